Context: an optimization exercise on an open-source flow, tuned for small area, a short achievable clock period and few clock cycles. The choices shown serve that exercise and are no tape-out recipe.
RTL that was checked went through simulation tests only; none was proved equivalent to the original.
The runs stand in the order in which they began. Some may have run side by side, so a run need not build on the results above it, and the first need not be the original design.
Not every run is shown, and edits may drop behaviour that the tests do not exercise.
No functional check of the RTL was part of runs 5 to 7.
Power figures rest on the tool's default switching activity, not on a simulated workload.

===== design.v =====
module lif_update_unit #(
  parameter int unsigned LANES      = 16,
  parameter int unsigned DW         = 32,
  parameter int unsigned AW         = 5,
  parameter int unsigned LEAK_SHIFT = 4,
  parameter logic [DW-1:0] V_RESET  = '0
) (
  input  logic                clk,
  input  logic                rst,
  input  logic                start,
  input  logic [AW-1:0]       base_addr,
  input  logic [LANES*DW-1:0] cur_in,
  input  logic [LANES*DW-1:0] vol_in,
  input  logic [DW-1:0]       vt_in,
  input  logic                stall,
  output logic                busy,
  output logic                done,
  output logic                wb_we,
  output logic [AW-1:0]       wb_wa,
  output logic [DW-1:0]       wb_wd,
  output logic [LANES-1:0]    spike_out,
  output logic [4:0]          spike_cnt
);
  localparam int unsigned LW = (LANES > 1) ? $clog2(LANES) : 1;
  localparam logic [1:0] IDLE = 2'd0;
  localparam logic [1:0] RUN  = 2'd1;
  localparam logic [1:0] DONE = 2'd2;
  logic [1:0]    state;
  logic [LW-1:0] lane;
  logic [DW-1:0] cur_r [LANES];
  logic [DW-1:0] vol_r [LANES];
  logic [DW-1:0] vt_r;
  logic [AW-1:0] base_r;
  logic signed [DW-1:0] v, c, vl;
  logic        [DW:0]   sum;
  logic        [DW-1:0] sat;
  logic                 fire;
  always_comb begin
    v   = vol_r[lane];
    c   = cur_r[lane];
    vl  = v - (v >>> LEAK_SHIFT);
    sum = {vl[DW-1], vl} + {c[DW-1], c};
    sat = sum[DW-1:0];
    if (sum[DW] != sum[DW-1])
      sat = sum[DW] ? {1'b1, {(DW-1){1'b0}}} : {1'b0, {(DW-1){1'b1}}};
    fire = $signed(sat) >= $signed(vt_r);
  end
  assign busy = (state != IDLE);
  always_ff @(posedge clk) begin
    if (rst) begin
      state     <= IDLE;
      lane      <= '0;
      done      <= 1'b0;
      wb_we     <= 1'b0;
      wb_wa     <= '0;
      wb_wd     <= '0;
      spike_out <= '0;
      spike_cnt <= '0;
      vt_r      <= '0;
      base_r    <= '0;
      for (int unsigned i = 0; i < LANES; i++) begin
        cur_r[i] <= '0;
        vol_r[i] <= '0;
      end
    end else begin
      done  <= 1'b0;
      wb_we <= 1'b0;
      case (state)
        IDLE: if (start) begin
          for (int unsigned i = 0; i < LANES; i++) begin
            cur_r[i] <= cur_in[DW*i +: DW];
            vol_r[i] <= vol_in[DW*i +: DW];
          end
          vt_r      <= vt_in;
          base_r    <= base_addr;
          spike_out <= '0;
          spike_cnt <= '0;
          lane      <= '0;
          state     <= RUN;
        end
        RUN: if (!stall) begin
          wb_we <= 1'b1;
          wb_wa <= base_r + AW'(lane);
          wb_wd <= fire ? V_RESET : sat;
          if (fire) begin
            spike_out[lane] <= 1'b1;
            spike_cnt       <= spike_cnt + 5'd1;
          end
          if (lane == LW'(LANES - 1)) begin
            lane  <= '0;
            state <= DONE;
          end else begin
            lane <= lane + 1'b1;
          end
        end
        DONE: begin
          done  <= 1'b1;
          state <= IDLE;
        end
        default: state <= IDLE;
      endcase
    end
  end
endmodule

===== run.sh =====
#!/bin/bash
# synth_recipe.tcl (not shown) runs the flow's synth.tcl, then flattens the netlist and writes it again
# the make line also repeats each setting of config.mk as NAME=value (left out here)
make -C /OpenROAD-flow-scripts/flow DESIGN_CONFIG=/design/flow/config.mk WORK_HOME=/design/flow/orfs CLKGATE_MAP_FILE= SYNTH_SCRIPT=/design/flow/synth_recipe.tcl finish

===== config.mk =====
export PLATFORM = sky130hd
export DESIGN_NAME = lif_update_unit
export DESIGN_NICKNAME = lif_update_unit
export VERILOG_FILES = /design/flow/design.v
export SDC_FILE = /design/flow/constraint.sdc
export NUM_CORES = 4
export LEC_CHECK = 0
export CAP_MARGIN = 20
export CORE_MARGIN = 2
export CORE_UTILIZATION = 40
export SLEW_MARGIN = 20

===== constraint.sdc =====
create_clock -name core_clock -period 10.0 [get_ports {clk}]
set_input_delay 2.0000 -clock core_clock [delete_from_list [all_inputs] [get_ports {clk}]]
set_output_delay 2.0000 -clock core_clock [all_outputs]
set_load 0.01 [all_outputs]

==> results of run 1 <==
[synth_stat cells, drive strengths merged, types with 6 or more instances]
cell        n  area share (%)
nor2b      12            0.15
xnor2      36            0.65
o21a       40            0.62
nand4b     10            0.18
o211ai      7            0.12
a221oi     83             1.5
a21oi    1178              12
nand2    2217              17
a22o       99             1.8
and2       13            0.17
a22oi     225             3.5
o31ai       8            0.14
o21ai      75            0.82
a211oi     14            0.24
ha        106             2.7
a21o       38            0.59
nand2b      7           0.090
nand3      42            0.43
buf        50            0.54
and3       37            0.48
o21bai      6           0.092
mux2i      11            0.23
clkbuf    457             3.6
a2111oi     8            0.18
a31oi       8            0.10
xor2       20            0.36
dfxtp    1127              46
nor2      155             1.2
a222oi     54             1.1
inv        86            0.66
nand4      61            0.78
a41oi      17            0.30
nor3       24            0.27
[registers in the layout (all words and copies together) (netlist names)]
signal and count:
wb_we 1, base_r 5, wb_wd 32, state 2, vt_r 32, wb_wa 5, cur_r 512, spike_out 16
lane 4, done 1, spike_cnt 5, vol_r 512
[how the worst min path moves through the flow]
| stage | start | endpoint | slack, ns | cells past startpoint |
|---|---|---|---|---|
| global placement | cur_r[3][1]$_SDFFE_PP0P_ | cur_r[3][1]$_SDFFE_PP0P_ | 0.44 | 2 |
| global route | cur_r[4][23]$_SDFFE_PP0P_ | cur_r[4][23]$_SDFFE_PP0P_ | 0.47 | 2 |
| CTS | vol_r[10][23]$_SDFFE_PP0P_ | vol_r[10][23]$_SDFFE_PP0P_ | 0.45 | 2 |
| detailed placement | cur_r[3][4]$_SDFFE_PP0P_ | cur_r[3][4]$_SDFFE_PP0P_ | 0.45 | 2 |
| finish | cur_r[3][4]$_SDFFE_PP0P_ | cur_r[3][4]$_SDFFE_PP0P_ | 0.45 | 2 |
| floorplan | cur_r[3][11]$_SDFFE_PP0P_ | cur_r[3][11]$_SDFFE_PP0P_ | 0.43 | 2 |
[repair_timing]
action	4_1_cts	5_1_grt
hold endpoints to repair	0	0
setup endpoints to repair	15	53
resized for setup	1	14
setup buffers	0	7
pin swaps	0	1
[logic make-up (layout without fill, tap and decap cells)]
logic type | after synthesis | count (layout) | share of synthesized area [%]
and+or+nand+nor | 2600 | 2600 | 21.1
xor gates and xnor gates | 56 | 56 | 1.00
muxes | 15 | 15 | 0.325
AOI/OAI and AO/OA | 1893 | 1893 | 23.8
DFF | 1127 | 1127 | 46.2
buffers and inverters | 593 | 1560 | 4.77
adders and majority gates | 109 | 109 | 2.84
other | 0 | 46 | 0
[worst max-delay path: cells and delay by family (launching register included)]
family | cells | cell delay [ns]
buf+inv | 3 | 0.43
mux | 1 | 0.25
xor+xnor | 1 | 0.55
flops | 1 | 0.31
fa+ha+maj | 5 | 1.81
compound gates | 20 | 4.10
simple gates | 7 | 1.89
[layout make-up]
cell class	instances	area (µm²)	area share, %
multi-input cells	4673	24100	36.6
flip-flops and latches	1127	22600	34.2
repair buffers	1242	12300	18.7
clock buffers	174	3710	5.63
well taps	1625	2030	3.08
clock inverters	58	768	1.16
inverters	86	323	0.489
diodes	46	115	0.175
[layer usage]
layer,wire length (µm),vias up,GRT usage [%]
li1,-,23711,-
met1,103000,25135,50.6
met2,114000,2787,60.1
met3,24400,528,9.38
met4,13500,34,20.4
met5,235,-,0
[power by group]
part | switching, mW | internal [mW] | leakage [nW]
Clock | 2.04 | 3.01 | 2.21
Combinational | 2.08 | 1.40 | 12.8
Sequential | 0.224 | 4.77 | 9.24
[through the flow]
step	setup WS [ns]	cell area, µm²	hold WS, ns	util (%)	setup TNS (ns)
final	0.564	66000	0.453	54.3	0
after global routing	0.00993	65900	0.467	54.3	0
after CTS	0.109	65700	0.453	54.1	0
after detailed placement	-0.0149	61200	0.446	50.4	-0.0188
after global placement	0.116	61200	0.441	50.4	0
after floorplan	1.42	48900	0.432	-	0
==> flow_metrics.tcl, run 1 <==
set metrics [dict create \
    avgSynthCellArea_um2 7.64 \
    tightestPinTransition_ns 1.25 \
    post-route-period-util_pct 94.4 \
    drt-initial-drc-count 6730 \
    wl_um 255000 \
    synth-seq-cells 1127 \
    cts.sinks 1127 \
    ctsRootBufferMaster "clkbuf_16" \
    slew_violations 0 \
    powerDensity_mw_per_mm2 205 \
    fin_nets 8434 \
    netlist_instances 6393 \
    worstSetupEndpoint "wb_wd[20]$_SDFFE_PP0P_" \
    start_util_pct 40.2 \
    reg2reg_depth 37 \
    setup_viol 0 \
    numCtsBuffers 130 \
    antenna_found_initial 72 \
    die_w_um 353 \
    yosys_warnings 3 \
    cp.arrival_ns 10.12 \
    rsz0062_at_grt "false" \
    instances_no_fill 9031 \
    skew_ns 0.0287 \
    via_per_inst 5.78 \
    drive_above_1_share_pct 5.50 \
    cts_tree "built" \
    cts_buffer_depth 3 \
    crit_fanout 25 \
    clk_latency_ns 0.76 \
    final.fill_count 11732 \
    post_drt_wl_per_cell_um 28.2 \
    drv_cap 0 \
    ir_drop_mv 0.180 \
    critical-path-max-stage-delay_ns 0.57 \
    vias 52195 \
    core_area_mm2 0.122 \
    die_h_um 353 \
    start_kind "flop" \
    grt_pass1_vias 48679 \
    ys_seq_area_share_pct 46.2 \
    grt_pass1_wl_um 355000 \
    ys.flop_type "dfxtp_1" \
    hold_buffers 0 \
    ctsHtreeMaxLevel 4 \
    slew_headroom_pct 16.8 \
    cellLeakagePower_nw 24.3 \
    first_pass_iters 9 \
    fin_crit_ns 9.44 \
    r2r_end "wb_wd[20]$_SDFFE_PP0P_" \
    critPathLaunch "lane[1]$_SDFFE_PP0P_" \
    dp_hpwl_um 194000 \
    finalHoldViolCount 0 \
    mostFrequentLayoutCells "nand2_1, a21oi_1, dfxtp_1, clkdlybuf4s50_1, a22oi_1" \
    r2r-start "lane[1]$_SDFFE_PP0P_" \
    layout.cells.most_common "nand2_1" \
    clkTransAtPathRegs_ns 0.06 \
    ant_nets 0 \
    syn_to_final_growth_pct 35.0 \
    grt_overflow 0 \
    critPathKind "flop to flop" \
    synth_fp_nets 7567 \
    portBuffers 1125 \
    cpMaxStageDelayCell "and3_4" \
    num_rows 128 \
    reg2reg_slack_ns 0.56 \
    hp-class "flop to flop" \
    max_clock_freq_ghz 0.106 \
    crit_top_cell "a21o_1" \
    track_usage_pct 39.0 \
    dieArea_mm2 0.125 \
    synth_edf_count 0 \
    ys_types 82 \
    required_ns 10.69 \
    ioPinCount 1126 \
    p_total_mw 13.5 \
    gp_routability_congestion 1.00 \
    grt_max_degree 219 \
    netlist_area_mm2 0.0489 \
    dp.cells 8746 \
    crit_path_end_kind "flop" \
    route.detailed.drc 0 \
    run_status "finished clean" \
    async_flop_share_pct 0 \
]
Testbench counts, summed over its fixed seeds: cycles 21,608.
==> inputs of run 2 (changes only) <==
==> design.v (replaced) <==
module lif_update_unit #(
  parameter int unsigned LANES      = 16,
  parameter int unsigned DW         = 32,
  parameter int unsigned AW         = 5,
  parameter int unsigned LEAK_SHIFT = 4
) (
  input  logic                clk,
  input  logic                rst,
  input  logic                start,
  input  logic [AW-1:0]       base_addr,
  input  logic [LANES*DW-1:0] cur_in,
  input  logic [LANES*DW-1:0] vol_in,
  input  logic [DW-1:0]       vt_in,
  input  logic                stall,
  output logic                busy,
  output logic                done,
  output logic                wb_we,
  output logic [AW-1:0]       wb_wa,
  output logic [DW-1:0]       wb_wd,
  output logic [LANES-1:0]    spike_out,
  output logic [4:0]          spike_cnt
);
  localparam int unsigned LW = $clog2(LANES);
  logic [LANES*DW-1:0] snap_v, snap_c;
  logic [DW-1:0]       vt_r;
  logic [AW-1:0]       base_r;
  logic                pend;           
  logic [LW-1:0]       ptr;            
  logic                val1, first1, last1;
  logic [DW-1:0]       v1, c1, t1;
  logic                val2, first2, last2, fire2;
  logic [DW:0]         s2;
  logic                full, last_o;
  localparam int unsigned XW = DW + 2;
  logic [XW-1:0] xa, xb, xc, xt, sum1, car1, sum2, car2, s_x, d_x;
  logic          fire1;
  always_comb begin
    xa = {{2{v1[DW-1]}}, v1};
    xb = ~{{(2+LEAK_SHIFT){v1[DW-1]}}, v1[DW-1:LEAK_SHIFT]};
    xc = {{2{c1[DW-1]}}, c1};
    xt = ~{{2{t1[DW-1]}}, t1};
    sum1 = xa ^ xb ^ xc;
    car1 = {((xa & xb) | (xa & xc) | (xb & xc)), 1'b1} ;
    s_x  = sum1 + car1;
    sum2 = sum1 ^ car1 ^ xt;
    car2 = {((sum1 & car1) | (sum1 & xt) | (car1 & xt)), 1'b1};
    d_x  = sum2 + car2;
    fire1 = ~d_x[XW-1] | (t1 == {1'b1, {(DW-1){1'b0}}});
  end
  logic [DW-1:0] wd2;
  logic          negovf;
  always_comb begin
    negovf = s2[DW] & ~s2[DW-1];
    wd2 = fire2 ? '0 : (negovf ? {1'b1, {(DW-1){1'b0}}} : s2[DW-1:0]);
  end
  logic adv, rd, acc;
  logic pend_n, full_n, we_n, last_o_n;
  logic [LW-1:0] ptr_n;
  always_comb begin
    acc    = start & ~busy;
    adv    = ~full | wb_we;
    rd     = adv & pend;
    pend_n = acc ? 1'b1 : ((rd && ptr == LW'(LANES-1)) ? 1'b0 : pend);
    ptr_n  = acc ? '0 : (rd ? ptr + 1'b1 : ptr);
    full_n = adv ? val2 : full;
    last_o_n = (adv && val2) ? last2 : last_o;
    we_n   = full_n & ~stall;
  end
  always_ff @(posedge clk) begin
    if (~busy) begin
      snap_v <= vol_in;
      snap_c <= cur_in;
      vt_r   <= vt_in;
      base_r <= base_addr;
    end
    if (adv) begin
      v1 <= snap_v[DW*ptr +: DW];
      c1 <= snap_c[DW*ptr +: DW];
      t1 <= vt_r;
      first1 <= (ptr == '0);
      last1  <= (ptr == LW'(LANES-1));
      s2 <= s_x[DW:0];
      fire2  <= fire1;
      first2 <= first1;
      last2  <= last1;
      if (val2) begin
        wb_wd <= wd2;
        wb_wa <= first2 ? base_r : wb_wa + 1'b1;
      end
    end
    last_o <= last_o_n;
    ptr    <= ptr_n;
  end
  always_ff @(posedge clk) begin
    if (rst) begin
      pend      <= 1'b0;
      val1      <= 1'b0;
      val2      <= 1'b0;
      full      <= 1'b0;
      wb_we     <= 1'b0;
      done      <= 1'b0;
      busy      <= 1'b0;
      spike_out <= '0;
      spike_cnt <= '0;
    end else begin
      pend  <= pend_n;
      if (adv) begin
        val1 <= pend;
        val2 <= val1;
        if (val2) begin
          spike_out <= {fire2, spike_out[LANES-1:1]};
          spike_cnt <= (first2 ? 5'd0 : spike_cnt) + {4'd0, fire2};
        end
      end
      full  <= full_n;
      wb_we <= we_n;
      done  <= we_n & last_o_n;
      busy  <= pend_n & ~(ptr_n == LW'(LANES-1) & (~full_n | we_n));
    end
  end
endmodule
==> run 2 against run 1 <==
Die area grew 3.5%. Cell area increased by 3.4%. Register-to-register slack better by 5.6 ns. Critical path type unchanged. Critical endpoint is now fire2$_DFFE_PN_. Largest cell class is now flip-flops and latches. Critical path depth shrank 25.
==> flow_metrics.tcl, run 2 <==
set metrics [dict create \
    drv_cap 0 \
    slew_violations 0 \
    max_clock_freq_ghz 0.262 \
    antenna_found_initial 101 \
    ant_nets 0 \
    grt_pass1_wl_um 239000 \
    ys_types 58 \
    synth.area.top_cells "edfxtp_1, mux4_2, fa_1" \
    grt_overflow 0 \
    mostFrequentLayoutCells "edfxtp_1, clkdlybuf4s50_1, mux4_2, inv_1, clkbuf_16" \
    fin_nets 4819 \
    hold_buffers 0 \
    tightestPinTransition_ns 1.20 \
    num_rows 130 \
    die_w_um 360 \
    fin_crit_ns 3.82 \
    drive_above_1_share_pct 14.7 \
    crit_fanout 2 \
    drt-initial-drc-count 3431 \
    synthMostInstantiatedCell "edfxtp_1" \
    worst_slack_ns 6.18 \
    p_total_mw 16.5 \
    gp_routability_congestion 0.907 \
    finalHoldViolCount 0 \
    slew_headroom_pct 19.7 \
    post-place-ws_ns 6.07 \
    skew_ns 0.0306 \
    grt_max_degree 192 \
    vias 28748 \
    cp.arrival_ns 4.35 \
    hp-class "flop to flop" \
    powerDensity_mw_per_mm2 242 \
    run_status "finished clean" \
    cts_buffer_depth 3 \
    avgSynthCellArea_um2 20.9 \
    die_h_um 360 \
    layout.cells.most_common "edfxtp_1" \
    cp_cell_sequence "fa_1, fa_1, inv_1, ha_1, and4b_1, a211o_1, a21o_1, a221oi_1, o31ai_1, a31oi_1, xnor2_1, o21ai_1" \
    crit_path_end_kind "flop" \
    grt_pass1_vias 29013 \
    portBuffers 1125 \
    cpMaxStageDelayCell "fa_1" \
    yosysTopAreaCellShare_pct 73.1 \
    dp.cells 5127 \
    setup_viol 0 \
    async_flop_share_pct 0 \
    required_ns 10.53 \
    holdWs_ns 0.419 \
    numCtsBuffers 139 \
    synth_fp_nets 3615 \
    top_regs "snap_c: 512 flops, snap_v: 512 flops, s2: 33 flops" \
    clk_latency_ns 0.79 \
    synth-seq-cells 1265 \
    synth_edf_count 1232 \
    wl_um 178000 \
    syn_to_final_growth_pct 34.8 \
    ctsRootBufferMaster "clkbuf_16" \
    start_kind "flop" \
    ys.flop_type "edfxtp_1" \
    netlist_area_mm2 0.0506 \
    ctsHtreeMaxLevel 4 \
    ioPinCount 1126 \
    core_area_mm2 0.126 \
    via_per_inst 5.31 \
    cts_setup_buffers 0 \
    first_pass_iters 5 \
    ir_drop_mv 0.179 \
    track_usage_pct 27.4 \
    netlist_instances 2416 \
    critical-path-max-stage-delay_ns 0.59 \
    instances_no_fill 5418 \
    dieArea_mm2 0.129 \
    post_drt_wl_per_cell_um 32.8 \
    dp_hpwl_um 138000 \
    route.detailed.drc 0 \
    cts_tree "built" \
    clkTransAtPathRegs_ns 0.06 \
    cellLeakagePower_nw 24.0 \
    cts_resized 0 \
    ys_seq_area_share_pct 74.4 \
    cts.sinks 1265 \
    ys_top_cells_by_count "edfxtp_1, mux4_2, inv_1" \
    crit_top_cell "fa_1" \
    synth_top_area_cell "edfxtp_1" \
    yosys_warnings 1 \
    rsz0062_at_grt "false" \
    start_util_pct 40.3 \
    critPathKind "flop to flop" \
    post-route-period-util_pct 38.2 \
]
[run 2: cell types whose count changed after synthesis, sizes merged, moves of 61 or more]
cell,before,now
nand2,2217,80
edfxtp,0,1232
a21oi,1178,69
dfxtp,1127,33
clkbuf,457,45
mux4,0,320
a22oi,225,1
nor2,155,30
inv,86,190
a22o,99,0
a221oi,83,4
fa,3,64
[run 2: kinds of logic (layout without fill, tap and decap cells)]
| group | count (synthesis) | count (layout) | share of synthesized area, % |
|---|---|---|---|
| flops | 1265 | 1265 | 74.4 |
| mux | 321 | 321 | 14.3 |
| buf+inv | 280 | 1590 | 2.25 |
| simple gates | 215 | 215 | 2.10 |
| compound gates | 166 | 166 | 2.08 |
| fa+ha+maj | 134 | 134 | 4.26 |
| xor+xnor | 35 | 35 | 0.606 |
| other cells | 0 | 42 | 0 |
[run 2: metal layers]
metal  track usage [%]  part of all wire (%)  routed length, µm  up-vias
met5                 0                  0.20                349        -
met4              6.78                   2.2               3890       52
met3              7.82                   9.4              16800      276
met2              44.4                    49              86600     1348
met1              36.7                    39              70200    14882
li1                  -                     -                  -    12190
[run 2: critical path: cells and delay by family, from the launching register on]
kind / cells / cell delay, ns
buffers and inverters: 1 / 0.05
AOI/OAI and AO/OA: 6 / 1.23
and+or+nand+nor: 1 / 0.19
xor gates and xnor gates: 1 / 0.15
DFF: 1 / 0.55
adders and majority gates: 3 / 1.40
[run 2: layout make-up]
class / count / area [µm²]
Tap cell: 1650 / 2060
Sequential cell: 1265 / 37700
Antenna cell: 42 / 105
Timing Repair Buffer: 1153 / 11600
Multi-Input combinational cell: 871 / 11800
Fill cell: 9883 / 57400
Clock inverter: 69 / 581
Inverter: 190 / 723
Clock buffer: 178 / 3680
[run 2: worst paths after layout]
check / startpoint / end / slack (ns) / depth (start not counted)
setup reg to reg: v1[6]$_DFFE_PN_ / fire2$_DFFE_PN_ / 6.18 / 12
hold reg to reg: first1$_DFFE_PN_ / first2$_DFFE_PN_ / 0.42 / 0
setup / recovery: v1[6]$_DFFE_PN_ / fire2$_DFFE_PN_ / 6.18 / 12
hold / removal: first1$_DFFE_PN_ / first2$_DFFE_PN_ / 0.42 / 0
[run 2: metrics by stage]
| stage | util (%) | TNS (ns) | cell area (µm²) |
|---|---|---|---|
| final | 54.3 | 0 | 68200 |
| after global routing | 54.3 | 0 | 68100 |
| after CTS | 54.2 | 0 | 68000 |
| after detailed placement | 50.8 | 0 | 63800 |
| after global placement | 50.8 | 0 | 63800 |
| after floorplan | - | -7114.84 | 50600 |
[run 2: report_power, final]
group          leakage [nW]  switching [mW]  total, mW  internal (mW)
sequential             12.8           0.330       6.95           6.62
combinational          9.17            2.48       4.65           2.18
clock                  2.08            2.12       4.89           2.76
total                  24.0            4.93       16.5           11.6
Testbench counts for the RTL of run 2, summed over its fixed seeds: cycles 19,232.
==> inputs of run 3 (changes only) <==
==> flow/run.sh (new file) <==
#!/bin/bash
# Standard ORFS layout with smaller input-port buffers and a tighter internal
# repair target (the SDC is the standard flow's own, unchanged).
set -euo pipefail
export BUFFER_PORTS_ARGS="-buffer_cell sky130_fd_sc_hd__buf_1"
export SETUP_SLACK_MARGIN=6.7
export ABC_CLOCK_PERIOD_IN_PS=3300
bash standard.sh > flow_standard.log 2>&1
==> standard.sh (new file) <==
#!/bin/bash
# synth_recipe.tcl (not shown) runs the flow's synth.tcl, then flattens the netlist and writes it again
# the make line also repeats each setting of config.mk as NAME=value (left out here)
make -C /OpenROAD-flow-scripts/flow DESIGN_CONFIG=/design/flow/config.mk WORK_HOME=/design/flow/orfs CLKGATE_MAP_FILE= SYNTH_SCRIPT=/design/flow/synth_recipe.tcl "${@:-finish}"
removed: run.sh
==> run 3 against run 2 <==
First-iteration DRC count shrank 1.8%. Maximum frequency rose by 9.0%. Die area stayed put. Synthesized area did not move.
==> flow_metrics.tcl, run 3 <==
set metrics [dict create \
    ir_drop_mv 0.173 \
    track_usage_pct 25.8 \
    synthMostInstantiatedCell "edfxtp_1" \
    syn_to_final_growth_pct 22.5 \
    worst_slack_ns 6.50 \
    drv_cap 0 \
    dieArea_mm2 0.129 \
    start_kind "flop" \
    powerDensity_mw_per_mm2 268 \
    path_delay_family "compound AO/OA/AOI/OAI gates" \
    grt_max_degree 191 \
    synth_edf_count 1232 \
    ys_types 58 \
    async_flop_share_pct 0 \
    first_pass_iters 5 \
    crit_path_end_kind "flop" \
    grt_pass1_wl_um 227000 \
    dp.cells 5126 \
    core_area_mm2 0.126 \
    yosys_warnings 1 \
    dp_hpwl_um 128000 \
    synth.area.top_cells "edfxtp_1, mux4_2, fa_1" \
    cellLeakagePower_nw 21.4 \
    ys_top_cells_by_count "edfxtp_1, mux4_2, inv_1" \
    portBuffers 1125 \
    post-route-cell-area_mm2 0.0620 \
    yosys.area_share.simple_pct 2.10 \
    start_util_pct 40.3 \
    critical-path-max-stage-delay_ns 0.52 \
    clk_latency_ns 0.77 \
    hp-class "flop to flop" \
    post_drt_wl_per_cell_um 31.0 \
    ys_seq_area_share_pct 74.4 \
    slew_headroom_pct 25.9 \
    route.detailed.drc 0 \
    avgSynthCellArea_um2 20.9 \
    num_rows 130 \
    via_per_inst 5.31 \
    synthAdderAreaFrac_pct 4.26 \
    vias 28901 \
    netlist_instances 2416 \
    mostFrequentLayoutCells "edfxtp_1, buf_1, mux4_2, inv_1, clkbuf_16" \
    synth_top_area_cell "edfxtp_1" \
    grt_pass1_vias 28923 \
    rsz0062_at_grt "true" \
    ctsRootBufferMaster "clkbuf_16" \
    cp.arrival_ns 4.00 \
    drive_above_1_share_pct 18.7 \
    cp_cell_sequence "fa_1, fa_1, inv_1, ha_1, a21o_1, a211o_1, a21o_1, a221oi_2, o31ai_2, a31oi_1, xnor2_1, o21ai_1" \
    synth_comb_area_leader "multiplexers" \
    ant_nets 0 \
    synthMuxAreaShare_pct 14.3 \
    wl_um 169000 \
    ctsHtreeMaxLevel 4 \
    post-route-period-util_pct 35.0 \
    antenna_found_initial 103 \
    top_regs "snap_c: 512 flops, snap_v: 512 flops, s2: 33 flops" \
    ioPinCount 1126 \
    yosysTopAreaCellShare_pct 73.1 \
    netlist_area_mm2 0.0506 \
    ys.flop_type "edfxtp_1" \
    drt-initial-drc-count 3368 \
    gp_routability_congestion 0.932 \
    path_buf_inv 1 \
    cts_tree "built" \
    fin_nets 4840 \
    holdWs_ns 0.412 \
    die_h_um 360 \
    numCtsBuffers 138 \
    instances_no_fill 5441 \
    hold_buffers 0 \
    cts.sinks 1265 \
    synth_compound_area_share_pct 2.08 \
    synthXorXnorAreaFrac_pct 0.606 \
    reg2reg_slack_ns 6.50 \
    crit_fanout 2 \
    setup_viol 0 \
    clkTransAtPathRegs_ns 0.06 \
    required_ns 10.50 \
    finalHoldViolCount 0 \
    skew_ns 0.0198 \
    post-place-ws_ns 6.27 \
    die_w_um 360 \
    layout.cells.most_common "edfxtp_1" \
    p_total_mw 16.6 \
    max_clock_freq_ghz 0.285 \
    synth-seq-cells 1265 \
    cts_buffer_depth 3 \
    fin_crit_ns 3.50 \
    grt_overflow 0 \
    synth_fp_nets 3615 \
    cpMaxStageDelayCell "fa_1" \
    tightestPinTransition_ns 1.11 \
    run_status "finished clean" \
    placed_area_mm2 0.0568 \
    slew_violations 0 \
    critPathKind "flop to flop" \
]
[run 3: cell counts after synthesis]
Identical to the previous run, type by type.
[run 3: cell type report]
type | count | area [µm²]
Fill cell | 10606 | 63600
Sequential cell | 1265 | 37700
Multi-Input combinational cell | 871 | 12000
Timing Repair Buffer | 1175 | 4920
Clock buffer | 175 | 3720
Tap cell | 1650 | 2060
Inverter | 190 | 722
Clock inverter | 79 | 717
Antenna cell | 36 | 90.1
[run 3: stage by stage]
stage	util, %	TNS (ns)
floorplan	-	-7114.84
global placement	45.2	0
detailed placement	45.2	0
CTS	49.0	0
global route	49.3	0
finish	49.4	0
[run 3: worst paths after layout]
check	startpoint	to	cells after the start
setup / recovery	v1[6]$_DFFE_PN_	fire2$_DFFE_PN_	12
hold / removal	vt_r[13]$_DFFE_PN_	t1[13]$_DFFE_PN_	0
setup reg to reg	v1[6]$_DFFE_PN_	fire2$_DFFE_PN_	12
hold reg to reg	vt_r[13]$_DFFE_PN_	t1[13]$_DFFE_PN_	0
[run 3: power breakdown]
group          internal (mW)  switching (mW)  total [mW]
Clock                   2.86            2.14        5.00
Combinational           2.11            2.65        4.76
Sequential              6.62           0.256        6.87
[run 3: cells by family (layout without fill, tap and decap cells)]
logic type	after synthesis	after routing
compound gates	166	166
fa+ha+maj	134	134
buf+inv	280	1619
other cells	0	36
flops	1265	1265
mux	321	321
xor+xnor	35	35
simple gates	215	215
[run 3: repair_timing]
item | CTS | global route
resized for setup | 85 | 66
pin swaps | 16 | 22
setup buffers | 14 | 9
gates cloned | 2 | 0
endpoints found under the setup margin | 98 | 140
[run 3: routing by layer]
| layer | share of wire, % | vias to the layer above | GRT usage [%] |
|---|---|---|---|
| met5 | 0.15 | - | 0 |
| met4 | 2.5 | 42 | 7.88 |
| li1 | - | 12226 | - |
| met3 | 9.9 | 258 | 8.08 |
| met2 | 48 | 1433 | 40.3 |
| met1 | 40 | 14942 | 34.9 |
==> inputs of run 4 (changes only) <==
--- a/flow/run.sh
+++ b/flow/run.sh
@@ -4,5 +4,4 @@
 set -euo pipefail
 export BUFFER_PORTS_ARGS="-buffer_cell sky130_fd_sc_hd__buf_1"
-export SETUP_SLACK_MARGIN=6.7
 export ABC_CLOCK_PERIOD_IN_PS=3300
 bash standard.sh > flow_standard.log 2>&1
==> run 4 against run 3 <==
Still clean on timing, DRC and antenna. Synthesized area stayed put. Worst hold slack worse by 0.0010 ns. Synthesized cell count stayed put. Worst setup slack worse by 0.28 ns. Clock skew is 0.0010 ns higher. Non-clock buffer count is 25 lower. Largest cell class unchanged.
==> flow_metrics.tcl, run 4 <==
set metrics [dict create \
    vias 28740 \
    numCtsBuffers 138 \
    mostFrequentLayoutCells "edfxtp_1, buf_1, mux4_2, inv_1, clkbuf_16" \
    crit_fanout 2 \
    synth_edf_count 1232 \
    crit_top_cell "fa_1" \
    clk_latency_ns 0.77 \
    ctsRootBufferMaster "clkbuf_16" \
    yosysTopAreaCellShare_pct 73.1 \
    track_usage_pct 25.7 \
    synth_top_area_cell "edfxtp_1" \
    cts_tree "built" \
    ys_types 58 \
    via_per_inst 5.31 \
    synth_fp_nets 3615 \
    first_pass_iters 6 \
    tightestPinTransition_ns 1.07 \
    top_regs "snap_c: 512 flops, snap_v: 512 flops, s2: 33 flops" \
    worst_slack_ns 6.22 \
    ir_drop_mv 0.173 \
    max_clock_freq_ghz 0.264 \
    ys.flop_type "edfxtp_1" \
    hp-class "flop to flop" \
    final_core_util_pct 48.8 \
    netlist_instances 2416 \
    cts_setup_buffers 0 \
    dp_hpwl_um 128000 \
    start_kind "flop" \
    grt_max_degree 191 \
    ys_top_cells_by_count "edfxtp_1, mux4_2, inv_1" \
    instances_no_fill 5417 \
    num_rows 130 \
    dp.cells 5126 \
    synth.area.top_cells "edfxtp_1, mux4_2, fa_1" \
    layout.cells.most_common "edfxtp_1" \
    synthMostInstantiatedCell "edfxtp_1" \
    rsz0062_at_grt "false" \
    drive_above_1_share_pct 15.0 \
    finalHoldViolCount 0 \
    whs_endpoint "t1[13]$_DFFE_PN_" \
    avgSynthCellArea_um2 20.9 \
    path_buf_inv 1 \
    critical-path-max-stage-delay_ns 0.59 \
    core_area_mm2 0.126 \
    cts_buffer_depth 3 \
    setup_viol 0 \
    post-route-period-util_pct 37.8 \
    cpMaxStageDelayCell "fa_1" \
    cts_resized 0 \
    run_status "finished clean" \
    antenna_found_initial 101 \
    reg2reg_slack_ns 6.22 \
    cp.depth 12 \
    synth-seq-cells 1265 \
    r2r_end "fire2$_DFFE_PN_" \
    required_ns 10.50 \
    grt_pass1_wl_um 226000 \
    path_delay_family "adder cells" \
    wl_um 167000 \
    hold_buffers 0 \
    cp_cell_sequence "fa_1, inv_1, fa_1, ha_1, and4b_1, a211o_1, a21o_1, a221oi_1, o31ai_1, a31oi_1, xnor2_1, o21ai_1" \
    slew_headroom_pct 28.5 \
    start_util_pct 40.3 \
    critPathKind "flop to flop" \
    gp_routability_congestion 0.932 \
    post_drt_wl_per_cell_um 30.8 \
    ioPinCount 1126 \
    r2r-start "v1[5]$_DFFE_PN_" \
    fin_crit_ns 3.78 \
    hold_start "vt_r[13]$_DFFE_PN_" \
    drt-initial-drc-count 3369 \
    crit_path_end_kind "flop" \
    powerDensity_mw_per_mm2 266 \
    skew_ns 0.0208 \
    grt_pass1_vias 28819 \
    fin_setup_tns_ns 0 \
    die_h_um 360 \
    async_flop_share_pct 0 \
    cp.arrival_ns 4.28 \
    ant_nets 0 \
    die_w_um 360 \
    route.detailed.drc 0 \
    min_path_cells 0 \
    cts.sinks 1265 \
    post-place-ws_ns 6.27 \
    drv_cap 0 \
    ctsHtreeMaxLevel 4 \
    netlist_area_mm2 0.0506 \
    cellLeakagePower_nw 21.0 \
    clkTransAtPathRegs_ns 0.07 \
    reg2reg_depth 12 \
    dieArea_mm2 0.129 \
    fin_nets 4815 \
    portBuffers 1125 \
    grt_overflow 0 \
    slew_violations 0 \
    ys_seq_area_share_pct 74.4 \
    yosys_warnings 1 \
    syn_to_final_growth_pct 21.2 \
]
run 4: cell types whose count changed in the layout (fill, tap and decap cells not counted), moves of 6 or more:
cell / before / now
buf_1: 1067 / 1125
buf_2: 24 / 0
buf_4: 40 / 17
dfxtp_1: 6 / 28
clkbuf_2: 21 / 0
dfxtp_2: 22 / 1
buf_6: 13 / 0
ha_1: 57 / 70
ha_2: 8 / 0
a21oi_1: 61 / 67
run 4: power by group:
group          switching, mW  leakage [nW]  internal, mW  total (mW)
Sequential             0.258          12.8          6.62        6.88
Combinational           2.50          6.09          1.91        4.41
Clock                   2.13          2.16          2.86        5.00
Total                   4.89          21.0          11.4        16.3
run 4: cell type report:
cell class,count,area (µm²)
antenna,37,92.6
timing repair buffer,1150,4510
clock inverter,79,717
multi-input combinational,871,11800
clock buffer,175,3720
inverter,190,722
tap,1650,2060
fill,10657,64300
sequential,1265,37700
run 4: worst reg2reg max path, stage by stage, from the launching register on:
cell	delay, ns
edfxtp_1	0.42
fa_1	0.59
inv_1	0.09
fa_1	0.46
ha_1	0.28
and4b_1	0.21
a211o_1	0.28
a21o_1	0.19
a221oi_1	0.34
o31ai_1	0.18
a31oi_1	0.22
xnor2_1	0.14
o21ai_1	0.10
run 4: per-stage QoR:
stage          area (µm²)  power, mW  hold WS [ns]
2_1_floorplan       50600       10.2         0.400
3_3_place_gp        56800       11.4         0.403
3_5_place_dp        56800       11.4         0.405
4_1_cts             61200       16.4         0.407
5_1_grt             61300       17.2         0.424
6_report            61300       16.3         0.411
run 4: kinds of logic after synthesis:
kind of cell	synth area share, %
and+or+nand+nor	2.10
AOI/OAI and AO/OA	2.08
DFF	74.4
xor gates and xnor gates	0.606
adders and majority gates	4.26
muxes	14.3
buffers and inverters	2.25
run 4: per-layer routing:
metal  part of all wire (%)  wire length (µm)  track usage [%]  up-vias
met3                     10             16700             8.11      264
li1                       -                 -                -    12181
met2                     48             79500             40.2     1426
met1                     40             66100             34.5    14827
met5                   0.16               274                0        -
met4                    2.6              4380             7.63       42
run 4: worst max-delay path by stage:
stage / from / to / slack (ns)
4_1_cts: v1[5]$_DFFE_PN_ / fire2$_DFFE_PN_ / 6.24
6_report: v1[5]$_DFFE_PN_ / fire2$_DFFE_PN_ / 6.22
3_5_place_dp: v1[7]$_DFFE_PN_ / fire2$_DFFE_PN_ / 6.27
5_1_grt: v1[5]$_DFFE_PN_ / fire2$_DFFE_PN_ / 6.06
2_1_floorplan: busy$_SDFF_PP0_ / base_r[0]$_DFFE_PN_ / -6.71
3_3_place_gp: v1[7]$_DFFE_PN_ / fire2$_DFFE_PN_ / 6.30
==> inputs of run 5 (changes only) <==
==> design.v (replaced) <==
module lif_update_unit #(
  parameter int unsigned LANES      = 16,
  parameter int unsigned DW         = 32,
  parameter int unsigned AW         = 5,
  parameter int unsigned LEAK_SHIFT = 4
) (
  input  logic                clk,
  input  logic                rst,
  input  logic                start,
  input  logic [AW-1:0]       base_addr,
  input  logic [LANES*DW-1:0] cur_in,
  input  logic [LANES*DW-1:0] vol_in,
  input  logic [DW-1:0]       vt_in,
  input  logic                stall,
  output logic                busy,
  output logic                done,
  output logic                wb_we,
  output logic [AW-1:0]       wb_wa,
  output logic [DW-1:0]       wb_wd,
  output logic [LANES-1:0]    spike_out,
  output logic [4:0]          spike_cnt
);
  logic [LANES*DW-1:0] snap_v, snap_c;
  logic [DW-1:0]       vt_r;
  logic [AW-1:0]       base_r;
  logic                pend;           
  logic [LANES-1:0]    sel;            
  logic                val1, first1, last1, tmin1;
  logic [DW-1:0]       vl1, c1;
  logic [DW:0]         ct1;
  logic                full, last_o;
  logic [DW-1:0] v_s, c_s, vl_s;
  logic [DW:0]   ct_s;
  always_comb begin
    v_s = '0;
    c_s = '0;
    for (int i = 0; i < LANES; i++) begin
      v_s = v_s | ({DW{sel[i]}} & snap_v[DW*i +: DW]);
      c_s = c_s | ({DW{sel[i]}} & snap_c[DW*i +: DW]);
    end
    vl_s = v_s - {{LEAK_SHIFT{v_s[DW-1]}}, v_s[DW-1:LEAK_SHIFT]};
    ct_s = {c_s[DW-1], c_s} - {vt_r[DW-1], vt_r};
  end
  logic [DW:0]   s_x;
  logic [DW+1:0] d_x;
  logic          fire1, negovf;
  logic [DW-1:0] wd1;
  always_comb begin
    s_x = {vl1[DW-1], vl1} + {c1[DW-1], c1};
    d_x = {{2{vl1[DW-1]}}, vl1} + {ct1[DW], ct1};
    fire1  = ~d_x[DW+1] | tmin1;
    negovf = s_x[DW] & ~s_x[DW-1];
    wd1 = fire1 ? '0 : (negovf ? {1'b1, {(DW-1){1'b0}}} : s_x[DW-1:0]);
  end
  logic adv, rd, acc;
  logic pend_n, full_n, we_n, last_o_n;
  logic [LANES-1:0] sel_n;
  always_comb begin
    acc    = start & ~busy;
    adv    = ~full | wb_we;
    rd     = adv & pend;
    pend_n = acc ? 1'b1 : ((rd && sel[LANES-1]) ? 1'b0 : pend);
    sel_n  = acc ? LANES'(1) : (rd ? {sel[LANES-2:0], sel[LANES-1]} : sel);
    full_n = adv ? val1 : full;
    last_o_n = (adv && val1) ? last1 : last_o;
    we_n   = full_n & ~stall;
  end
  always_ff @(posedge clk) begin
    if (~busy) begin
      snap_v <= vol_in;
      snap_c <= cur_in;
      vt_r   <= vt_in;
      base_r <= base_addr;
    end
    if (adv) begin
      vl1    <= vl_s;
      c1     <= c_s;
      ct1    <= ct_s;
      tmin1  <= (vt_r == {1'b1, {(DW-1){1'b0}}});
      first1 <= sel[0];
      last1  <= sel[LANES-1];
      if (val1) begin
        wb_wd <= wd1;
        wb_wa <= first1 ? base_r : wb_wa + 1'b1;
      end
    end
    last_o <= last_o_n;
    sel    <= sel_n;
  end
  always_ff @(posedge clk) begin
    if (rst) begin
      pend      <= 1'b0;
      val1      <= 1'b0;
      full      <= 1'b0;
      wb_we     <= 1'b0;
      done      <= 1'b0;
      busy      <= 1'b0;
      spike_out <= '0;
      spike_cnt <= '0;
    end else begin
      pend <= pend_n;
      if (adv) begin
        val1 <= pend;
        if (val1) begin
          spike_out <= {fire1, spike_out[LANES-1:1]};
          spike_cnt <= (first1 ? 5'd0 : spike_cnt) + {4'd0, fire1};
        end
      end
      full  <= full_n;
      wb_we <= we_n;
      done  <= we_n & last_o_n;
      busy  <= pend_n & ~(sel_n[LANES-1] & (~full_n | we_n));
    end
  end
endmodule
--- a/flow/run.sh
+++ b/flow/run.sh
@@ -4,4 +4,5 @@
 set -euo pipefail
 export BUFFER_PORTS_ARGS="-buffer_cell sky130_fd_sc_hd__buf_1"
+export SETUP_SLACK_MARGIN=6.8
 export ABC_CLOCK_PERIOD_IN_PS=3300
 bash standard.sh > flow_standard.log 2>&1
==> run 5 against run 4 <==
Global-route usage grew 8.5 points. Cell area up 7.7%. Clock power barely moved. Worst hold slack improved by 0.028 ns. Clock skew increased by 0.034 ns. Wire length grew 34%. Die area decreased by 2.8%. Critical endpoint is now vl1[31]$_DFFE_PN_. Synthesized area is 2.8% lower. Register-to-register slack got worse by 0.08 ns. Largest cell class unchanged. Worst setup slack got worse by 0.076 ns. Count of clock-buffer cells in the layout unchanged.
==> flow_metrics.tcl, run 5 <==
set metrics [dict create \
    finalHoldViolCount 0 \
    synth-seq-cells 1242 \
    syn_to_final_growth_pct 34.3 \
    drive_above_1_share_pct 20.9 \
    regArea_mm2 0.0370 \
    via_per_inst 5.97 \
    dieArea_mm2 0.126 \
    synthMostInstantiatedCell "edfxtp_1" \
    fin_crit_ns 3.86 \
    ys_top_cells_by_count "edfxtp_1, a22oi_1, nand2_1" \
    synth_fp_nets 4245 \
    gp_routability_congestion 1.03 \
    ir_drop_mv 0.208 \
    drt-initial-drc-count 5975 \
    grt_pass1_wl_um 290000 \
    cellLeakagePower_nw 23.6 \
    hp-class "flop to flop" \
    grt_pass1_vias 35257 \
    start_util_pct 40.3 \
    synth.area.top_cells "edfxtp_1, a22oi_1, ha_1" \
    ctsRootBufferMaster "clkbuf_16" \
    netlist_instances 3047 \
    setup_viol 0 \
    wl_um 224000 \
    placed_area_mm2 0.0553 \
    netlist_area_mm2 0.0492 \
    post-route-period-util_pct 38.6 \
    skew_ns 0.0553 \
    final.fill_count 10095 \
    portBuffers 1125 \
    ioPinCount 1126 \
    clkTransAtPathRegs_ns 0.06 \
    num_rows 128 \
    slew_headroom_pct 25.2 \
    route.detailed.drc 0 \
    crit_fanout 15 \
    start_kind "flop" \
    multi_input_area_mm2 0.0138 \
    critical-path-max-stage-delay_ns 0.60 \
    ys_types 74 \
    crit_path_end_kind "flop" \
    grt_max_degree 186 \
    hold_buffers 0 \
    yosysTopAreaCellShare_pct 73.2 \
    cp_cell_sequence "buf_12, buf_16, a22oi_2, nand2_1, or4_4, ha_4, a21oi_2, a21boi_2, nor2_2, o211a_1, o32ai_4, o221a_4, a31o_4, o41ai_2" \
    fin_nets 5679 \
    layout.cells.most_common "edfxtp_1" \
    run_status "finished clean" \
    core_area_mm2 0.122 \
    ctsHtreeMaxLevel 4 \
    cts_tree "built" \
    powerDensity_mw_per_mm2 252 \
    rsz0062_at_grt "true" \
    yosys_warnings 1 \
    first_pass_iters 6 \
    synth_top_area_cell "edfxtp_1" \
    clk_latency_ns 0.79 \
    cp.arrival_ns 4.45 \
    avgSynthCellArea_um2 16.1 \
    required_ns 10.59 \
    die_h_um 355 \
    cts_buffer_depth 3 \
    antenna_found_initial 128 \
    track_usage_pct 34.2 \
    cpMaxStageDelayCell "or4_4" \
    ys_seq_area_share_pct 75.0 \
    tightestPinTransition_ns 1.12 \
    die_w_um 355 \
    p_total_mw 16.7 \
    dp_hpwl_um 155000 \
    mostFrequentLayoutCells "edfxtp_1, buf_1, a22oi_1, buf_4, nand2_1" \
    cts.sinks 1242 \
    ys.flop_type "edfxtp_1" \
    slew_violations 0 \
    synth_edf_count 1198 \
    ant_nets 0 \
    critPathKind "flop to flop" \
    vias 37537 \
    post-route-cell-area_mm2 0.0660 \
    top_regs "snap_c: 512 flops, snap_v: 512 flops, ct1: 33 flops" \
    max_clock_freq_ghz 0.259 \
    drv_cap 0 \
    grt_overflow 0 \
    post_drt_wl_per_cell_um 35.6 \
    async_flop_share_pct 0 \
    numCtsBuffers 137 \
]
[run 5: cell types whose count changed in the layout (fill, tap and decap cells not counted), sizes merged, moves of 100 or more]
cell | previous run | this run
buf | 1150 | 1399
mux4 | 320 | 0
a22oi | 1 | 225
a22o | 0 | 145
nand2 | 80 | 180
a221oi | 4 | 151
[run 5: cells by family after synthesis]
group                      after synthesis  share of synthesized area (%)
DFF                                   1242                           75.0
AOI/OAI and AO/OA                      864                           13.2
and+or+nand+nor                        494                           5.16
buffers and inverters                  240                           1.90
adders and majority gates              133                           3.43
xor gates and xnor gates                70                           1.25
muxes                                    4                         0.0865
[run 5: area by class of cell]
type | instances | area share (%)
clock inverters | 69 | 1.04
well taps | 1625 | 3.08
flip-flops and latches | 1242 | 55.9
clock buffers | 175 | 5.58
inverters | 99 | 0.583
diodes | 80 | 0.303
multi-input cells | 1565 | 20.9
repair buffers | 1436 | 12.6
[run 5: where the power goes]
| part | total, mW | internal (mW) | switching, mW |
|---|---|---|---|
| Clock | 5.01 | 2.83 | 2.18 |
| Sequential | 6.89 | 6.51 | 0.383 |
| Combinational | 4.76 | 2.15 | 2.61 |
[run 5: routing by layer]
layer / global-route usage (%) / up-vias / share of wire, % / wire [µm]
li1: - / 15354 / - / -
met1: 44.9 / 18700 / 37 / 83400
met2: 53.1 / 2851 / 46 / 102000
met3: 9.60 / 580 / 12 / 26200
met4: 15.1 / 52 / 5.2 / 11600
met5: 0 / - / 0.15 / 334
[run 5: timing repair]
item | CTS | global route
setup buffers | 191 | 54
pin swaps | 149 | 120
gates resized for setup | 472 | 261
gates cloned | 19 | 5
setup endpoints to repair | 407 | 415
[run 5: stage by stage]
stage | setup WS [ns] | hold slack [ns] | TNS (ns) | utilization, % | cells
after floorplan | -6.71 | 0.411 | -7114.84 | - | 3047
after global placement | 4.88 | 0.427 | 0 | 45.4 | 5698
after global routing | 6.09 | 0.466 | 0 | 54.1 | 6265
after detailed placement | 4.88 | 0.431 | 0 | 45.4 | 5698
after CTS | 6.23 | 0.445 | 0 | 52.5 | 6152
final | 6.14 | 0.439 | 0 | 54.2 | 6291
[run 5: path summary, 6_finish.rpt]
kind	end	depth (start not counted)	from	slack (ns)
worst min register to register	last_o$_DFF_P_	2	last_o$_DFF_P_	0.44
worst max-delay path	vl1[31]$_DFFE_PN_	14	sel[1]$_SDFFE_PP0P_	6.14
worst max register to register	vl1[31]$_DFFE_PN_	14	sel[1]$_SDFFE_PP0P_	6.14
worst min-delay path	last_o$_DFF_P_	2	last_o$_DFF_P_	0.44
[run 5: critical path, delay by kind of cell, from the launching register on]
kind                       cells  cell delay, ns
buffers and inverters          2            0.31
DFF                            1            0.41
adders and majority gates      1            0.30
AOI/OAI and AO/OA              8            1.78
and+or+nand+nor                3            0.84
==> inputs of run 6 (changes only) <==
--- a/config.mk
+++ b/config.mk
@@ -8,4 +8,4 @@
 export CAP_MARGIN = 20
 export CORE_MARGIN = 2
-export CORE_UTILIZATION = 40
+export CORE_UTILIZATION = 65
 export SLEW_MARGIN = 20
==> run 6 against run 5 <==
The flow now stops in 3_2_place_iop. Synthesized area unchanged. Synthesized cell count unchanged.
==> flow_metrics.tcl, run 6 <==
set metrics [dict create \
    ys_top_cells_by_count "edfxtp_1, a22oi_1, nand2_1" \
    async_flop_share_pct 0 \
    avgSynthCellArea_um2 16.1 \
    netlist_instances 3047 \
    run_status "stopped before the end" \
    ys_seq_area_share_pct 75.0 \
    haltStage "3_2_place_iop" \
    die_w_um 279 \
    ys_types 74 \
    num_rows 100 \
    synth_top_area_cell "edfxtp_1" \
    synth_edf_count 1198 \
    ys.flop_type "edfxtp_1" \
    synth-seq-cells 1242 \
    tool.error "[ERROR PPL-0024] Number of IO pins (1126) exceeds maximum number of available positions (1004). Increase the die perimeter from 1116.08um to 1531.36um." \
    yosysTopAreaCellShare_pct 73.2 \
    synthMostInstantiatedCell "edfxtp_1" \
    synth_fp_nets 4245 \
    die_h_um 279 \
    yosys_warnings 1 \
    netlist_area_mm2 0.0492 \
    synth.area.top_cells "edfxtp_1, a22oi_1, ha_1" \
    start_util_pct 65.8 \
]
[run 6: cell counts after synthesis]
No cell type changed its count.
[run 6: logic make-up after synthesis]
family / Yosys count / share of synthesized area (%)
xor+xnor: 70 / 1.25
mux: 4 / 0.0865
buf+inv: 240 / 1.90
fa+ha+maj: 133 / 3.43
simple gates: 494 / 5.16
compound gates: 864 / 13.2
flops: 1242 / 75.0
==> inputs of run 7 (changes only) <==
==> flow/run.sh (replaced) <==
#!/bin/bash
# Standard ORFS layout with smaller input-port buffers, a smaller clock tree
# (no dummy loads, clkbuf_4/8) and a tighter internal repair target (the SDC
# is the standard flow's own, unchanged). Each tool's output is in orfs/logs; make's own
# output is in flow_standard.log.
set -euo pipefail
export BUFFER_PORTS_ARGS="-buffer_cell sky130_fd_sc_hd__buf_1"
export SETUP_SLACK_MARGIN=6.8
export ABC_CLOCK_PERIOD_IN_PS=3300
export CTS_ARGS="-sink_clustering_enable -repair_clock_nets -dont_use_dummy_load -root_buf sky130_fd_sc_hd__clkbuf_16 -buf_list {sky130_fd_sc_hd__clkbuf_4 sky130_fd_sc_hd__clkbuf_8}"
bash standard.sh > flow_standard.log 2>&1
--- a/config.mk
+++ b/config.mk
@@ -8,4 +8,4 @@
 export CAP_MARGIN = 20
 export CORE_MARGIN = 2
-export CORE_UTILIZATION = 65
+export CORE_UTILIZATION = 40
 export SLEW_MARGIN = 20
==> run 7 against run 6 <==
Now clean on timing, DRC and antenna. Synthesized cell count stayed put. Synthesized area stayed put.
==> flow_metrics.tcl, run 7 <==
set metrics [dict create \
    drt-initial-drc-count 5888 \
    syn_to_final_growth_pct 31.9 \
    async_flop_share_pct 0 \
    finalHoldViolCount 0 \
    grt_pass1_vias 35989 \
    gp_routability_congestion 1.03 \
    instances_no_fill 6291 \
    dieArea_mm2 0.126 \
    dp_hpwl_um 155000 \
    ctsRootBufferMaster "clkbuf_16" \
    whs_endpoint "last_o$_DFF_P_" \
    cts_tree "built" \
    numCtsBuffers 206 \
    avgSynthCellArea_um2 16.1 \
    r2r-start "sel[3]$_SDFFE_PP0P_" \
    netlist_instances 3047 \
    antenna_found_initial 145 \
    portBuffers 1125 \
    run_status "finished clean" \
    synth_top_area_cell "edfxtp_1" \
    post-route-period-util_pct 38.9 \
    yosysTopAreaCellShare_pct 73.2 \
    min_path_cells 2 \
    multi_input_area_mm2 0.0138 \
    cp_cell_sequence "buf_12, buf_4, a22oi_2, nand4_1, or3_4, ha_1, a21boi_2, nor2_2, o211a_1, o32ai_4, o221a_2, a311o_1, xor2_1" \
    crit_fanout 7 \
    via_per_inst 5.99 \
    fin_nets 5769 \
    clk_latency_ns 0.82 \
    ys_types 74 \
    path_delay_family "compound AO/OA/AOI/OAI gates" \
    ys_top_cells_by_count "edfxtp_1, a22oi_1, nand2_1" \
    netlist_area_mm2 0.0492 \
    critPathKind "flop to flop" \
    mostFrequentLayoutCells "edfxtp_1, buf_1, clkbuf_8, a22oi_1, buf_4" \
    reg2reg_slack_ns 6.11 \
    hold_buffers 0 \
    grt_max_degree 186 \
    first_pass_iters 8 \
    track_usage_pct 34.6 \
    slew_headroom_pct 24.7 \
    skew_ns 0.142 \
    required_ns 10.44 \
    cts_buffer_depth 3 \
    ctsHtreeMaxLevel 4 \
    synth-seq-cells 1242 \
    grt_overflow 0 \
    reg2reg_depth 13 \
    crit_path_end_kind "flop" \
    cp.arrival_ns 4.34 \
    clkTransAtPathRegs_ns 0.05 \
    dp.cells 5698 \
    max_clock_freq_ghz 0.257 \
    r2r_end "vl1[29]$_DFFE_PN_" \
    synth_fp_nets 4245 \
    start_util_pct 40.3 \
    route.detailed.drc 0 \
    tightestPinTransition_ns 1.13 \
    ys_seq_area_share_pct 75.0 \
    critical-path-max-stage-delay_ns 0.48 \
    synth.area.top_cells "edfxtp_1, a22oi_1, ha_1" \
    layout.cells.most_common "edfxtp_1" \
    final.fill_count 10215 \
    die_w_um 355 \
    cellLeakagePower_nw 23.0 \
    p_total_mw 15.4 \
    ioPinCount 1126 \
    top_regs "snap_c: 512 flops, snap_v: 512 flops, ct1: 33 flops" \
    rsz0062_at_grt "true" \
    grt_pass1_wl_um 294000 \
    hold_start "last_o$_DFF_P_" \
    post_drt_wl_per_cell_um 35.9 \
    powerDensity_mw_per_mm2 237 \
    ant_nets 0 \
    regArea_mm2 0.0370 \
    fin_crit_ns 3.89 \
    cpMaxStageDelayCell "or3_4" \
    start_kind "flop" \
    synth_edf_count 1198 \
    num_rows 128 \
    die_h_um 355 \
    drive_above_1_share_pct 21.8 \
    wl_um 226000 \
    ir_drop_mv 0.158 \
    ys.flop_type "edfxtp_1" \
    path_buf_inv 2 \
    hp-class "flop to flop" \
    vias 37698 \
    yosys_warnings 1 \
    core_area_mm2 0.122 \
    synthMostInstantiatedCell "edfxtp_1" \
    slew_violations 0 \
    setup_viol 0 \
    drv_cap 0 \
    cts.sinks 1242 \
]
## run 7: cells by family after synthesis
logic type / share of synthesized area [%]
simple gates: 5.16
flops: 75.0
compound gates: 13.2
xor+xnor: 1.25
buf+inv: 1.90
fa+ha+maj: 3.43
mux: 0.0865
## run 7: timing repair
action	4_1_cts	5_1_grt
setup endpoints to repair	407	204
setup buffers	205	58
endpoints found under the hold margin	0	0
pin swaps	177	120
gates resized for setup	559	188
gates cloned	25	2
## run 7: how the worst max path moves through the flow
stage	cells past startpoint	slack (ns)	end	start
CTS	17	6.18	vl1[30]$_DFFE_PN_	sel[0]$_SDFFE_PP1P_
detailed placement	14	4.88	ct1[30]$_DFFE_PN_	sel[4]$_SDFFE_PP0P_
floorplan	1	-6.71	base_r[0]$_DFFE_PN_	busy$_SDFF_PP0_
global placement	14	4.88	ct1[30]$_DFFE_PN_	sel[4]$_SDFFE_PP0P_
finish	13	6.11	vl1[29]$_DFFE_PN_	sel[3]$_SDFFE_PP0P_
global route	17	6.02	vl1[30]$_DFFE_PN_	sel[8]$_SDFFE_PP0P_
## run 7: layout make-up
cell class / count / area share, %
tap: 1625 / 3.14
multi-input combinational: 1565 / 21.2
antenna: 97 / 0.374
sequential: 1242 / 57.0
clock buffer: 206 / 4.39
timing repair buffer: 1457 / 13.3
inverter: 99 / 0.610
## run 7: worst reg2reg max path, cell delays in order, from the launching register on
cell and delay (ns):
dfxtp_4 0.40, buf_12 0.17, buf_4 0.16, a22oi_2 0.27
nand4_1 0.26, or3_4 0.48, ha_1 0.41, a21boi_2 0.22
nor2_2 0.17, o211a_1 0.26, o32ai_4 0.13, o221a_2 0.29
a311o_1 0.28, xor2_1 0.14
## run 7: metrics by stage
stage / cell area (µm²) / setup WS, ns / TNS, ns / hold slack [ns] / utilization [%]
detailed placement: 55300 / 4.88 / 0 / 0.431 / 45.4
finish: 64800 / 6.11 / 0 / 0.438 / 53.2
global route: 64800 / 6.02 / 0 / 0.464 / 53.1
CTS: 63300 / 6.18 / 0 / 0.443 / 51.9
floorplan: 49200 / -6.71 / -7114.84 / 0.411 / -
global placement: 55300 / 4.88 / 0 / 0.427 / 45.4
## run 7: metal layers
layer  track usage [%]  up-vias  wire, µm
met2              53.3     2880    103000
met4              17.4       54     12000
met3              10.3      610     27800
met5                 0        -       557
li1                  -    15417         -
met1              44.6    18737     82200
## run 7: report_power, final
part / switching [mW] / internal, mW / leakage [nW]
clock network: 1.90 / 1.81 / 1.49
registers: 0.372 / 6.51 / 12.6
logic: 2.64 / 2.16 / 8.96
==> inputs of run 8 (changes only) <==
--- a/design.v
+++ b/design.v
@@ -26,10 +26,11 @@
   logic                pend;           
   logic [LANES-1:0]    sel;            
-  logic                val1, first1, last1, tmin1;
-  logic [DW-1:0]       vl1, c1;
-  logic [DW:0]         ct1;
+  logic                val1, first1, last1;
+  logic [DW-1:0]       v1, c1, t1;
+  logic                val2, first2, last2, tmin2;
+  logic [DW-1:0]       vl2, c2;
+  logic [DW:0]         ct2;
   logic                full, last_o;
-  logic [DW-1:0] v_s, c_s, vl_s;
-  logic [DW:0]   ct_s;
+  logic [DW-1:0] v_s, c_s;
   always_comb begin
     v_s = '0;
@@ -39,17 +40,21 @@
       c_s = c_s | ({DW{sel[i]}} & snap_c[DW*i +: DW]);
     end
-    vl_s = v_s - {{LEAK_SHIFT{v_s[DW-1]}}, v_s[DW-1:LEAK_SHIFT]};
-    ct_s = {c_s[DW-1], c_s} - {vt_r[DW-1], vt_r};
+  end
+  logic [DW-1:0] vl_1;
+  logic [DW:0]   ct_1;
+  always_comb begin
+    vl_1 = v1 - {{LEAK_SHIFT{v1[DW-1]}}, v1[DW-1:LEAK_SHIFT]};
+    ct_1 = {c1[DW-1], c1} - {t1[DW-1], t1};
   end
   logic [DW:0]   s_x;
   logic [DW+1:0] d_x;
-  logic          fire1, negovf;
-  logic [DW-1:0] wd1;
+  logic          fire2, negovf;
+  logic [DW-1:0] wd2;
   always_comb begin
-    s_x = {vl1[DW-1], vl1} + {c1[DW-1], c1};
-    d_x = {{2{vl1[DW-1]}}, vl1} + {ct1[DW], ct1};
-    fire1  = ~d_x[DW+1] | tmin1;
+    s_x = {vl2[DW-1], vl2} + {c2[DW-1], c2};
+    d_x = {{2{vl2[DW-1]}}, vl2} + {ct2[DW], ct2};
+    fire2  = ~d_x[DW+1] | tmin2;
     negovf = s_x[DW] & ~s_x[DW-1];
-    wd1 = fire1 ? '0 : (negovf ? {1'b1, {(DW-1){1'b0}}} : s_x[DW-1:0]);
+    wd2 = fire2 ? '0 : (negovf ? {1'b1, {(DW-1){1'b0}}} : s_x[DW-1:0]);
   end
   logic adv, rd, acc;
@@ -62,6 +67,6 @@
     pend_n = acc ? 1'b1 : ((rd && sel[LANES-1]) ? 1'b0 : pend);
     sel_n  = acc ? LANES'(1) : (rd ? {sel[LANES-2:0], sel[LANES-1]} : sel);
-    full_n = adv ? val1 : full;
-    last_o_n = (adv && val1) ? last1 : last_o;
+    full_n = adv ? val2 : full;
+    last_o_n = (adv && val2) ? last2 : last_o;
     we_n   = full_n & ~stall;
   end
@@ -74,13 +79,18 @@
     end
     if (adv) begin
-      vl1    <= vl_s;
+      v1     <= v_s;
       c1     <= c_s;
-      ct1    <= ct_s;
-      tmin1  <= (vt_r == {1'b1, {(DW-1){1'b0}}});
+      t1     <= vt_r;
       first1 <= sel[0];
       last1  <= sel[LANES-1];
-      if (val1) begin
-        wb_wd <= wd1;
-        wb_wa <= first1 ? base_r : wb_wa + 1'b1;
+      vl2    <= vl_1;
+      c2     <= c1;
+      ct2    <= ct_1;
+      tmin2  <= (t1 == {1'b1, {(DW-1){1'b0}}});
+      first2 <= first1;
+      last2  <= last1;
+      if (val2) begin
+        wb_wd <= wd2;
+        wb_wa <= first2 ? base_r : wb_wa + 1'b1;
       end
     end
@@ -92,4 +102,5 @@
       pend      <= 1'b0;
       val1      <= 1'b0;
+      val2      <= 1'b0;
       full      <= 1'b0;
       wb_we     <= 1'b0;
@@ -102,7 +113,8 @@
       if (adv) begin
         val1 <= pend;
-        if (val1) begin
-          spike_out <= {fire1, spike_out[LANES-1:1]};
-          spike_cnt <= (first1 ? 5'd0 : spike_cnt) + {4'd0, fire1};
+        val2 <= val1;
+        if (val2) begin
+          spike_out <= {fire2, spike_out[LANES-1:1]};
+          spike_cnt <= (first2 ? 5'd0 : spike_cnt) + {4'd0, fire2};
         end
       end
==> flow/run.sh (replaced) <==
#!/bin/bash
# Standard ORFS layout with smaller input-port buffers and a tighter internal
# repair target (the SDC is the standard flow's own, unchanged).
set -euo pipefail
export BUFFER_PORTS_ARGS="-buffer_cell sky130_fd_sc_hd__buf_1"
export SETUP_SLACK_MARGIN=6.8
export ABC_CLOCK_PERIOD_IN_PS=3300
bash standard.sh > flow_standard.log 2>&1
==> run 8 against run 7 <==
Still clean. Die area up 5.9%. Final cell count decreased by 0.35%. Highest routed layer unchanged. Largest cell class unchanged. Critical endpoint is now wb_wd[31]. Synthesized area up 6.0%.
==> flow_metrics.tcl, run 8 <==
set metrics [dict create \
    grt_pass1_vias 33703 \
    wl_um 218000 \
    p_seq_share_pct 45.4 \
    synth.area.top_cells "edfxtp_1, a221oi_1, a22o_1" \
    netlist_area_mm2 0.0521 \
    synthAdderAreaFrac_pct 3.24 \
    start_kind "flop" \
    fin_crit_ns 3.38 \
    avgSynthCellArea_um2 16.8 \
    cts_buffer_depth 3 \
    run_status "finished clean" \
    ant_nets 0 \
    die_w_um 365 \
    vias 36417 \
    wl_met1_um 83800 \
    finalHoldViolCount 0 \
    synthMostInstantiatedCell "edfxtp_1" \
    slew_headroom_pct 18.0 \
    post-route-period-util_pct 33.8 \
    ir_drop_mv 0.166 \
    numCtsBuffers 144 \
    required_ns 8.00 \
    skew_ns 0.0271 \
    cellLeakagePower_nw 22.6 \
    route.detailed.drc 0 \
    final.fill_count 11110 \
    start_util_pct 40.3 \
    grt_max_degree 191 \
    clock_power_share_pct 33.4 \
    ctsRootBufferMaster "clkbuf_16" \
    r2r-start "vl2[2]$_DFFE_PN_" \
    gp_routability_congestion 0.961 \
    instances_no_fill 6269 \
    syn_to_final_growth_pct 23.6 \
    clkTransAtPathRegs_ns 0.06 \
    critPathKind "flop to output port" \
    route.met2.wl_um 96200 \
    cts.sinks 1341 \
    setup_viol 0 \
    dr.max_layer_used "met5" \
    mostFrequentLayoutCells "edfxtp_1, buf_1, a221oi_1, a22o_1, clkbuf_16" \
    yosysTopAreaCellShare_pct 74.7 \
    max_clock_freq_ghz 0.296 \
    crit_path_end_kind "output port" \
    ys_seq_area_share_pct 76.4 \
    cp.arrival_ns 1.38 \
    r2r_end "spike_cnt[4]$_SDFFE_PP0P_" \
    via_per_inst 5.81 \
    powerDensity_mw_per_mm2 254 \
    fin_setup_tns_ns 0 \
    drt-initial-drc-count 5004 \
    ioPinCount 1126 \
    drv_cap 0 \
    internal-power_mw 11.6 \
    wl_met3_um 29500 \
    ys.flop_type "edfxtp_1" \
    async_flop_share_pct 0 \
    antenna_found_initial 149 \
    ctsHtreeMaxLevel 4 \
    first_pass_iters 6 \
    synth_edf_count 1296 \
    cpMaxStageDelayCell "edfxtp_1" \
    min_path_cells 0 \
    yosys_warnings 1 \
    die_h_um 365 \
    layout.cells.most_common "edfxtp_1" \
    fin_nets 5518 \
    dp.cells 5871 \
    post_drt_wl_per_cell_um 34.7 \
    hold_start "vt_r[22]$_DFFE_PN_" \
    critical-path-max-stage-delay_ns 0.44 \
    final_core_util_pct 49.8 \
    whs_endpoint "t1[22]$_DFFE_PN_" \
    hold_buffers 0 \
    slew_violations 0 \
    cp_cell_sequence "clkbuf_2" \
    synth_comb_area_leader "compound AO/OA/AOI/OAI gates" \
    cts_tree "built" \
    synth-seq-cells 1341 \
    dp_hpwl_um 164000 \
    drive_above_1_share_pct 10.4 \
    track_usage_pct 31.5 \
    hp-class "flop to flop" \
    cp.depth 1 \
    ys_top_cells_by_count "edfxtp_1, a221oi_1, a22o_1" \
    yosys.area_share.simple_pct 4.16 \
    path_buf_inv 1 \
    top_regs "snap_c: 512 flops, snap_v: 512 flops, ct2: 33 flops" \
    grt_pass1_wl_um 281000 \
    crit_fanout 1 \
    switching_share_pct 29.1 \
    holdWs_ns 0.412 \
    path_delay_family "flip-flops" \
    grt_overflow 0 \
    synth_compound_area_share_pct 13.0 \
    reg2reg_slack_ns 6.77 \
    synth_fp_nets 4298 \
    clk_latency_ns 0.79 \
    p_sw_mw 4.76 \
    num_rows 132 \
    synthXorXnorAreaFrac_pct 1.23 \
    synth_top_area_cell "edfxtp_1" \
    core_area_mm2 0.129 \
    netlist_instances 3100 \
    dieArea_mm2 0.133 \
    portBuffers 1125 \
    reg2reg_depth 16 \
    ys_types 70 \
    rsz0062_at_grt "true" \
    synthMuxAreaShare_pct 0.101 \
    tightestPinTransition_ns 1.23 \
    combPwrFrac_pct 21.2 \
]
==> run 8: metal layers <==
| metal | vias up | global-route usage [%] |
|---|---|---|
| met5 | - | 0 |
| met4 | 90 | 11.2 |
| met3 | 488 | 11.0 |
| met2 | 2316 | 46.4 |
| met1 | 18237 | 43.2 |
| li1 | 15286 | - |
==> run 8: power by group through the flow <==
stage	combinational (mW)	sequential [mW]	clock, mW
floorplan	2.16	7.56	0
global placement	3.10	7.51	0
detailed placement	3.12	7.53	0
CTS	3.22	7.42	5.53
global route	3.78	7.47	5.74
finish	3.46	7.43	5.47
==> run 8: kinds of logic after synthesis <==
logic type	count (synthesis)
fa+ha+maj	133
compound gates	858
mux	5
simple gates	447
xor+xnor	73
buf+inv	243
flops	1341
==> run 8: how the worst max path moves through the flow <==
| stage | end | start | slack [ns] |
|---|---|---|---|
| after floorplan | base_r[0]$_DFFE_PN_ | busy$_SDFF_PP0_ | -6.71 |
| after global placement | spike_cnt[4]$_SDFFE_PP0P_ | vl2[2]$_DFFE_PN_ | 5.96 |
| after detailed placement | spike_cnt[4]$_SDFFE_PP0P_ | vl2[2]$_DFFE_PN_ | 6.13 |
| after CTS | wb_wd[31] | wb_wd[31]$_SDFFCE_PP0P_ | 6.55 |
| after global routing | wb_wd[31] | wb_wd[31]$_SDFFCE_PP0P_ | 6.58 |
| final | wb_wd[31] | wb_wd[31]$_SDFFCE_PP0P_ | 6.62 |
==> run 8: final cells by class <==
type / count / area, µm² / area share (%)
flip-flops and latches: 1341 / 39900 / 62.0
multi-input cells: 1516 / 11500 / 17.9
repair buffers: 1217 / 5340 / 8.30
clock buffers: 180 / 3790 / 5.89
well taps: 1742 / 2180 / 3.39
clock inverters: 81 / 995 / 1.55
inverters: 99 / 405 / 0.630
diodes: 92 / 230 / 0.358
repair inverters: 1 / 5.00 / 0.00778
==> run 8: timing repair <==
action / 4_1_cts / 5_1_grt
gates cloned: 1 / 3
gates resized for setup: 126 / 50
setup endpoints to repair: 452 / 359
setup buffers: 22 / 17
pin swaps: 2 / 11
==> run 8: stage by stage <==
step,area [µm²],power [mW],setup WS (ns)
3_5_place_dp,58400,10.6,6.13
4_1_cts,63800,16.2,6.55
5_1_grt,64200,17.0,6.58
2_1_floorplan,52100,9.72,-6.71
3_3_place_gp,58400,10.6,5.96
6_report,64400,16.4,6.62
Testbench counts for the RTL of run 8, summed over its fixed seeds: cycles 19,232.
==> inputs of run 9 (changes only) <==
==> flow/run.sh (replaced) <==
#!/bin/bash
# Standard ORFS layout with smaller input-port buffers, a smaller clock tree
# (no dummy loads, clkbuf_4/8) and a tighter internal repair target (the SDC
# is the standard flow's own, unchanged). Each tool's output is in orfs/logs; make's own
# output is in flow_standard.log.
set -euo pipefail
export BUFFER_PORTS_ARGS="-buffer_cell sky130_fd_sc_hd__buf_1"
export SETUP_SLACK_MARGIN=6.8
export ABC_CLOCK_PERIOD_IN_PS=3300
export CTS_ARGS="-sink_clustering_enable -repair_clock_nets -dont_use_dummy_load -root_buf sky130_fd_sc_hd__clkbuf_16 -buf_list {sky130_fd_sc_hd__clkbuf_4 sky130_fd_sc_hd__clkbuf_8}"
bash standard.sh > flow_standard.log 2>&1
==> run 9 against run 8 <==
Still clean. Synthesized area is the same. Clock power decreased by 29%. Cell area is 2.7% lower. Final cell count fell by 0.64%. Worst setup slack better by 0.034 ns. Utilization shrank 1.4 points. Clock skew up 0.099 ns. Sequential share of layout area grew 1.7 points. Sequential cell count unchanged. Worst hold slack lost 0.0071 ns. Sequential power about the same. Synthesized cell count unchanged. Largest cell class unchanged. Highest routed layer unchanged.
==> flow_metrics.tcl, run 9 <==
set metrics [dict create \
    synth_top_area_cell "edfxtp_1" \
    netlist_instances 3100 \
    yosysTopAreaCellShare_pct 74.7 \
    vias 36420 \
    start_util_pct 40.3 \
    start_kind "flop" \
    layout.cells.most_common "edfxtp_1" \
    holdWs_ns 0.405 \
    max_clock_freq_ghz 0.299 \
    crit_fanout 2 \
    post_drt_wl_per_cell_um 34.9 \
    clk_latency_ns 0.80 \
    ant_nets 0 \
    slew_headroom_pct 13.7 \
    drt-initial-drc-count 4798 \
    cp_cell_sequence "clkbuf_2" \
    top_regs "snap_c: 512 flops, snap_v: 512 flops, ct2: 33 flops" \
    powerDensity_mw_per_mm2 235 \
    synthMostInstantiatedCell "edfxtp_1" \
    synth.area.top_cells "edfxtp_1, a221oi_1, a22o_1" \
    dp_hpwl_um 164000 \
    dp.cells 5871 \
    critPathKind "flop to output port" \
    hp-class "flop to flop" \
    drv_cap 0 \
    ys_types 70 \
    critical-path-max-stage-delay_ns 0.40 \
    route.detailed.drc 0 \
    num_rows 132 \
    syn_to_final_growth_pct 20.2 \
    instances_no_fill 6229 \
    ctsHtreeMaxLevel 4 \
    ir_drop_mv 0.166 \
    die_h_um 365 \
    numCtsBuffers 217 \
    fin_nets 5589 \
    ys_top_cells_by_count "edfxtp_1, a221oi_1, a22o_1" \
    fin_crit_ns 3.34 \
    grt_overflow 0 \
    dieArea_mm2 0.133 \
    gp_routability_congestion 0.961 \
    cpMaxStageDelayCell "edfxtp_1" \
    core_area_mm2 0.129 \
    grt_pass1_vias 34191 \
    synth_fp_nets 4298 \
    post-route-period-util_pct 33.4 \
    slew_violations 0 \
    synth_edf_count 1296 \
    path_buf_inv 1 \
    avgSynthCellArea_um2 16.8 \
    setup_viol 0 \
    antenna_found_initial 151 \
    grt_pass1_wl_um 282000 \
    yosys_warnings 1 \
    drive_above_1_share_pct 10.7 \
    finalHoldViolCount 0 \
    async_flop_share_pct 0 \
    tightestPinTransition_ns 1.29 \
    grt_max_degree 191 \
    crit_path_end_kind "output port" \
    run_status "finished clean" \
    track_usage_pct 31.7 \
    first_pass_iters 5 \
    required_ns 8.00 \
    cp.arrival_ns 1.34 \
    clkTransAtPathRegs_ns 0.06 \
    portBuffers 1125 \
    skew_ns 0.126 \
    cellLeakagePower_nw 21.8 \
    via_per_inst 5.85 \
    netlist_area_mm2 0.0521 \
    cts.sinks 1341 \
    rsz0062_at_grt "true" \
    cts_buffer_depth 3 \
    path_delay_family "flip-flops" \
    ys_seq_area_share_pct 76.4 \
    cts_tree "built" \
    wl_um 218000 \
    synth-seq-cells 1341 \
    ys.flop_type "edfxtp_1" \
    ctsRootBufferMaster "clkbuf_16" \
    ioPinCount 1126 \
    mostFrequentLayoutCells "edfxtp_1, buf_1, a221oi_1, a22o_1, clkbuf_8" \
    die_w_um 365 \
]
run 9: cell counts after synthesis:
No cell type changed its count.
run 9: what timing repair did:
| action | 4_1_cts | 5_1_grt |
|---|---|---|
| hold buffers | 0 | 0 |
| setup endpoints to repair | 468 | 401 |
| resized for setup | 131 | 54 |
| setup buffers | 23 | 15 |
| hold endpoints to repair | 0 | 0 |
| pin swaps | 4 | 14 |
| gates cloned | 2 | 1 |
run 9: final cells by class:
type,instances,area (µm²)
Fill cell,11367,66700
Sequential cell,1341,39900
Multi-Input combinational cell,1516,11500
Timing Repair Buffer,1215,5320
Clock buffer,217,3000
Tap cell,1742,2180
Inverter,99,405
Antenna cell,98,245
Timing Repair inverter,1,5.00
run 9: final timing paths:
path	from	to	slack [ns]	cells past startpoint
setup / recovery	wb_wa[1]$_DFFE_PP_	wb_wa[1]	6.66	1
hold / removal	vt_r[22]$_DFFE_PN_	t1[22]$_DFFE_PN_	0.40	0
setup reg to reg	vl2[24]$_DFFE_PN_	spike_cnt[4]$_SDFFE_PP0P_	6.78	16
hold reg to reg	vt_r[22]$_DFFE_PN_	t1[22]$_DFFE_PN_	0.40	0
run 9: cells by family after synthesis:
family,after synthesis,share of synthesized area [%]
flip-flops,1341,76.4
XOR/XNOR,73,1.23
adder cells (fa/ha/maj),133,3.24
buffers and inverters,243,1.83
multiplexers,5,0.101
AND/OR/NAND/NOR,447,4.16
AO/OA/AOI/OAI,858,13.0
run 9: routing by layer:
| metal | vias to the layer above | GRT usage [%] | routed length, µm |
|---|---|---|---|
| met3 | 489 | 11.8 | 29700 |
| met2 | 2364 | 46.3 | 95400 |
| met1 | 18206 | 42.7 | 83500 |
| li1 | 15281 | - | - |
| met4 | 80 | 12.6 | 8490 |
| met5 | - | 0 | 498 |
run 9: power breakdown:
group          leakage [nW]  switching [mW]  total [mW]  internal, mW
Clock                  1.57            1.99        3.90          1.90
Sequential             13.6           0.366        7.43          7.07
Combinational          6.61            2.04        3.41          1.37
Total                  21.8            4.40        14.7          10.3
run 9: per-stage QoR:
step           power (mW)  instance area, µm²  setup TNS, ns  utilization (%)  setup WS [ns]
6_report             14.7               62600              0             48.4           6.66
5_1_grt              15.4               62500              0             48.3           6.59
4_1_cts              14.7               62000              0             48.0           6.60
3_5_place_dp         10.6               58400              0             45.2           6.13
3_3_place_gp         10.6               58400              0             45.2           5.96
2_1_floorplan        9.72               52100       -7114.84                -          -6.71
==> inputs of run 10 (changes only) <==
--- a/design.v
+++ b/design.v
@@ -27,8 +27,8 @@
   logic [LANES-1:0]    sel;            
   logic                val1, first1, last1;
-  logic [DW-1:0]       v1, c1, t1;
-  logic                val2, first2, last2, tmin2;
-  logic [DW-1:0]       vl2, c2;
-  logic [DW:0]         ct2;
+  logic [DW-1:0]       v1, c1;
+  logic                val2, first2, last2;
+  logic [DW:0]         s2;
+  logic [DW-1:0]       t2;
   logic                full, last_o;
   logic [DW-1:0] v_s, c_s;
@@ -41,20 +41,21 @@
     end
   end
-  logic [DW-1:0] vl_1;
-  logic [DW:0]   ct_1;
+  logic [DW:0] xa, xb, xc, sum1, car1, s_1;
   always_comb begin
-    vl_1 = v1 - {{LEAK_SHIFT{v1[DW-1]}}, v1[DW-1:LEAK_SHIFT]};
-    ct_1 = {c1[DW-1], c1} - {t1[DW-1], t1};
+    xa   = {v1[DW-1], v1};
+    xb   = ~{{(LEAK_SHIFT+1){v1[DW-1]}}, v1[DW-1:LEAK_SHIFT]};
+    xc   = {c1[DW-1], c1};
+    sum1 = xa ^ xb ^ xc;
+    car1 = {((xa[DW-1:0] & xb[DW-1:0]) | (xa[DW-1:0] & xc[DW-1:0]) |
+             (xb[DW-1:0] & xc[DW-1:0])), 1'b1};
+    s_1  = sum1 + car1;
   end
-  logic [DW:0]   s_x;
-  logic [DW+1:0] d_x;
   logic          fire2, negovf;
   logic [DW-1:0] wd2;
   always_comb begin
-    s_x = {vl2[DW-1], vl2} + {c2[DW-1], c2};
-    d_x = {{2{vl2[DW-1]}}, vl2} + {ct2[DW], ct2};
-    fire2  = ~d_x[DW+1] | tmin2;
-    negovf = s_x[DW] & ~s_x[DW-1];
-    wd2 = fire2 ? '0 : (negovf ? {1'b1, {(DW-1){1'b0}}} : s_x[DW-1:0]);
+    fire2  = ($signed(s2) >= $signed({t2[DW-1], t2})) |
+             (t2 == {1'b1, {(DW-1){1'b0}}});
+    negovf = s2[DW] & ~s2[DW-1];
+    wd2 = fire2 ? '0 : (negovf ? {1'b1, {(DW-1){1'b0}}} : s2[DW-1:0]);
   end
   logic adv, rd, acc;
@@ -81,11 +82,8 @@
       v1     <= v_s;
       c1     <= c_s;
-      t1     <= vt_r;
       first1 <= sel[0];
       last1  <= sel[LANES-1];
-      vl2    <= vl_1;
-      c2     <= c1;
-      ct2    <= ct_1;
-      tmin2  <= (t1 == {1'b1, {(DW-1){1'b0}}});
+      s2     <= s_1;
+      if (first1) t2 <= vt_r;
       first2 <= first1;
       last2  <= last1;
==> run 10 against run 9 <==
Maximum frequency down 1.3%. Wire length down 10%. Utilization up 0.36 points. Final cell count down 8.4%. Via count down 9.8%. Highest routed layer unchanged.
==> flow_metrics.tcl, run 10 <==
set metrics [dict create \
    post_drt_wl_per_cell_um 34.2 \
    antenna_found_initial 119 \
    core_area_mm2 0.119 \
    grt_pass1_wl_um 253000 \
    placed_area_mm2 0.0543 \
    clkTransAtPathRegs_ns 0.06 \
    tightestPinTransition_ns 1.24 \
    cts.sinks 1276 \
    skew_ns 0.0869 \
    start_util_pct 40.2 \
    post-route-period-util_pct 33.9 \
    critical-path-max-stage-delay_ns 0.48 \
    post-place-ws_ns 6.54 \
    path_delay_family "flip-flops" \
    netlist_area_mm2 0.0480 \
    required_ns 8.00 \
    ctsRootBufferMaster "clkbuf_16" \
    num_rows 127 \
    drt-initial-drc-count 4457 \
    vias 32854 \
    fin_crit_ns 3.39 \
    ctsHtreeMaxLevel 4 \
    async_flop_share_pct 0 \
    finalHoldViolCount 0 \
    synth.area.top_cells "edfxtp_1, a221oi_1, a22o_1" \
    die_h_um 351 \
    crit_path_end_kind "output port" \
    top_regs "snap_c: 512 flops, snap_v: 512 flops, s2: 33 flops" \
    route.detailed.drc 0 \
    grt_pass1_vias 31328 \
    ys_types 63 \
    fin_nets 5195 \
    ys_top_cells_by_count "edfxtp_1, a221oi_1, a22o_1" \
    synth_edf_count 1231 \
    cpMaxStageDelayCell "edfxtp_1" \
    ir_drop_mv 0.162 \
    via_per_inst 5.76 \
    syn_to_final_growth_pct 21.3 \
    ioPinCount 1126 \
    regArea_mm2 0.0380 \
    avgSynthCellArea_um2 17.6 \
    p_total_mw 13.6 \
    dp.cells 5391 \
    grt_max_degree 141 \
    gp_routability_congestion 0.942 \
    powerDensity_mw_per_mm2 233 \
    synth_top_area_cell "edfxtp_1" \
    critPathKind "flop to output port" \
    setup_viol 0 \
    slew_headroom_pct 17.4 \
    cp_cell_sequence "buf_6" \
    post-route-cell-area_mm2 0.0583 \
    yosys_warnings 1 \
    track_usage_pct 30.7 \
    ant_nets 0 \
    run_status "finished clean" \
    numCtsBuffers 207 \
    rsz0062_at_grt "true" \
    synth_fp_nets 3895 \
    grt_overflow 0 \
    crit_fanout 1 \
    ys.flop_type "edfxtp_1" \
    ys_seq_area_share_pct 78.8 \
    cellLeakagePower_nw 20.4 \
    fin_setup_tns_ns 0 \
    die_w_um 351 \
    drive_above_1_share_pct 11.8 \
    cts_buffer_depth 3 \
    hp-class "flop to flop" \
    netlist_instances 2731 \
    final.fill_count 10432 \
    synthMostInstantiatedCell "edfxtp_1" \
    mostFrequentLayoutCells "edfxtp_1, buf_1, a22o_1, a221oi_1, clkbuf_8" \
    wl_um 195000 \
    slew_violations 0 \
    cts_tree "built" \
    clk_latency_ns 0.79 \
    worst_slack_ns 6.61 \
    dp_hpwl_um 146000 \
    synth-seq-cells 1276 \
    yosysTopAreaCellShare_pct 77.0 \
    max_clock_freq_ghz 0.295 \
    portBuffers 1125 \
    hold_buffers 0 \
    instances_no_fill 5704 \
    multi_input_area_mm2 0.00933 \
    start_kind "flop" \
    layout.cells.most_common "edfxtp_1" \
    cp.arrival_ns 1.39 \
    dieArea_mm2 0.123 \
    first_pass_iters 5 \
    drv_cap 0 \
    path_buf_inv 1 \
]
run 10: final timing paths:
kind	startpoint	end	slack, ns	cells after the start
min	spike_out[4]$_SDFFE_PP0P_	spike_out[3]$_SDFFE_PP0P_	0.41	2
min reg2reg	spike_out[4]$_SDFFE_PP0P_	spike_out[3]$_SDFFE_PP0P_	0.41	2
max	wb_wd[17]$_SDFFCE_PP0P_	wb_wd[17]	6.61	1
max reg2reg	s2[13]$_DFFE_PN_	spike_cnt[3]$_SDFFE_PP0P_	6.70	13
run 10: logic make-up (layout without fill, tap and decap cells):
group / after synthesis / in the layout / share of synthesized area, %
flops: 1276 / 1276 / 78.8
other cells: 0 / 63 / 0
compound gates: 693 / 693 / 11.7
xor+xnor: 24 / 24 / 0.438
simple gates: 325 / 325 / 3.44
mux: 2 / 2 / 0.0443
buf+inv: 312 / 1610 / 2.49
fa+ha+maj: 99 / 99 / 3.08
run 10: where the power goes:
group          internal, mW  switching [mW]
Sequential             6.65           0.276
Clock                  1.82            1.88
Combinational          1.13            1.83
run 10: worst register-to-register path, stage by stage, from the launching register on:
cell and delay (ns):
edfxtp_1 0.44, ha_4 0.30, and3_4 0.16, nand4_1 0.14, or4_4 0.60, o221a_4 0.26, a21oi_4 0.19, o22ai_4 0.14
inv_2 0.11, ha_4 0.14, buf_4 0.11, nand3_1 0.07, or4_4 0.42, a21oi_2 0.13
run 10: what timing repair did:
action / in CTS / in global routing
endpoints found under the setup margin: 77 / 111
gates cloned: 0 / 0
pin swaps: 15 / 25
gates resized for setup: 123 / 77
setup buffers: 29 / 14
run 10: area by class of cell:
cell class              instances  area share, %
well taps                    1612           3.46
clock buffers                 207           4.91
flip-flops and latches       1276           65.1
multi-input cells            1143           16.0
inverters                     175           1.14
diodes                         63          0.270
repair buffers               1228           9.08
run 10: layer usage:
metal | track usage (%) | up-vias | wire length, µm
met5 | 0 | - | 336
met4 | 11.2 | 48 | 6850
met3 | 9.06 | 433 | 22100
met2 | 46.9 | 2178 | 88600
met1 | 41.8 | 16533 | 77300
li1 | - | 13662 | -
run 10: stage by stage:
stage,hold slack (ns),util [%]
2_1_floorplan,0.400,-
3_3_place_gp,0.401,45.4
3_5_place_dp,0.405,45.4
4_1_cts,0.412,48.3
5_1_grt,0.421,48.7
6_report,0.412,48.8
Testbench counts for the RTL of run 10, summed over its fixed seeds: cycles 19,232.
==> inputs of run 11 (changes only) <==
--- a/flow/run.sh
+++ b/flow/run.sh
@@ -8,4 +8,4 @@
 export SETUP_SLACK_MARGIN=6.8
 export ABC_CLOCK_PERIOD_IN_PS=3300
-export CTS_ARGS="-sink_clustering_enable -repair_clock_nets -dont_use_dummy_load -root_buf sky130_fd_sc_hd__clkbuf_16 -buf_list {sky130_fd_sc_hd__clkbuf_4 sky130_fd_sc_hd__clkbuf_8}"
+export CTS_ARGS="-sink_clustering_enable -repair_clock_nets -dont_use_dummy_load -sink_clustering_size 20 -sink_clustering_max_diameter 80 -root_buf sky130_fd_sc_hd__clkbuf_16 -buf_list {sky130_fd_sc_hd__clkbuf_8 sky130_fd_sc_hd__clkbuf_16}"
 bash standard.sh > flow_standard.log 2>&1
==> run 11 against run 10 <==
Still clean on timing, DRC and antenna. Worst hold slack improved by 0.012 ns. Cell area is 1.9% lower. Final cell count fell by 2.6%. Count of clock-buffer cells in the layout shrank 129. Critical path type unchanged. Critical endpoint unchanged.
==> flow_metrics.tcl, run 11 <==
set metrics [dict create \
    ys.flop_type "edfxtp_1" \
    reg2reg_slack_ns 6.78 \
    numCtsBuffers 78 \
    num_rows 127 \
    clkTransAtPathRegs_ns 0.09 \
    crit_fanout 1 \
    start_util_pct 40.2 \
    die_h_um 351 \
    fin_crit_ns 3.33 \
    layout.cells.most_common "edfxtp_1" \
    hp-class "flop to flop" \
    async_flop_share_pct 0 \
    route.met2.wl_um 87500 \
    gp_routability_congestion 0.942 \
    yosysTopAreaCellShare_pct 77.0 \
    powerDensity_mw_per_mm2 226 \
    synth_fp_nets 3895 \
    max_clock_freq_ghz 0.300 \
    skew_ns 0.0671 \
    grt_overflow 0 \
    avgSynthCellArea_um2 17.6 \
    synth.area.top_cells "edfxtp_1, a221oi_1, a22o_1" \
    cp.depth 1 \
    required_ns 8.00 \
    synthMostInstantiatedCell "edfxtp_1" \
    top_regs "snap_c: 512 flops, snap_v: 512 flops, s2: 33 flops" \
    ctsRootBufferMaster "clkbuf_16" \
    min_path_cells 0 \
    cts_buffer_depth 3 \
    portBuffers 1125 \
    critical-path-max-stage-delay_ns 0.51 \
    cts_tree "built" \
    ir_drop_mv 0.143 \
    drv_cap 0 \
    post-route-period-util_pct 33.3 \
    finalHoldViolCount 0 \
    path_buf_inv 1 \
    wl_um 193000 \
    mostFrequentLayoutCells "edfxtp_1, buf_1, a221oi_1, a22o_1, inv_1" \
    wl_met3_um 23300 \
    fin_nets 5050 \
    netlist_instances 2731 \
    placed_area_mm2 0.0543 \
    ys_types 63 \
    post_drt_wl_per_cell_um 34.7 \
    ys_top_cells_by_count "edfxtp_1, a221oi_1, a22o_1" \
    cpMaxStageDelayCell "edfxtp_1" \
    run_status "finished clean" \
    ioPinCount 1126 \
    ys_seq_area_share_pct 78.8 \
    yosys_warnings 1 \
    reg2reg_depth 16 \
    slew_violations 0 \
    critPathKind "flop to output port" \
    path_delay_family "flip-flops" \
    fin_setup_tns_ns 0 \
    post-route-cell-area_mm2 0.0572 \
    first_pass_iters 5 \
    synth_top_area_cell "edfxtp_1" \
    route.detailed.drc 0 \
    dp_hpwl_um 146000 \
    syn_to_final_growth_pct 19.1 \
    ant_nets 0 \
    antenna_found_initial 126 \
    synth_edf_count 1231 \
    grt_pass1_vias 30137 \
    tightestPinTransition_ns 1.23 \
    core_area_mm2 0.119 \
    netlist_area_mm2 0.0480 \
    die_w_um 351 \
    grt_pass1_wl_um 248000 \
    ctsHtreeMaxLevel 3 \
    dr.max_layer_used "met5" \
    dieArea_mm2 0.123 \
    crit_path_end_kind "output port" \
    drt-initial-drc-count 4764 \
    track_usage_pct 30.2 \
    clk_latency_ns 0.68 \
    drive_above_1_share_pct 8.39 \
    setup_viol 0 \
    start_kind "flop" \
    cellLeakagePower_nw 19.8 \
    via_per_inst 5.76 \
    cts.sinks 1276 \
    cp_cell_sequence "buf_6" \
    vias 31982 \
    cp.arrival_ns 1.33 \
    wl_met1_um 74300 \
    synth-seq-cells 1276 \
    slew_headroom_pct 18.1 \
    rsz0062_at_grt "true" \
    grt_max_degree 141 \
]
[run 11: worst paths after layout]
check                                             start                   endpoint
worst min register to register          last1$_DFFE_PN_            last2$_DFFE_PN_
worst min-delay path                    last1$_DFFE_PN_            last2$_DFFE_PN_
worst max-delay path            wb_wd[17]$_SDFFCE_PP0P_                  wb_wd[17]
worst max register to register         s2[15]$_DFFE_PN_  spike_cnt[4]$_SDFFE_PP0P_
[run 11: power breakdown]
part | internal (mW) | switching (mW)
combinational | 1.11 | 1.81
clock | 1.39 | 1.69
sequential | 6.64 | 0.277
[run 11: through the flow]
stage	total power [mW]	instances	setup slack (ns)	hold WS (ns)	util [%]
6_report	12.9	5556	6.67	0.424	47.9
3_5_place_dp	9.70	5391	6.54	0.405	45.4
2_1_floorplan	8.85	2731	-6.71	0.400	-
3_3_place_gp	9.68	5390	6.56	0.401	45.4
4_1_cts	12.8	5490	6.59	0.424	47.4
5_1_grt	13.5	5525	6.61	0.428	47.8
[run 11: kinds of logic after synthesis]
| logic type | after synthesis | share of synthesized area, % |
|---|---|---|
| compound gates | 693 | 11.7 |
| fa+ha+maj | 99 | 3.08 |
| flops | 1276 | 78.8 |
| buf+inv | 312 | 2.49 |
| simple gates | 325 | 3.44 |
| mux | 2 | 0.0443 |
| xor+xnor | 24 | 0.438 |
[run 11: metal layers]
metal,global-route usage (%),vias to the layer above
li1,-,13397
met1,40.8,16125
met2,46.4,2030
met3,9.32,380
met4,10.3,50
met5,0,-
[run 11: final cells by class]
type	count	area, µm²
Timing Repair Buffer	1212	5160
Tap cell	1612	2020
Antenna cell	60	150
Clock buffer	78	1950
Sequential cell	1276	38000
Multi-Input combinational cell	1143	9290
Inverter	175	666
Fill cell	10481	62300
[run 11: timing repair]
item,in CTS,in global routing
pin swaps,10,17
setup buffers,21,6
setup endpoints to repair,77,105
hold buffers,0,0
resized for setup,105,84
==> inputs of run 12 (changes only) <==
--- a/flow/run.sh
+++ b/flow/run.sh
@@ -6,5 +6,5 @@
 set -euo pipefail
 export BUFFER_PORTS_ARGS="-buffer_cell sky130_fd_sc_hd__buf_1"
-export SETUP_SLACK_MARGIN=6.8
+export SETUP_SLACK_MARGIN=7.2
 export ABC_CLOCK_PERIOD_IN_PS=3300
 export CTS_ARGS="-sink_clustering_enable -repair_clock_nets -dont_use_dummy_load -sink_clustering_size 20 -sink_clustering_max_diameter 80 -root_buf sky130_fd_sc_hd__clkbuf_16 -buf_list {sky130_fd_sc_hd__clkbuf_8 sky130_fd_sc_hd__clkbuf_16}"
==> run 12 against run 11 <==
Still clean on timing, DRC and antenna. Sequential power hardly changed. Non-clock buffer count increased by 68. Worst hold slack better by 0.00079 ns. Via count grew 1.2%. Critical endpoint unchanged.
==> flow_metrics.tcl, run 12 <==
set metrics [dict create \
    yosys_warnings 1 \
    p_sw_mw 4.16 \
    critical-path-max-stage-delay_ns 0.49 \
    ys.flop_type "edfxtp_1" \
    avgSynthCellArea_um2 17.6 \
    clkTransAtPathRegs_ns 0.08 \
    path_buf_inv 1 \
    start_kind "flop" \
    first_pass_iters 6 \
    worst_slack_ns 6.69 \
    synth_edf_count 1231 \
    netlist_instances 2731 \
    powerDensity_mw_per_mm2 237 \
    cp_cell_sequence "buf_6" \
    ctsHtreeMaxLevel 3 \
    dieArea_mm2 0.123 \
    num_rows 127 \
    drive_above_1_share_pct 12.6 \
    required_ns 8.00 \
    synth.area.top_cells "edfxtp_1, a221oi_1, a22o_1" \
    top_regs "snap_c: 512 flops, snap_v: 512 flops, s2: 33 flops" \
    die_h_um 351 \
    synth_top_area_cell "edfxtp_1" \
    critPathKind "flop to output port" \
    numCtsBuffers 78 \
    gp_routability_congestion 0.942 \
    finalHoldViolCount 0 \
    run_status "finished clean" \
    netlist_area_mm2 0.0480 \
    grt_pass1_wl_um 250000 \
    drt-initial-drc-count 4615 \
    cp.arrival_ns 1.31 \
    ys_types 63 \
    final.fill_count 10340 \
    fin_crit_ns 3.31 \
    ys_top_cells_by_count "edfxtp_1, a221oi_1, a22o_1" \
    hp-class "flop to flop" \
    wl_um 195000 \
    cpMaxStageDelayCell "edfxtp_1" \
    hold_buffers 0 \
    portBuffers 1125 \
    path_delay_family "flip-flops" \
    setup_viol 0 \
    post-place-ws_ns 6.54 \
    grt_max_degree 141 \
    ant_nets 0 \
    grt_overflow 0 \
    rsz0062_at_grt "true" \
    dp_hpwl_um 146000 \
    tightestPinTransition_ns 1.14 \
    post_drt_wl_per_cell_um 34.6 \
    vias 32350 \
    slew_headroom_pct 24.1 \
    switching_share_pct 29.9 \
    clk_latency_ns 0.69 \
    drv_cap 0 \
    yosysTopAreaCellShare_pct 77.0 \
    mostFrequentLayoutCells "edfxtp_1, buf_1, a22o_1, a221oi_1, inv_1" \
    antenna_found_initial 126 \
    core_area_mm2 0.119 \
    synth-seq-cells 1276 \
    cts_buffer_depth 3 \
    track_usage_pct 30.4 \
    post-route-period-util_pct 33.1 \
    cts.sinks 1276 \
    start_util_pct 40.2 \
    clock_power_share_pct 22.2 \
    grt_pass1_vias 30455 \
    die_w_um 351 \
    fin_nets 5118 \
    ir_drop_mv 0.143 \
    cellLeakagePower_nw 20.3 \
    combPwrFrac_pct 28.0 \
    syn_to_final_growth_pct 22.0 \
    cts_tree "built" \
    p_seq_share_pct 49.8 \
    ctsRootBufferMaster "clkbuf_16" \
    internal-power_mw 9.73 \
    async_flop_share_pct 0 \
    fin_setup_tns_ns 0 \
    layout.cells.most_common "edfxtp_1" \
    skew_ns 0.0660 \
    synthMostInstantiatedCell "edfxtp_1" \
    synth_fp_nets 3895 \
    ioPinCount 1126 \
    max_clock_freq_ghz 0.302 \
    slew_violations 0 \
    via_per_inst 5.75 \
    route.detailed.drc 0 \
    ys_seq_area_share_pct 78.8 \
    reg2reg_slack_ns 6.87 \
    crit_fanout 1 \
    crit_path_end_kind "output port" \
]
run 12: metal layers:
layer	share of wire [%]	vias up	global-route usage (%)
met2	45	2034	46.8
li1	-	13527	-
met5	0.17	-	0
met1	39	16329	41.0
met3	12	410	9.39
met4	3.9	50	10.0
run 12: repair_timing:
item	4_1_cts	5_1_grt
resized for setup	238	124
setup endpoints to repair	220	212
setup buffers	62	33
pin swaps	62	63
run 12: stage by stage:
step | std cells | util, % | cell area, µm² | hold slack (ns) | power (mW)
global route | 5593 | 49.0 | 58500 | 0.428 | 14.5
CTS | 5531 | 48.3 | 57700 | 0.424 | 13.4
finish | 5622 | 49.0 | 58600 | 0.425 | 13.9
floorplan | 2731 | - | 48000 | 0.400 | 8.85
detailed placement | 5391 | 45.4 | 54300 | 0.405 | 9.70
global placement | 5390 | 45.4 | 54300 | 0.401 | 9.68
run 12: power groups by stage:
| stage | clock network (mW) | logic, mW | registers [mW] |
|---|---|---|---|
| after CTS | 3.14 | 3.31 | 6.90 |
| after global routing | 3.29 | 4.23 | 6.96 |
| final | 3.08 | 3.89 | 6.92 |
| after floorplan | 0 | 1.74 | 7.11 |
| after global placement | 0 | 2.68 | 7.00 |
| after detailed placement | 0 | 2.68 | 7.02 |
run 12: path summary, 6_finish.rpt:
check                                from                        end  cells after the start
hold / removal            last1$_DFFE_PN_            last2$_DFFE_PN_                      0
hold reg to reg           last1$_DFFE_PN_            last2$_DFFE_PN_                      0
setup reg to reg         s2[15]$_DFFE_PN_  spike_cnt[3]$_SDFFE_PP0P_                     13
setup / recovery  wb_wd[17]$_SDFFCE_PP0P_                  wb_wd[17]                      1
run 12: final cells by class:
| type | instances | area (µm²) | area share, % |
|---|---|---|---|
| Sequential cell | 1276 | 38000 | 64.8 |
| Inverter | 175 | 666 | 1.14 |
| Multi-Input combinational cell | 1143 | 10100 | 17.2 |
| Timing Repair Buffer | 1280 | 5750 | 9.81 |
| Tap cell | 1612 | 2020 | 3.44 |
| Clock buffer | 78 | 1950 | 3.33 |
| Antenna cell | 58 | 145 | 0.248 |
run 12: cell families (layout without fill, tap and decap cells):
group | count (synthesis) | count (layout) | share of synthesized area (%)
buffers and inverters | 312 | 1533 | 2.49
DFF | 1276 | 1276 | 78.8
muxes | 2 | 2 | 0.0443
xor gates and xnor gates | 24 | 24 | 0.438
adders and majority gates | 99 | 99 | 3.08
and+or+nand+nor | 325 | 325 | 3.44
AOI/OAI and AO/OA | 693 | 693 | 11.7
other | 0 | 58 | 0
==> inputs of run 13 (changes only) <==
--- a/design.v
+++ b/design.v
@@ -59,4 +59,9 @@
     wd2 = fire2 ? '0 : (negovf ? {1'b1, {(DW-1){1'b0}}} : s2[DW-1:0]);
   end
+  logic [4:0] cnt_base, cnt_inc;
+  always_comb begin
+    cnt_base = first2 ? 5'd0 : spike_cnt;
+    cnt_inc  = cnt_base + 5'd1;
+  end
   logic adv, rd, acc;
   logic pend_n, full_n, we_n, last_o_n;
@@ -114,5 +119,5 @@
         if (val2) begin
           spike_out <= {fire2, spike_out[LANES-1:1]};
-          spike_cnt <= (first2 ? 5'd0 : spike_cnt) + {4'd0, fire2};
+          spike_cnt <= fire2 ? cnt_inc : cnt_base;
         end
       end
--- a/flow/run.sh
+++ b/flow/run.sh
@@ -6,5 +6,5 @@
 set -euo pipefail
 export BUFFER_PORTS_ARGS="-buffer_cell sky130_fd_sc_hd__buf_1"
-export SETUP_SLACK_MARGIN=7.2
+export SETUP_SLACK_MARGIN=6.8
 export ABC_CLOCK_PERIOD_IN_PS=3300
 export CTS_ARGS="-sink_clustering_enable -repair_clock_nets -dont_use_dummy_load -sink_clustering_size 20 -sink_clustering_max_diameter 80 -root_buf sky130_fd_sc_hd__clkbuf_16 -buf_list {sky130_fd_sc_hd__clkbuf_8 sky130_fd_sc_hd__clkbuf_16}"
==> run 13 against run 12 <==
Highest routed layer unchanged. Combinational power decreased by 26%. Critical endpoint is now s2[31]$_DFFE_PN_. First-iteration DRC count decreased by 9.0%. Clock skew rose by 0.0091 ns. Critical path type is now flop to flop.
==> flow_metrics.tcl, run 13 <==
set metrics [dict create \
    track_usage_pct 30.3 \
    core_area_mm2 0.118 \
    ctsHtreeMaxLevel 3 \
    path_buf_inv 3 \
    fin_nets 5005 \
    holdWs_ns 0.425 \
    route.detailed.drc 0 \
    numCtsBuffers 77 \
    gp_routability_congestion 0.942 \
    ioPinCount 1126 \
    clkTransAtPathRegs_ns 0.08 \
    p_total_mw 12.8 \
    start_kind "flop" \
    final.fill_count 10271 \
    whs_endpoint "last2$_DFFE_PN_" \
    final_core_util_pct 48.1 \
    cts.sinks 1276 \
    crit_fanout 4 \
    netlist_area_mm2 0.0478 \
    start_util_pct 40.4 \
    synth_top_area_cell "edfxtp_1" \
    drv_cap 0 \
    layout.cells.most_common "edfxtp_1" \
    setup_viol 0 \
    ctsRootBufferMaster "clkbuf_16" \
    required_ns 10.38 \
    die_h_um 350 \
    ys_types 63 \
    r2r-start "v1[11]$_DFFE_PN_" \
    post-route-period-util_pct 34.5 \
    fin_setup_tns_ns 0 \
    ys_top_cells_by_count "edfxtp_1, a221oi_1, a22o_1" \
    hold_start "last1$_DFFE_PN_" \
    synth.area.top_cells "edfxtp_1, a221oi_1, a22o_1" \
    netlist_instances 2675 \
    tightestPinTransition_ns 0.995 \
    async_flop_share_pct 0 \
    cp_cell_sequence "inv_2, fa_1, inv_2, ha_4, nand2_4, buf_4, o221a_2, a2111oi_4, nor4_2, nor2_1, a41oi_2, a211o_1, xnor2_1" \
    via_per_inst 5.75 \
    reg2reg_depth 13 \
    dp.cells 5321 \
    run_status "finished clean" \
    yosys_warnings 1 \
    post_drt_wl_per_cell_um 35.0 \
    first_pass_iters 6 \
    ir_drop_mv 0.146 \
    slew_headroom_pct 33.1 \
    dp_hpwl_um 145000 \
    antenna_found_initial 129 \
    num_rows 126 \
    grt_pass1_wl_um 248000 \
    slew_violations 0 \
    path_delay_family "compound AO/OA/AOI/OAI gates" \
    crit_path_end_kind "flop" \
    ys_seq_area_share_pct 79.2 \
    rsz0062_at_grt "true" \
    grt_pass1_vias 29818 \
    yosysTopAreaCellShare_pct 77.3 \
    avgSynthCellArea_um2 17.9 \
    dieArea_mm2 0.122 \
    grt_max_degree 172 \
    drive_above_1_share_pct 8.52 \
    ant_nets 0 \
    synth_edf_count 1231 \
    r2r_end "s2[31]$_DFFE_PN_" \
    ys.flop_type "edfxtp_1" \
    top_regs "snap_c: 512 flops, snap_v: 512 flops, s2: 33 flops" \
    critPathLaunch "v1[11]$_DFFE_PN_" \
    cp.arrival_ns 3.84 \
    max_clock_freq_ghz 0.289 \
    hp-class "flop to flop" \
    synthMostInstantiatedCell "edfxtp_1" \
    wl_um 192000 \
    cts_tree "built" \
    critical-path-max-stage-delay_ns 0.55 \
    hold_buffers 0 \
    synth-seq-cells 1276 \
    vias 31637 \
    cts_buffer_depth 3 \
    crit_top_cell "inv_2" \
    portBuffers 1125 \
    min_path_cells 0 \
    skew_ns 0.0751 \
    mostFrequentLayoutCells "edfxtp_1, buf_1, a22o_1, a221oi_1, inv_1" \
    reg2reg_slack_ns 6.55 \
    clk_latency_ns 0.69 \
    synth_fp_nets 3838 \
    die_w_um 350 \
    critPathKind "flop to flop" \
    grt_overflow 0 \
    finalHoldViolCount 0 \
    instances_no_fill 5499 \
    fin_crit_ns 3.45 \
    cpMaxStageDelayCell "fa_1" \
    cellLeakagePower_nw 19.7 \
    syn_to_final_growth_pct 19.0 \
    drt-initial-drc-count 4199 \
    powerDensity_mw_per_mm2 225 \
]
-- run 13: logic make-up after synthesis --
family                     share of synthesized area (%)
and+or+nand+nor                                     3.14
adders and majority gates                           3.07
AOI/OAI and AO/OA                                   11.7
xor gates and xnor gates                           0.549
DFF                                                 79.2
muxes                                             0.0235
buffers and inverters                               2.41
-- run 13: layer usage --
layer | GRT usage (%) | routed length (µm) | vias up
met5 | 0 | 496 | -
met2 | 45.7 | 85600 | 2038
li1 | - | - | 13180
met3 | 9.79 | 23600 | 373
met1 | 41.6 | 75800 | 15968
met4 | 10.2 | 6720 | 78
-- run 13: what timing repair did --
item	4_1_cts	5_1_grt
gates resized for setup	101	54
pin swaps	29	29
endpoints found under the setup margin	98	186
setup buffers	27	14
-- run 13: worst max-delay path by stage --
| stage | endpoint | slack, ns | cells after the start |
|---|---|---|---|
| after floorplan | base_r[0]$_DFFE_PN_ | -6.71 | 1 |
| after global placement | s2[31]$_DFFE_PN_ | 6.41 | 13 |
| after detailed placement | s2[31]$_DFFE_PN_ | 6.36 | 13 |
| after CTS | s2[31]$_DFFE_PN_ | 6.60 | 13 |
| after global routing | s2[31]$_DFFE_PN_ | 6.44 | 13 |
| final | s2[31]$_DFFE_PN_ | 6.55 | 13 |
-- run 13: area by class of cell --
| class | count | area (µm²) | area share (%) |
|---|---|---|---|
| sequential | 1276 | 38000 | 66.7 |
| tap | 1600 | 2000 | 3.52 |
| timing repair buffer | 1219 | 5150 | 9.04 |
| inverter | 174 | 664 | 1.17 |
| clock buffer | 77 | 1930 | 3.38 |
| antenna | 59 | 148 | 0.259 |
| multi-input combinational | 1094 | 9090 | 16.0 |
-- run 13: metrics by stage --
step	instance area (µm²)	setup slack, ns
2_1_floorplan	47800	-6.71
5_1_grt	56800	6.44
6_report	56900	6.55
4_1_cts	56500	6.60
3_5_place_dp	54100	6.36
3_3_place_gp	54100	6.41
-- run 13: power breakdown --
group / total (mW) / internal, mW / switching [mW] / leakage (nW)
Combinational: 2.87 / 1.22 / 1.65 / 5.84
Sequential: 6.89 / 6.63 / 0.259 / 12.9
Clock: 3.05 / 1.37 / 1.68 / 0.949
Total: 12.8 / 9.22 / 3.58 / 19.7
Testbench counts for the RTL of run 13, summed over its fixed seeds: cycles 19,232.
==> inputs of run 14 (changes only) <==
--- a/flow/run.sh
+++ b/flow/run.sh
@@ -8,4 +8,5 @@
 export SETUP_SLACK_MARGIN=6.8
 export ABC_CLOCK_PERIOD_IN_PS=3300
+export ABC_AREA=1
 export CTS_ARGS="-sink_clustering_enable -repair_clock_nets -dont_use_dummy_load -sink_clustering_size 20 -sink_clustering_max_diameter 80 -root_buf sky130_fd_sc_hd__clkbuf_16 -buf_list {sky130_fd_sc_hd__clkbuf_8 sky130_fd_sc_hd__clkbuf_16}"
 bash standard.sh > flow_standard.log 2>&1
==> run 14 against run 13 <==
Critical path depth down 12. Sequential cell count unchanged. Count of clock-buffer cells in the layout up 3. Worst setup slack better by 0.21 ns. Clock skew down 0.0014 ns. Register-to-register slack better by 0.45 ns. Sequential share of layout area down 0.75 points. Still clean. Synthesized cell count up 23%. Largest cell class unchanged. Highest routed layer unchanged. Worst hold slack worse by 0.016 ns. Critical endpoint is now wb_wa[1]. Power up 15%. Global-route usage down 0.059 points. First-iteration DRC count up 6.9%.
==> flow_metrics.tcl, run 14 <==
set metrics [dict create \
    async_flop_share_pct 0 \
    reg2reg_slack_ns 7.00 \
    mostFrequentLayoutCells "edfxtp_1, buf_1, nand2_1, inv_1, a221oi_1" \
    slew_violations 0 \
    ctsRootBufferMaster "clkbuf_16" \
    critPathLaunch "wb_wa[1]$_DFFE_PP_" \
    portBuffers 1125 \
    ys.flop_type "edfxtp_1" \
    post_drt_wl_per_cell_um 31.7 \
    run_status "finished clean" \
    hp-class "flop to flop" \
    core_area_mm2 0.121 \
    ys_top_cells_by_count "edfxtp_1, nand2_1, inv_1" \
    crit_fanout 2 \
    crit_path_end_kind "output port" \
    worst_slack_ns 6.75 \
    drt-initial-drc-count 4489 \
    clk_latency_ns 0.67 \
    path_buf_inv 1 \
    synth_top_area_cell "edfxtp_1" \
    post-place-ws_ns 6.80 \
    route.detailed.drc 0 \
    post-route-period-util_pct 32.5 \
    cpMaxStageDelayCell "edfxtp_1" \
    gp_routability_congestion 0.955 \
    slew_headroom_pct 18.2 \
    placed_area_mm2 0.0551 \
    die_h_um 353 \
    start_kind "flop" \
    grt_max_degree 188 \
    grt_pass1_wl_um 259000 \
    numCtsBuffers 80 \
    cts.sinks 1276 \
    fin_nets 5602 \
    multi_input_area_mm2 0.00952 \
    dieArea_mm2 0.125 \
    ys_types 40 \
    synth_fp_nets 4455 \
    ant_nets 0 \
    cts_buffer_depth 3 \
    yosys_warnings 1 \
    synth.area.top_cells "edfxtp_1, nand2_1, a221oi_1" \
    max_clock_freq_ghz 0.308 \
    top_regs "snap_c: 512 flops, snap_v: 512 flops, s2: 33 flops" \
    first_pass_iters 8 \
    avgSynthCellArea_um2 14.8 \
    powerDensity_mw_per_mm2 255 \
    grt_pass1_vias 31483 \
    ctsHtreeMaxLevel 3 \
    finalHoldViolCount 0 \
    num_rows 128 \
    post-route-cell-area_mm2 0.0576 \
    synth_edf_count 1231 \
    r2r-start "v1[6]$_DFFE_PN_" \
    netlist_area_mm2 0.0488 \
    ys_seq_area_share_pct 77.6 \
    critical-path-max-stage-delay_ns 0.42 \
    yosysTopAreaCellShare_pct 75.8 \
    synthMostInstantiatedCell "edfxtp_1" \
    die_w_um 353 \
    cp.arrival_ns 1.25 \
    tightestPinTransition_ns 1.23 \
    hold_start "vt_r[28]$_DFFE_PN_" \
    cellLeakagePower_nw 21.3 \
    holdWs_ns 0.409 \
    dp_hpwl_um 146000 \
    synth-seq-cells 1276 \
    fin_setup_tns_ns 0 \
    clkTransAtPathRegs_ns 0.08 \
    setup_viol 0 \
    cp_cell_sequence "clkbuf_2" \
    required_ns 8.00 \
    drive_above_1_share_pct 6.42 \
    drv_cap 0 \
    fin_crit_ns 3.25 \
    track_usage_pct 30.3 \
    rsz0062_at_grt "true" \
    ioPinCount 1126 \
    vias 33394 \
    final.fill_count 11071 \
    grt_overflow 0 \
    via_per_inst 5.46 \
    antenna_found_initial 104 \
    cts_tree "built" \
    path_delay_family "flip-flops" \
    wl_um 194000 \
    ir_drop_mv 0.178 \
    skew_ns 0.0737 \
    regArea_mm2 0.0380 \
    syn_to_final_growth_pct 18.0 \
    critPathKind "flop to output port" \
    start_util_pct 40.2 \
    netlist_instances 3292 \
    layout.cells.most_common "edfxtp_1" \
]
[run 14: cell count changes in the layout (fill, tap and decap cells not counted), sizes merged, moves of 11 or more]
cell | before | now
nand2 | 98 | 752
a22o | 256 | 64
nor2 | 28 | 157
inv | 173 | 253
a221oi | 256 | 210
nand3 | 12 | 55
buf | 1199 | 1160
and2 | 34 | 0
o21ai | 27 | 53
a21oi | 71 | 90
xnor2 | 23 | 7
xor2 | 7 | 22
a21o | 21 | 9
clkbuf | 97 | 108
[run 14: cells by family after synthesis]
group / count (synthesis) / synth area share (%)
adders and majority gates: 98 / 3.01
and+or+nand+nor: 1060 / 8.97
buffers and inverters: 379 / 2.97
DFF: 1276 / 77.6
AOI/OAI and AO/OA: 450 / 6.93
xor gates and xnor gates: 29 / 0.521
[run 14: timing repair]
item | 4_1_cts | 5_1_grt
pin swaps | 0 | 1
endpoints found under the setup margin | 53 | 317
cloned | 0 | 1
resized for setup | 67 | 40
setup buffers | 12 | 5
hold endpoints to repair | 0 | 0
hold buffers | 0 | 0
[run 14: final timing paths]
| path | cells past startpoint | end |
|---|---|---|
| hold / removal | 0 | t2[28]$_DFFE_PP_ |
| setup / recovery | 1 | wb_wa[1] |
| hold reg to reg | 0 | t2[28]$_DFFE_PP_ |
| setup reg to reg | 10 | s2[19]$_DFFE_PN_ |
[run 14: cell type report]
cell class / instances / area share, %
multi-input cells: 1637 / 16.5
repair inverters: 1 / 0.00869
clock buffers: 80 / 3.48
inverters: 255 / 1.68
repair buffers: 1188 / 8.63
well taps: 1625 / 3.53
diodes: 53 / 0.230
flip-flops and latches: 1276 / 65.9
[run 14: metal layers]
metal,vias to the layer above,part of all wire (%),track usage (%)
li1,14394,-,-
met1,16534,39,40.7
met2,2049,47,48.0
met3,349,11,8.59
met4,68,2.9,8.89
met5,-,0.22,0
[run 14: per-stage QoR]
step                      std cells  utilization [%]  power [mW]
final                          6115             47.4        14.7
after global routing           6090             47.4        15.5
after global placement         5961             45.3        11.6
after detailed placement       5963             45.4        11.6
after floorplan                3292                -        10.2
after CTS                      6055             47.2        14.7
[run 14: where the power goes]
| part | leakage, nW | total [mW] | switching, mW | internal (mW) |
|---|---|---|---|---|
| Combinational | 7.49 | 4.21 | 2.84 | 1.36 |
| Clock | 0.986 | 3.14 | 1.72 | 1.42 |
| Sequential | 12.8 | 7.36 | 0.459 | 6.90 |
| Total | 21.3 | 14.7 | 5.02 | 9.68 |
==> inputs of run 15 (changes only) <==
--- a/flow/run.sh
+++ b/flow/run.sh
@@ -9,4 +9,4 @@
 export ABC_CLOCK_PERIOD_IN_PS=3300
 export ABC_AREA=1
-export CTS_ARGS="-sink_clustering_enable -repair_clock_nets -dont_use_dummy_load -sink_clustering_size 20 -sink_clustering_max_diameter 80 -root_buf sky130_fd_sc_hd__clkbuf_16 -buf_list {sky130_fd_sc_hd__clkbuf_8 sky130_fd_sc_hd__clkbuf_16}"
+export CTS_ARGS="-sink_clustering_enable -repair_clock_nets -dont_use_dummy_load -sink_clustering_size 26 -sink_clustering_max_diameter 90 -root_buf sky130_fd_sc_hd__clkbuf_16 -buf_list {sky130_fd_sc_hd__clkbuf_8 sky130_fd_sc_hd__clkbuf_16}"
 bash standard.sh > flow_standard.log 2>&1
==> run 15 against run 14 <==
Still clean on timing, DRC and antenna. Register-to-register slack worse by 0.07 ns. Sequential power about the same. Final cell count is the same. Count of clock-buffer cells in the layout decreased by 21. Clock skew rose by 0.0061 ns. Largest cell class unchanged. Highest routed layer unchanged.
==> flow_metrics.tcl, run 15 <==
set metrics [dict create \
    run_status "finished clean" \
    num_rows 128 \
    synth_edf_count 1231 \
    multi_input_area_mm2 0.00954 \
    tightestPinTransition_ns 1.13 \
    cellLeakagePower_nw 21.2 \
    die_w_um 353 \
    layout.cells.most_common "edfxtp_1" \
    syn_to_final_growth_pct 17.3 \
    synth.area.top_cells "edfxtp_1, nand2_1, a221oi_1" \
    post_drt_wl_per_cell_um 31.6 \
    synthMostInstantiatedCell "edfxtp_1" \
    wl_um 193000 \
    final.fill_count 11077 \
    ioPinCount 1126 \
    fin_crit_ns 3.26 \
    skew_ns 0.0799 \
    vias 33333 \
    avgSynthCellArea_um2 14.8 \
    cpMaxStageDelayCell "edfxtp_1" \
    cts_tree "built" \
    ant_nets 0 \
    grt_pass1_vias 31450 \
    first_pass_iters 5 \
    netlist_instances 3292 \
    worst_slack_ns 6.74 \
    ys_top_cells_by_count "edfxtp_1, nand2_1, inv_1" \
    drv_cap 0 \
    ir_drop_mv 0.181 \
    clk_latency_ns 0.75 \
    gp_routability_congestion 0.955 \
    path_buf_inv 1 \
    critical-path-max-stage-delay_ns 0.42 \
    drt-initial-drc-count 4523 \
    fin_setup_tns_ns 0 \
    portBuffers 1125 \
    ctsRootBufferMaster "clkbuf_16" \
    ys_types 40 \
    holdWs_ns 0.425 \
    setup_viol 0 \
    numCtsBuffers 59 \
    fin_nets 5593 \
    drive_above_1_share_pct 6.39 \
    slew_violations 0 \
    ys_seq_area_share_pct 77.6 \
    dp_hpwl_um 146000 \
    grt_pass1_wl_um 258000 \
    crit_path_end_kind "output port" \
    core_area_mm2 0.121 \
    finalHoldViolCount 0 \
    synth-seq-cells 1276 \
    mostFrequentLayoutCells "edfxtp_1, buf_1, nand2_1, inv_1, a221oi_1" \
    async_flop_share_pct 0 \
    post-route-period-util_pct 32.6 \
    path_delay_family "flip-flops" \
    ctsHtreeMaxLevel 2 \
    crit_fanout 1 \
    die_h_um 353 \
    clkTransAtPathRegs_ns 0.10 \
    dieArea_mm2 0.125 \
    grt_max_degree 188 \
    cp_cell_sequence "clkbuf_2" \
    ys.flop_type "edfxtp_1" \
    route.detailed.drc 0 \
    yosysTopAreaCellShare_pct 75.8 \
    start_kind "flop" \
    cp.arrival_ns 1.26 \
    p_total_mw 14.3 \
    required_ns 8.00 \
    track_usage_pct 30.1 \
    max_clock_freq_ghz 0.307 \
    synth_top_area_cell "edfxtp_1" \
    cts_buffer_depth 3 \
    start_util_pct 40.2 \
    yosys_warnings 1 \
    powerDensity_mw_per_mm2 250 \
    via_per_inst 5.45 \
    critPathKind "flop to output port" \
    top_regs "snap_c: 512 flops, snap_v: 512 flops, s2: 33 flops" \
    synth_fp_nets 4455 \
    rsz0062_at_grt "true" \
    final_core_util_pct 47.2 \
    netlist_area_mm2 0.0488 \
    slew_headroom_pct 24.4 \
    cts.sinks 1276 \
    hp-class "flop to flop" \
    grt_overflow 0 \
    regArea_mm2 0.0380 \
    post-place-ws_ns 6.80 \
    antenna_found_initial 99 \
]
-- run 15: area by class of cell --
cell class | instances | area share, %
multi-input combinational | 1637 | 16.7
clock buffer | 59 | 2.58
sequential | 1276 | 66.3
inverter | 255 | 1.69
tap | 1625 | 3.55
timing repair buffer | 1201 | 8.93
antenna | 62 | 0.271
-- run 15: worst paths after layout --
kind                                 from          endpoint  slack (ns)  cells after the start
setup / recovery  wb_wd[26]$_SDFFCE_PP0P_         wb_wd[26]        6.74                      1
hold / removal         vt_r[28]$_DFFE_PN_  t2[28]$_DFFE_PP_        0.43                      0
setup reg to reg          v1[3]$_DFFE_PN_  s2[20]$_DFFE_PN_        6.93                     13
hold reg to reg        vt_r[28]$_DFFE_PN_  t2[28]$_DFFE_PP_        0.43                      0
-- run 15: what timing repair did --
item,in CTS,in global routing
setup buffers,24,6
gates resized for setup,78,44
hold buffers,0,0
pin swaps,0,3
endpoints found under the setup margin,65,161
-- run 15: cell families after synthesis --
logic type / Yosys count / synth area share [%]
DFF: 1276 / 77.6
buffers and inverters: 379 / 2.97
and+or+nand+nor: 1060 / 8.97
adders and majority gates: 98 / 3.01
xor gates and xnor gates: 29 / 0.521
AOI/OAI and AO/OA: 450 / 6.93
-- run 15: per-layer routing --
metal  global-route usage [%]  vias to the layer above  routed length (µm)
met4                     8.26                       58                5180
met1                     40.5                    16682               76200
met2                     48.4                     1900               91200
li1                         -                    14392                   -
met5                        0                        -                 382
met3                     8.09                      301               20300
-- run 15: through the flow --
stage / std cells / cell area (µm²)
final: 6115 / 57200
after global routing: 6080 / 57200
after global placement: 5961 / 55100
after CTS: 6046 / 56900
after floorplan: 3292 / 48800
after detailed placement: 5963 / 55100
-- run 15: power breakdown --
group | internal [mW] | leakage (nW) | total, mW | switching (mW)
clock | 1.05 | 0.727 | 2.69 | 1.64
sequential | 6.90 | 12.8 | 7.35 | 0.457
combinational | 1.40 | 7.58 | 4.27 | 2.87
total | 9.35 | 21.2 | 14.3 | 4.97
==> inputs of run 16 (changes only) <==
--- a/flow/run.sh
+++ b/flow/run.sh
@@ -9,4 +9,5 @@
 export ABC_CLOCK_PERIOD_IN_PS=3300
 export ABC_AREA=1
-export CTS_ARGS="-sink_clustering_enable -repair_clock_nets -dont_use_dummy_load -sink_clustering_size 26 -sink_clustering_max_diameter 90 -root_buf sky130_fd_sc_hd__clkbuf_16 -buf_list {sky130_fd_sc_hd__clkbuf_8 sky130_fd_sc_hd__clkbuf_16}"
+export PLACE_DENSITY=0.72
+export CTS_ARGS="-sink_clustering_enable -repair_clock_nets -dont_use_dummy_load -sink_clustering_size 20 -sink_clustering_max_diameter 80 -root_buf sky130_fd_sc_hd__clkbuf_16 -buf_list {sky130_fd_sc_hd__clkbuf_8 sky130_fd_sc_hd__clkbuf_16}"
 bash standard.sh > flow_standard.log 2>&1
==> run 16 against run 15 <==
Still clean. Sequential power barely moved. Maximum frequency decreased by 0.52%. Non-clock buffer count is 10 higher. Critical path depth unchanged. Die area is the same. Power increased by 4.7%. Sequential cell count unchanged. Final cell count up 0.61%. Worst setup slack worse by 0.017 ns. Critical endpoint is now wb_wa[4].
==> flow_metrics.tcl, run 16 <==
set metrics [dict create \
    layout.cells.most_common "edfxtp_1" \
    grt_use_met1_pct 40.7 \
    cp_cell_sequence "buf_6" \
    cp.arrival_ns 1.28 \
    vias 33936 \
    ctsHtreeMaxLevel 3 \
    slew_violations 0 \
    yosysTopAreaCellShare_pct 75.8 \
    ys_types 40 \
    post-route-cell-area_mm2 0.0579 \
    slew_headroom_pct 15.2 \
    dieArea_mm2 0.125 \
    dp.cells 5969 \
    grt_max_degree 183 \
    grt_pass1_wl_um 255000 \
    crit_fanout 2 \
    clkTransAtPathRegs_ns 0.08 \
    drv_cap 0 \
    route.detailed.drc 0 \
    first_pass_iters 6 \
    placed_area_mm2 0.0551 \
    ys_seq_area_share_pct 77.6 \
    die_h_um 353 \
    run_status "finished clean" \
    ir_drop_mv 0.244 \
    dp_hpwl_um 145000 \
    synth_fp_nets 4455 \
    regArea_mm2 0.0380 \
    top_regs "snap_c: 512 flops, snap_v: 512 flops, s2: 33 flops" \
    netlist_area_mm2 0.0488 \
    synth.area.top_cells "edfxtp_1, nand2_1, a221oi_1" \
    hold_buffers 0 \
    async_flop_share_pct 0 \
    via_per_inst 5.52 \
    start_kind "flop" \
    skew_ns 0.0901 \
    powerDensity_mw_per_mm2 259 \
    rsz0062_at_grt "true" \
    cts_buffer_depth 3 \
    cpMaxStageDelayCell "edfxtp_1" \
    path_buf_inv 1 \
    syn_to_final_growth_pct 18.6 \
    setup_viol 0 \
    ys_top_cells_by_count "edfxtp_1, nand2_1, inv_1" \
    synthMostInstantiatedCell "edfxtp_1" \
    ant_nets 0 \
    critPathKind "flop to output port" \
    grt_overflow 0 \
    start_util_pct 40.2 \
    grt.met3_usage_pct 7.56 \
    post-route-period-util_pct 32.8 \
    post-place-ws_ns 6.80 \
    track_usage_pct 29.9 \
    p_total_mw 15.0 \
    drive_above_1_share_pct 7.49 \
    final_core_util_pct 47.7 \
    required_ns 8.00 \
    antenna_found_initial 111 \
    gp_routability_congestion 0.996 \
    ctsRootBufferMaster "clkbuf_16" \
    core_area_mm2 0.121 \
    path_delay_family "flip-flops" \
    fin_nets 5624 \
    instances_no_fill 6152 \
    final.fill_count 10834 \
    synth_top_area_cell "edfxtp_1" \
    multi_input_area_mm2 0.00965 \
    grtUsageMet2_pct 46.2 \
    fin_setup_tns_ns 0 \
    cellLeakagePower_nw 21.5 \
    avgSynthCellArea_um2 14.8 \
    clk_latency_ns 0.70 \
    fin_crit_ns 3.28 \
    max_clock_freq_ghz 0.305 \
    die_w_um 353 \
    tightestPinTransition_ns 1.27 \
    critical-path-max-stage-delay_ns 0.44 \
    holdWs_ns 0.423 \
    synth_edf_count 1231 \
    worst_slack_ns 6.72 \
    r2r-start "c1[2]$_DFFE_PN_" \
    grt.busiest_layer "met2" \
    wl_um 192000 \
    crit_path_end_kind "output port" \
    cts.sinks 1276 \
    portBuffers 1125 \
    yosys_warnings 1 \
    drt-initial-drc-count 5224 \
    synth-seq-cells 1276 \
    ys.flop_type "edfxtp_1" \
    grt_pass1_vias 32060 \
    mostFrequentLayoutCells "edfxtp_1, buf_1, nand2_1, inv_1, a221oi_1" \
    critPathLaunch "wb_wa[4]$_DFFE_PP_" \
    hold_start "vt_r[23]$_DFFE_PN_" \
    num_rows 128 \
    netlist_instances 3292 \
    hp-class "flop to flop" \
    ioPinCount 1126 \
    finalHoldViolCount 0 \
    numCtsBuffers 80 \
    cts_tree "built" \
    post_drt_wl_per_cell_um 31.3 \
]
run 16: cell type report:
type | count | area share, %
well taps | 1625 | 3.51
repair buffers | 1211 | 8.84
diodes | 68 | 0.294
clock buffers | 80 | 3.46
multi-input cells | 1637 | 16.7
flip-flops and latches | 1276 | 65.6
inverters | 255 | 1.67
run 16: path summary, 6_finish.rpt:
check                           to  slack (ns)  depth (start not counted)
setup / recovery          wb_wa[4]        6.72                          1
hold / removal    t2[23]$_DFFE_PP_        0.42                          0
setup reg to reg  s2[30]$_DFFE_PN_        6.91                         13
hold reg to reg   t2[23]$_DFFE_PP_        0.42                          0
run 16: what timing repair did:
item	4_1_cts	5_1_grt
setup buffers	18	16
endpoints found under the setup margin	64	121
resized for setup	74	67
pin swaps	0	18
run 16: cells by family after synthesis:
group	Yosys count	synth area share (%)
flip-flops	1276	77.6
AND/OR/NAND/NOR	1060	8.97
AO/OA/AOI/OAI	450	6.93
buffers and inverters	379	2.97
adder cells (fa/ha/maj)	98	3.01
XOR/XNOR	29	0.521
run 16: per-layer routing:
metal | up-vias | wire, µm
met4 | 44 | 8080
li1 | 14481 | -
met5 | - | 325
met1 | 16699 | 74000
met3 | 389 | 21800
met2 | 2323 | 88100
run 16: power breakdown:
group | switching, mW | total [mW] | internal, mW
clock network | 1.69 | 3.11 | 1.42
registers | 0.475 | 7.38 | 6.90
logic | 2.98 | 4.50 | 1.52
total | 5.15 | 15.0 | 9.84
run 16: worst reg2reg max path, stage by stage, from the launching register on:
cell and delay [ns]:
edfxtp_1 0.42, clkinvlp_4 0.27, fa_2 0.44, inv_1 0.07
ha_2 0.33, a21oi_4 0.20, o21ai_4 0.09, a21oi_4 0.20
o21ai_2 0.11, a21o_1 0.22, buf_4 0.14, nand2_1 0.05
nand2_1 0.06, xor2_1 0.15
==> inputs of run 17 (changes only) <==
--- a/flow/run.sh
+++ b/flow/run.sh
@@ -9,5 +9,5 @@
 export ABC_CLOCK_PERIOD_IN_PS=3300
 export ABC_AREA=1
-export PLACE_DENSITY=0.72
+export PLACE_DENSITY=0.85
 export CTS_ARGS="-sink_clustering_enable -repair_clock_nets -dont_use_dummy_load -sink_clustering_size 20 -sink_clustering_max_diameter 80 -root_buf sky130_fd_sc_hd__clkbuf_16 -buf_list {sky130_fd_sc_hd__clkbuf_8 sky130_fd_sc_hd__clkbuf_16}"
 bash standard.sh > flow_standard.log 2>&1
==> run 17 against run 16 <==
Still clean on timing, DRC and antenna. Maximum frequency decreased by 3.4%. Cell area decreased by 0.17%. First-iteration DRC count increased by 4.7%. Via count increased by 1.7%. Die area unchanged. Utilization decreased by 0.083 points. Power decreased by 0.17%. Synthesized cell count unchanged. Sequential cell count unchanged. Sequential power increased by 0.8%. Critical endpoint is now wb_wd[23].
==> flow_metrics.tcl, run 17 <==
set metrics [dict create \
    antenna_found_initial 108 \
    cp_cell_sequence "clkbuf_2" \
    tightestPinTransition_ns 1.22 \
    first_pass_iters 6 \
    ioPinCount 1126 \
    worst_slack_ns 6.61 \
    finalHoldViolCount 0 \
    dp_hpwl_um 151000 \
    synthMostInstantiatedCell "edfxtp_1" \
    mostFrequentLayoutCells "edfxtp_1, buf_1, nand2_1, inv_1, a221oi_1" \
    cts_tree "built" \
    synth_edf_count 1231 \
    cts.sinks 1276 \
    start_util_pct 40.2 \
    synth_top_area_cell "edfxtp_1" \
    ctsHtreeMaxLevel 3 \
    numCtsBuffers 83 \
    ctsRootBufferMaster "clkbuf_16" \
    netlist_area_mm2 0.0488 \
    run_status "finished clean" \
    post-route-period-util_pct 33.9 \
    ys_top_cells_by_count "edfxtp_1, nand2_1, inv_1" \
    powerDensity_mw_per_mm2 259 \
    avgSynthCellArea_um2 14.8 \
    post-place-ws_ns 6.75 \
    synthMuxAreaShare_pct 0 \
    top_regs "snap_c: 512 flops, snap_v: 512 flops, s2: 33 flops" \
    max_clock_freq_ghz 0.295 \
    critical-path-max-stage-delay_ns 0.53 \
    synthXorXnorAreaFrac_pct 0.521 \
    die_w_um 353 \
    dp.cells 5965 \
    num_rows 128 \
    instances_no_fill 6135 \
    slew_headroom_pct 19.0 \
    synth.area.top_cells "edfxtp_1, nand2_1, a221oi_1" \
    dieArea_mm2 0.125 \
    clkTransAtPathRegs_ns 0.08 \
    ys_seq_area_share_pct 77.6 \
    clk_latency_ns 0.70 \
    critPathKind "flop to output port" \
    netlist_instances 3292 \
    start_kind "flop" \
    slew_violations 0 \
    post-route-cell-area_mm2 0.0578 \
    cp.arrival_ns 1.39 \
    hp-class "flop to flop" \
    setup_viol 0 \
    synth-seq-cells 1276 \
    synth_compound_area_share_pct 6.93 \
    fin_nets 5611 \
    holdWs_ns 0.417 \
    cts_buffer_depth 3 \
    grt_pass1_wl_um 263000 \
    portBuffers 1125 \
    path_buf_inv 1 \
    rsz0062_at_grt "true" \
    ir_drop_mv 0.249 \
    ant_nets 0 \
    core_area_mm2 0.121 \
    layout.cells.most_common "edfxtp_1" \
    path_delay_family "flip-flops" \
    grt_max_degree 193 \
    synth_fp_nets 4455 \
    track_usage_pct 30.9 \
    synth_comb_area_leader "simple AND/OR/NAND/NOR gates" \
    cpMaxStageDelayCell "edfxtp_1" \
    ys.flop_type "edfxtp_1" \
    synthAdderAreaFrac_pct 3.01 \
    gp_routability_congestion 0.993 \
    required_ns 8.00 \
    async_flop_share_pct 0 \
    crit_fanout 1 \
    yosys_warnings 1 \
    skew_ns 0.0799 \
    drive_above_1_share_pct 6.82 \
    drv_cap 0 \
    yosys.area_share.simple_pct 8.97 \
    post_drt_wl_per_cell_um 32.4 \
    grt_pass1_vias 33225 \
    vias 34519 \
    drt-initial-drc-count 5468 \
    route.detailed.drc 0 \
    via_per_inst 5.63 \
    placed_area_mm2 0.0551 \
    grt_overflow 0 \
    yosysTopAreaCellShare_pct 75.8 \
    fin_crit_ns 3.39 \
    wl_um 199000 \
    crit_path_end_kind "output port" \
    cellLeakagePower_nw 21.4 \
    syn_to_final_growth_pct 18.4 \
    hold_buffers 0 \
    ys_types 40 \
    die_h_um 353 \
]
## run 17: cell counts after synthesis
No cell type changed its count.
## run 17: cell type report
| cell class | count | area, µm² |
|---|---|---|
| diodes | 64 | 160 |
| clock buffers | 83 | 2080 |
| fillers | 10455 | 63600 |
| inverters | 255 | 963 |
| multi-input cells | 1637 | 9540 |
| flip-flops and latches | 1276 | 38000 |
| well taps | 1625 | 2030 |
| repair buffers | 1194 | 5050 |
| repair inverters | 1 | 5.00 |
## run 17: worst paths after layout
path | startpoint | endpoint | slack (ns) | cells after the start
worst max-delay path | wb_wd[23]$_SDFFCE_PP0P_ | wb_wd[23] | 6.61 | 1
worst min-delay path | vt_r[9]$_DFFE_PN_ | t2[9]$_DFFE_PP_ | 0.42 | 0
worst max register to register | c1[19]$_DFFE_PN_ | s2[29]$_DFFE_PN_ | 6.95 | 12
worst min register to register | vt_r[9]$_DFFE_PN_ | t2[9]$_DFFE_PP_ | 0.42 | 0
## run 17: power breakdown
group / switching, mW / total, mW / internal [mW] / leakage [nW]
sequential: 0.537 / 7.44 / 6.90 / 12.8
combinational: 2.97 / 4.35 / 1.38 / 7.55
clock: 1.71 / 3.18 / 1.47 / 1.02
## run 17: kinds of logic (layout without fill, tap and decap cells)
| kind of cell | count (synthesis) | after routing |
|---|---|---|
| buf+inv | 379 | 1533 |
| other cells | 0 | 64 |
| compound gates | 450 | 450 |
| flops | 1276 | 1276 |
| fa+ha+maj | 98 | 98 |
| xor+xnor | 29 | 29 |
| simple gates | 1060 | 1060 |
## run 17: per-layer routing
metal,up-vias,GRT usage (%),wire [µm]
met5,-,0,353
met4,54,12.2,9190
met3,523,10.9,27300
met2,2750,48.0,89800
met1,16748,39.9,72000
li1,14444,-,-
## run 17: metrics by stage
stage	power [mW]	TNS [ns]	utilization [%]
2_1_floorplan	10.2	-7251.37	-
3_3_place_gp	11.7	0	45.3
3_5_place_dp	11.7	0	45.4
4_1_cts	14.9	0	47.3
5_1_grt	15.6	0	47.5
6_report	15.0	0	47.6
## run 17: what timing repair did
item | in CTS | in global routing
setup buffers | 15 | 6
gates resized for setup | 68 | 60
setup endpoints to repair | 74 | 326
hold endpoints to repair | 0 | 0
cloned | 0 | 2
pin swaps | 0 | 1

afterwards: timing with drivers on the ports:
How much do the figures lean on ideal ports? The routed layouts below were timed once more, with nothing changed but the port constraints.
Step 1 sets driving cells, clkbuf_16 on the clock port and buf_2 on the other inputs (assumed; they add their load-dependent delay and slew).
Step 2 moves the port delays by t, midway between the first and last clock arrival at a register: inputs arrive t later, outputs are due t later. That takes back most of the time a late clock gives input paths.
a / b / c = ideal ports / drivers / drivers and shift; a / b = the first two.
run	t (ns)	slack for setup (ns)	clock arrival spread, ns	slew at the worst register clock pin (ns)
run 1	0.826	0.564 / 0.564 / 0.564	0.029 / 0.029	0.07 / 0.07
run 2	0.851	6.179 / 6.142 / 6.179	0.037 / 0.037	0.07 / 0.07
run 3	0.837	6.495 / 6.495 / 6.495	0.028 / 0.028	0.07 / 0.07
run 4	0.837	6.217 / 6.217 / 6.217	0.028 / 0.028	0.07 / 0.07
run 5	0.842	6.142 / 6.142 / 6.142	0.060 / 0.060	0.06 / 0.06
run 7	0.831	6.106 / 6.106 / 6.106	0.141 / 0.142	0.07 / 0.07
run 8	0.856	6.624 / 6.542 / 6.748	0.030 / 0.030	0.07 / 0.07
run 9	0.819	6.657 / 6.577 / 6.741	0.126 / 0.126	0.07 / 0.07
run 10	0.810	6.613 / 6.545 / 6.702	0.109 / 0.109	0.07 / 0.07
run 11	0.716	6.668 / 6.601 / 6.781	0.072 / 0.072	0.09 / 0.09
run 12	0.715	6.686 / 6.621 / 6.853	0.072 / 0.072	0.09 / 0.09
run 13	0.725	6.545 / 6.545 / 6.545	0.085 / 0.084	0.09 / 0.09
run 14	0.724	6.754 / 6.676 / 6.748	0.094 / 0.094	0.09 / 0.09
run 15	0.781	6.739 / 6.661 / 6.718	0.089 / 0.090	0.11 / 0.11
run 16	0.733	6.722 / 6.643 / 6.773	0.091 / 0.092	0.09 / 0.09
run 17	0.742	6.605 / 6.523 / 6.695	0.087 / 0.087	0.09 / 0.09
After both steps every run listed still meets setup and hold. The setup slack of run 15, which loses most, moves by -0.078 ns with the drivers and by -0.021 ns with both steps.
